This design comes from an exercise in tuning for small area and a short achievable clock period on the open sky130 flow, not from production work. In this exercise RTL edits were held to simulation tests only and were not proved equivalent to the original. The runs stand in the order in which they began. Some may have run side by side, so a run need not build on the results above it, and the first need not be the original design. The series may have gaps, and a smaller design here may also do less where the tests do not look. Power is estimated from default activity; no workload was simulated.

==> design/flow/design.v <==
package core_pkg;
  localparam int DATA_W     = 32;
  localparam int REG_ADDR_W = 5;
  typedef logic [DATA_W-1:0]     data_t;
  typedef logic [DATA_W-1:0]     addr_t;
  typedef logic [REG_ADDR_W-1:0] reg_addr_t;
  typedef logic [31:0]           inst_t;
  typedef enum logic [5:0] {
    OP_SPECIAL = 6'h00,
    OP_ADDIU   = 6'h09,
    OP_ORI     = 6'h0d,
    OP_LUI     = 6'h0f
  } opcode_e;
  typedef enum logic [5:0] {
    F_SLL  = 6'h00,
    F_SRL  = 6'h02,
    F_ADDU = 6'h21,
    F_SUBU = 6'h23,
    F_AND  = 6'h24,
    F_OR   = 6'h25,
    F_XOR  = 6'h26,
    F_SLT  = 6'h2a
  } funct_e;
  typedef enum logic [3:0] {
    ALU_ADD,
    ALU_SUB,
    ALU_AND,
    ALU_OR,
    ALU_XOR,
    ALU_SLT,
    ALU_SLL,
    ALU_SRL,
    ALU_NOP
  } alu_op_e;
  typedef struct packed {
    addr_t pc;
    inst_t inst;
  } fetch_t;
  typedef struct packed {
    alu_op_e    alu_op;
    data_t      operand_a;
    data_t      operand_b;
    logic [4:0] shamt;
    logic       wb_en;
    reg_addr_t  wb_addr;
    addr_t      pc;
  } ex_req_t;
  typedef struct packed {
    logic      en;
    reg_addr_t addr;
    data_t     data;
    addr_t     pc;
  } wb_t;
endpackage
`timescale 1ns/1ps
module pc_fetch #(
  parameter core_pkg::addr_t RESET_PC = 32'hbfc0_0000
) (
  input  logic             clk,
  input  logic             reset_i,
  input  logic             stall_i,
  output core_pkg::addr_t  rom_addr_o,
  input  core_pkg::inst_t  rom_read_data_i,
  output core_pkg::fetch_t fetch_o
);
  core_pkg::addr_t pc;
  always_ff @(posedge clk) begin
    if (reset_i) begin
      pc <= RESET_PC;
    end else if (!stall_i) begin
      pc <= pc + core_pkg::addr_t'(4);
    end
  end
  assign rom_addr_o = pc;
  always_ff @(posedge clk) begin
    if (reset_i) begin
      fetch_o.inst <= '0;
    end else if (!stall_i) begin
      fetch_o.pc   <= pc;
      fetch_o.inst <= rom_read_data_i;
    end
  end
endmodule
`timescale 1ns/1ps
module decoder (
  input  logic                clk,
  input  logic                reset_i,
  input  logic                stall_i,
  input  core_pkg::fetch_t    fetch_i,
  output core_pkg::reg_addr_t rs_addr_o,
  output core_pkg::reg_addr_t rt_addr_o,
  input  core_pkg::data_t     rs_data_i,
  input  core_pkg::data_t     rt_data_i,
  input  core_pkg::wb_t       ex_fwd_i,
  input  core_pkg::wb_t       wb_i,
  output core_pkg::ex_req_t   ex_req_o
);
  core_pkg::opcode_e     opcode;
  core_pkg::funct_e      funct;
  core_pkg::reg_addr_t   rs_addr;
  core_pkg::reg_addr_t   rt_addr;
  core_pkg::reg_addr_t   rd_addr;
  logic [15:0] imm;
  core_pkg::data_t       rs_val;
  core_pkg::data_t       rt_val;
  core_pkg::ex_req_t     req;
  assign opcode  = core_pkg::opcode_e'(fetch_i.inst[31:26]);
  assign funct   = core_pkg::funct_e'(fetch_i.inst[5:0]);
  assign rs_addr = fetch_i.inst[25:21];
  assign rt_addr = fetch_i.inst[20:16];
  assign rd_addr = fetch_i.inst[15:11];
  assign imm     = fetch_i.inst[15:0];
  assign rs_addr_o = rs_addr;
  assign rt_addr_o = rt_addr;
  always_comb begin
    if (rs_addr == 5'd0) begin
      rs_val = '0;
    end else if (ex_fwd_i.en && ex_fwd_i.addr == rs_addr) begin
      rs_val = ex_fwd_i.data;
    end else if (wb_i.en && wb_i.addr == rs_addr) begin
      rs_val = wb_i.data;
    end else begin
      rs_val = rs_data_i;
    end
  end
  always_comb begin
    if (rt_addr == 5'd0) begin
      rt_val = '0;
    end else if (ex_fwd_i.en && ex_fwd_i.addr == rt_addr) begin
      rt_val = ex_fwd_i.data;
    end else if (wb_i.en && wb_i.addr == rt_addr) begin
      rt_val = wb_i.data;
    end else begin
      rt_val = rt_data_i;
    end
  end
  always_comb begin
    req.alu_op    = core_pkg::ALU_NOP;
    req.operand_a = rs_val;
    req.operand_b = rt_val;
    req.shamt     = fetch_i.inst[10:6];
    req.wb_addr   = rd_addr;
    req.pc        = fetch_i.pc;
    case (opcode)
      core_pkg::OP_SPECIAL: begin
        case (funct)
          core_pkg::F_SLL:   req.alu_op = core_pkg::ALU_SLL;
          core_pkg::F_SRL:   req.alu_op = core_pkg::ALU_SRL;
          core_pkg::F_ADDU:  req.alu_op = core_pkg::ALU_ADD;
          core_pkg::F_SUBU:  req.alu_op = core_pkg::ALU_SUB;
          core_pkg::F_AND:   req.alu_op = core_pkg::ALU_AND;
          core_pkg::F_OR:    req.alu_op = core_pkg::ALU_OR;
          core_pkg::F_XOR:   req.alu_op = core_pkg::ALU_XOR;
          core_pkg::F_SLT:   req.alu_op = core_pkg::ALU_SLT;
          default: req.alu_op = core_pkg::ALU_NOP;
        endcase
      end
      core_pkg::OP_ADDIU: begin
        req.alu_op    = core_pkg::ALU_ADD;
        req.operand_b = {{(core_pkg::DATA_W-16){imm[15]}}, imm};
        req.wb_addr   = rt_addr;
      end
      core_pkg::OP_ORI: begin
        req.alu_op    = core_pkg::ALU_OR;
        req.operand_b = {{(core_pkg::DATA_W-16){1'b0}}, imm};
        req.wb_addr   = rt_addr;
      end
      core_pkg::OP_LUI: begin
        req.alu_op    = core_pkg::ALU_OR;
        req.operand_a = '0;
        req.operand_b = {imm, {(core_pkg::DATA_W-16){1'b0}}};
        req.wb_addr   = rt_addr;
      end
      default: req.alu_op = core_pkg::ALU_NOP;
    endcase
    req.wb_en = (req.alu_op != core_pkg::ALU_NOP) && (req.wb_addr != '0);
  end
  always_ff @(posedge clk) begin
    if (reset_i) begin
      ex_req_o.alu_op <= core_pkg::ALU_NOP;
      ex_req_o.wb_en  <= 1'b0;
    end else if (!stall_i) begin
      ex_req_o <= req;
    end
  end
endmodule
`timescale 1ns/1ps
module reg_file (
  input  logic                clk,
  input  logic                reset_i,
  input  core_pkg::reg_addr_t rs_addr_i,
  input  core_pkg::reg_addr_t rt_addr_i,
  output core_pkg::data_t     rs_data_o,
  output core_pkg::data_t     rt_data_o,
  input  core_pkg::wb_t       wb_i
);
  localparam int NUM_REGS = 2**core_pkg::REG_ADDR_W;
  core_pkg::data_t regs [NUM_REGS];
  always_ff @(posedge clk) begin
    if (reset_i) begin
      for (int i = 0; i < NUM_REGS; i++) begin
        regs[i] <= '0;
      end
    end else if (wb_i.en) begin
      regs[wb_i.addr] <= wb_i.data;
    end
  end
  assign rs_data_o = (rs_addr_i == '0) ? '0 : regs[rs_addr_i];
  assign rt_data_o = (rt_addr_i == '0) ? '0 : regs[rt_addr_i];
endmodule
`timescale 1ns/1ps
module alu_stage (
  input  logic              clk,
  input  logic              reset_i,
  input  logic              stall_i,
  input  core_pkg::ex_req_t ex_req_i,
  output core_pkg::wb_t     ex_fwd_o,
  output core_pkg::wb_t     wb_o
);
  core_pkg::data_t result;
  core_pkg::wb_t   wb_q;
  always_comb begin
    case (ex_req_i.alu_op)
      core_pkg::ALU_ADD: result = ex_req_i.operand_a + ex_req_i.operand_b;
      core_pkg::ALU_SUB: result = ex_req_i.operand_a - ex_req_i.operand_b;
      core_pkg::ALU_AND: result = ex_req_i.operand_a & ex_req_i.operand_b;
      core_pkg::ALU_OR:  result = ex_req_i.operand_a | ex_req_i.operand_b;
      core_pkg::ALU_XOR: result = ex_req_i.operand_a ^ ex_req_i.operand_b;
      core_pkg::ALU_SLT: begin
        result = {{(core_pkg::DATA_W-1){1'b0}},
                  $signed(ex_req_i.operand_a) < $signed(ex_req_i.operand_b)};
      end
      core_pkg::ALU_SLL: result = ex_req_i.operand_b << ex_req_i.shamt;
      core_pkg::ALU_SRL: result = ex_req_i.operand_b >> ex_req_i.shamt;
      default: result = '0;
    endcase
  end
  always_comb begin
    ex_fwd_o.en   = ex_req_i.wb_en;
    ex_fwd_o.addr = ex_req_i.wb_addr;
    ex_fwd_o.data = result;
    ex_fwd_o.pc   = ex_req_i.pc;
  end
  always_ff @(posedge clk) begin
    if (reset_i) begin
      wb_q.en <= 1'b0;
    end else if (!stall_i) begin
      wb_q <= ex_fwd_o;
    end
  end
  always_comb begin
    wb_o    = wb_q;
    wb_o.en = wb_q.en & ~stall_i;
  end
endmodule
`timescale 1ns/1ps
module mips_core #(
  parameter core_pkg::addr_t RESET_PC = 32'hbfc0_0000
) (
  input  logic            clk,
  input  logic            reset_i,
  input  logic            stall_i,
  output logic [31:0]     rom_addr_o,
  input  logic [31:0]     rom_read_data_i,
  output logic            debug_wb_en_o,
  output logic [4:0]      debug_wb_addr_o,
  output logic [31:0]     debug_wb_data_o,
  output logic [31:0]     debug_wb_pc_o
);
  core_pkg::fetch_t    fetch;
  core_pkg::ex_req_t   ex_req;
  core_pkg::wb_t       ex_fwd;
  core_pkg::wb_t       wb;
  core_pkg::reg_addr_t rs_addr;
  core_pkg::reg_addr_t rt_addr;
  core_pkg::data_t     rs_data;
  core_pkg::data_t     rt_data;
  pc_fetch #(
    .RESET_PC (RESET_PC)
  ) u_pc_fetch (
    .clk             (clk),
    .reset_i         (reset_i),
    .stall_i         (stall_i),
    .rom_addr_o      (rom_addr_o),
    .rom_read_data_i (rom_read_data_i),
    .fetch_o         (fetch)
  );
  decoder u_decoder (
    .clk       (clk),
    .reset_i   (reset_i),
    .stall_i   (stall_i),
    .fetch_i   (fetch),
    .rs_addr_o (rs_addr),
    .rt_addr_o (rt_addr),
    .rs_data_i (rs_data),
    .rt_data_i (rt_data),
    .ex_fwd_i  (ex_fwd),
    .wb_i      (wb),
    .ex_req_o  (ex_req)
  );
  reg_file u_reg_file (
    .clk       (clk),
    .reset_i   (reset_i),
    .rs_addr_i (rs_addr),
    .rt_addr_i (rt_addr),
    .rs_data_o (rs_data),
    .rt_data_o (rt_data),
    .wb_i      (wb)
  );
  alu_stage u_alu_stage (
    .clk      (clk),
    .reset_i  (reset_i),
    .stall_i  (stall_i),
    .ex_req_i (ex_req),
    .ex_fwd_o (ex_fwd),
    .wb_o     (wb)
  );
  assign debug_wb_en_o   = wb.en;
  assign debug_wb_addr_o = wb.addr;
  assign debug_wb_data_o = wb.data;
  assign debug_wb_pc_o   = wb.pc;
endmodule
==> design/flow/constraint.sdc <==
create_clock -name core_clock -period 4.8 [get_ports {clk}]
set_input_delay 0.9600 -clock core_clock [delete_from_list [all_inputs] [get_ports {clk}]]
set_output_delay 0.9600 -clock core_clock [all_outputs]
set_load 0.01 [all_outputs]
==> design/flow/config.mk <==
export PLATFORM = sky130hd
export DESIGN_NAME = mips_core
export DESIGN_NICKNAME = mips_core
export VERILOG_FILES = /design/flow/design.v
export SDC_FILE = /design/flow/constraint.sdc
export NUM_CORES = 4
export LEC_CHECK = 0
export CAP_MARGIN = 20
export CORE_MARGIN = 2
export CORE_UTILIZATION = 35
export PLACE_DENSITY = 0.55
export SLEW_MARGIN = 20
==> design/flow/run.sh <==
#!/bin/bash
# synth_recipe.tcl (not shown) runs the flow's synth.tcl, then flattens the netlist and writes it again
# the make line also repeats each setting of config.mk as NAME=value (left out here)
make -C /OpenROAD-flow-scripts/flow DESIGN_CONFIG=/design/flow/config.mk WORK_HOME=/design/flow/orfs CLKGATE_MAP_FILE= SYNTH_SCRIPT=/design/flow/synth_recipe.tcl finish
==> implementation parameters, run 1 <==
Parameter                              Value

Run status
  Run status    complete, no violations

Global route
  Largest net degree at the start of global routing    75
  Number of global-route vias before repair    50000
  Global Route Usage Sum    approximately 25%
  Overflow after GRT    0
  First-pass GRT wire length    slightly below 400000 um
  Number of antenna violations at the first check in global routing    19

STA
  Final hold violation count    0
  Fin Setup TNS    0 ns
  Fin worst setup slack    0.329 ns
  Number of max-slew violations in the final report    0
  Transition time of the tightest slew-check pin    1.18 ns
  Clock skew    0.0426 ns
  Count of final setup violators    0
  Setup repair after global routing missed its margin    false
  Final critical delay including setup and external delays    4.47 ns
  Final period utilization    93.1%
  Max-slew headroom    21.0%
  Maximum clock frequency    224 MHz

Clocking
  Total number of clock tree sinks    1303
  Cts bufs inserted    about 150
  Post-CTS clock slew at the launch and capture registers of the worst setup and hold paths    0.06 ns
  Clock tree from TritonCTS    done
  Max H-tree Level    4
  Clock latency on the worst-skew pair    0.82 ns
  Maximum clock insertion buffer count    3
  CTS Root Cell    clkbuf_16
  Count of hold-fix buffers inserted at cts    0
  Number of gates given a new drive strength after cts    0
  Post-CTS Setup Repair Bufs    0

Worst setup path
  Slowest CP cell    a2111oi_0
  Start of the worst register-to-register path    u_decoder.ex_req_o[43]
  CP max stage delay    0.69 ns
  Maximum fanout along the worst path    10
  Worst setup path startpoint    u_decoder.ex_req_o[43]
  Endpoint kind of the worst setup timing path    flip-flop
  CP Class    reg2reg
  Setup slack of the most critical reg-to-reg path    0.33 ns
  Cells traversed along the worst timing path    ha_1, fa_1, nor2_1, o221ai_1, o21ai_1, o21ai_0, a2111oi_0, o2111ai_1, a21o_1, a221o_1
  Category of the worst setup path launch point    flip-flop
  Data required time of the critical path    5.32 ns
  Worst endpoint data arrival time    4.99 ns

Placement
  Final GP Congestion    0.968
  Final HPWL from detailed placement    182000 um
  Worst slack at placement    0.446 ns
  Port bufs    132

Drt
  Average vias per placed instance    5.90
  Routed wire length    roughly 280000 um
  Post-route DRC    0
  Number of DRC violations after detailed-routing iteration 0    5646
  Detail Route Antenna Nets    0
  TritonRoute pass-1 iters    5
  Total vias in the final route    roughly 50000
  Wire length per cell after detailed routing    32.8 um

Power and ir drop
  Sw Ratio    a little over a quarter
  Internal Power    0.0208 W
  Switching power of the nets    0.00779 W
  Sequential group share of total power    46.2%
  Worst ir drop on vdd    0.287 mV
  Combinational cell fraction of total power    roughly 14%
  Part of the power in the clock network    39.6%
  P_leak    29.6 nW
  Cell Pwr Density    338 nW/um^2

Floorplan
  Die Wd    466 um
  Core Footprint    212000 um^2
  Starting density of the core    35.2%
  FP Rows    169
  Total die area    217000 um^2
  Vertical extent of the die    approximately 470 um
  # IOs    137

Yosys
  Syn Inst Count    5459
  Avg Synthesized Cell Area    13.7 um^2
  Combinational family with the most area after synthesis    multiplexers
  Number of register bits inferred by synthesis    approximately 1300
  Post-synthesis instance area    74800 um^2
  Mux cell area share after synthesis    23.0%
  Synthesized-area fraction occupied by and/or/nand/nor cells    13.2%
  Proportion of synthesized chip area in sequential cells    around 51%
  Post-synthesis xor/xnor area fraction    less than 1%
  Synth unique cells    just under 90
  Yosys warnings    4
  Count of flip-flops with a built-in enable after synthesis    1225
  Post-synthesis compound-gate area fraction    5.95%
  Area share of fa/ha/maj cells after synthesis    1.88%
  Synth async-reset ratio    0%
  Dominant synthesized flop cell    edfxtp_1

Worst hold path
  Worst Hold Class    reg2reg
  Min-Delay Startpoint    u_decoder.ex_req_o[22]

Finish
  Count of nets after finishing    5599
  Share of final-layout standard cells stronger than drive strength 1    23.4%
  Area overhead of the layout relative to synthesis    13.3%

Job
  Max-cap violations    0
## cells in the final DEF, fill, tap and decap left out, types with 31 or more instances in the layout
cell	n
a211oi_1	57
o211ai_1	45
clkbuf_16	151
clkdlybuf4s50_1	130
nand3_1	46
edfxtp_1	1225
nor3_1	39
a21oi_1	142
o21ai_0	138
buf_4	245
clkbuf_1	31
xor2_1	41
inv_1	126
clkinv_1	33
nand2_1	195
mux2i_1	145
ha_1	109
mux4_2	687
nor2_4	33
and2_1	1031
nor2_1	243
dfxtp_1	68
## routing by layer
| layer | vias to the layer above | part of all wire (%) | track usage [%] | wire [um] |
|---|---|---|---|---|
| met1 | 25900 | 40 | 32.4 | 109000 |
| met5 | - | 0.028 | 0 | 77 |
| met4 | 8 | 4.3 | 9.91 | 12000 |
| met3 | 539 | 8.0 | 4.68 | 21900 |
| li1 | 20800 | - | - | - |
| met2 | 2361 | 48 | 41.4 | 132000 |
## synthesized netlist by cell type, drive strengths merged, types with 8 or more instances
library cell	number	area, um^2
nand3	48	240
xor2	41	359
o22ai	17	106
a22oi	17	128
dfxtp	78	1560
o211ai	45	338
nor4	20	125
o21ai	147	739
a2111oi	11	121
inv	129	484
a211o	8	70.1
a211oi	58	440
o221ai	10	87.6
nor2b	20	125
a31oi	23	144
nand2	195	732
a21o	24	180
buf	207	1180
or3	15	93.8
mux2	24	270
nand2b	22	138
or2	41	257
a221oi	31	278
mux2i	145	1450
o21bai	10	75.1
and3	17	106
nand4	16	100
nor3	42	215
a21oi	143	719
ha	109	1360
a221o	15	150
o21a	17	128
edfxtp	1225	36800
mux4	687	15500
o31ai	20	150
clkbuf	361	1360
nor2	278	1040
xnor2	16	140
and2	1032	6460
## registers in the layout, indices dropped and copies added, names as in the netlist, named ones only
| signal | cells |
|---|---|
| u_pc_fetch.fetch_o | 62 |
| u_pc_fetch.pc | 30 |
| u_decoder.ex_req_o | 109 |
| u_reg_file.regs | 1024 |
| u_alu_stage.wb_q | 68 |
## cell families after synthesis
logic type / Yosys count
other cells: 1
compound gates: 660
simple gates: 1774
fa+ha+maj: 111
mux: 856
buf+inv: 697
xor+xnor: 57
flops: 1303
## worst paths after layout
path	end	cells past startpoint
max	u_decoder.ex_req_o[43]	10
min	u_alu_stage.wb_q[22]	0
min reg2reg	u_alu_stage.wb_q[22]	0
max reg2reg	u_decoder.ex_req_o[43]	10
## area by class of cell
type                            count  area [um^2]
Fill cell                       19700       128000
Timing Repair Buffer              408         3790
Clock buffer                      184         3920
Multi-Input combinational cell   3462        33800
Clock inverter                     84          828
Antenna cell                        9         22.5
Inverter                          129          484
Tap cell                         2821         3530
Sequential cell                  1303        38400
## critical path: cells and delay by family, from the launching register on
| family | cells | cell delay [ns] |
|---|---|---|
| flops | 1 | 0.55 |
| fa+ha+maj | 2 | 0.75 |
| simple gates | 1 | 0.16 |
| compound gates | 7 | 2.72 |
## through the flow
step | power, W | cell area, um^2 | utilization [%] | hold slack (ns) | instances
2_1_floorplan | 0.0158 | 74900 | - | 0.400 | 5462
3_3_place_gp | 0.0174 | 79800 | 37.6 | 0.400 | 8118
3_5_place_dp | 0.0175 | 79900 | 37.6 | 0.405 | 8120
4_1_cts | 0.0287 | 84600 | 39.9 | 0.417 | 8388
5_1_grt | 0.0294 | 84700 | 39.9 | 0.422 | 8393
6_report | 0.0286 | 84700 | 39.9 | 0.414 | 8400
## power groups by stage
stage               Clock [W]  Sequential, W  Combinational (W)
detailed placement          0         0.0134            0.00401
floorplan                   0         0.0132            0.00253
finish                 0.0113         0.0132            0.00407
CTS                    0.0114         0.0132            0.00403
global route           0.0119         0.0132            0.00427
global placement            0         0.0134            0.00402
==> run 2, diff against run 1 <==
==> design/flow/design.v (replaced) <==
package core_pkg;
  localparam int DATA_W     = 32;
  localparam int REG_ADDR_W = 5;
endpackage
`timescale 1ns/1ps
module mips_core #(
  parameter logic [31:0] RESET_PC = 32'hbfc0_0000
) (
  input  logic            clk,
  input  logic            reset_i,
  input  logic            stall_i,
  output logic [31:0]     rom_addr_o,
  input  logic [31:0]     rom_read_data_i,
  output logic            debug_wb_en_o,
  output logic [4:0]      debug_wb_addr_o,
  output logic [31:0]     debug_wb_data_o,
  output logic [31:0]     debug_wb_pc_o
);
  wire adv = ~stall_i;
  logic [29:0] pc_q, wpc_q;
  always_ff @(posedge clk) begin
    if (reset_i) begin
      pc_q  <= RESET_PC[31:2];
      wpc_q <= RESET_PC[31:2] - 30'd3;
    end else if (adv) begin
      pc_q  <= pc_q + 30'd1;
      wpc_q <= wpc_q + 30'd1;
    end
  end
  assign rom_addr_o    = {pc_q, 2'b00};
  assign debug_wb_pc_o = {wpc_q, 2'b00};
  logic [31:0] f_inst;
  logic        f_valid;
  always_ff @(posedge clk) begin
    if (reset_i)  f_valid <= 1'b0;
    else if (adv) f_valid <= 1'b1;
  end
  always_ff @(posedge clk) begin
    if (adv) f_inst <= rom_read_data_i;
  end
  wire [5:0]  op  = f_inst[31:26];
  wire [5:0]  fn  = f_inst[5:0];
  wire [4:0]  rs  = f_inst[25:21];
  wire [4:0]  rt  = f_inst[20:16];
  wire [4:0]  rd  = f_inst[15:11];
  wire [4:0]  sh  = f_inst[10:6];
  wire [15:0] imm = f_inst[15:0];
  wire special = (op == 6'h00);
  wire d_sll   = special & (fn == 6'h00);
  wire d_srl   = special & (fn == 6'h02);
  wire d_addu  = special & (fn == 6'h21);
  wire d_subu  = special & (fn == 6'h23);
  wire d_and   = special & (fn == 6'h24);
  wire d_or    = special & (fn == 6'h25);
  wire d_xor   = special & (fn == 6'h26);
  wire d_slt   = special & (fn == 6'h2a);
  wire d_addiu = (op == 6'h09);
  wire d_ori   = (op == 6'h0d);
  wire d_lui   = (op == 6'h0f);
  wire d_rtype = d_sll | d_srl | d_addu | d_subu | d_and | d_or | d_xor | d_slt;
  wire d_itype = d_addiu | d_ori | d_lui;
  wire [4:0] d_dest = d_rtype ? rd : rt;
  wire d_en    = f_valid & (d_rtype | d_itype) & (d_dest != 5'd0);
  logic        e_en, w_en;
  logic [4:0]  e_dest, w_dest;
  logic [31:0] w_data;
  wire fwd_a = e_en & (rs == e_dest);
  wire fwd_b = e_en & (rt == e_dest) & d_rtype;
  wire byp_a = w_en & (rs == w_dest);
  wire byp_b = w_en & (rt == w_dest);
  logic [31:0] rf_q [1:31];
  logic [31:0] rf_a, rf_b;
  always_comb begin
    rf_a = '0;
    rf_b = '0;
    for (int r = 1; r < 32; r++) begin
      if (rs == 5'(r)) rf_a = rf_a | rf_q[r];
      if (rt == 5'(r)) rf_b = rf_b | rf_q[r];
    end
  end
  logic [31:0] d_imm;
  always_comb begin
    d_imm = '0;
    if (d_addiu) d_imm = {{16{imm[15]}}, imm};
    if (d_ori)   d_imm = {16'h0000, imm};
    if (d_lui)   d_imm = {imm, 16'h0000};
  end
  wire        d_subtract = d_subu | d_slt;
  wire [31:0] d_a = (byp_a ? w_data : rf_a) ^ {32{d_subtract}};
  wire [31:0] d_b = ~d_rtype ? d_imm : (byp_b ? w_data : rf_b);
  logic [31:0] e_a, e_b;
  logic        e_add, e_sub, e_slt, e_and, e_or, e_xor, e_sll, e_srl;
  logic [4:0]  e_sh;
  logic [31:0] result;
  always_ff @(posedge clk) begin
    if (reset_i)  e_en <= 1'b0;
    else if (adv) e_en <= d_en;
  end
  always_ff @(posedge clk) begin
    if (adv) begin
      e_dest    <= d_dest;
      e_a       <= fwd_a ? (result ^ {32{d_subtract}}) : d_a;
      e_b       <= fwd_b ? result : d_b;
      e_add     <= d_addu | d_addiu;
      e_sub     <= d_subu;
      e_slt     <= d_slt;
      e_and     <= d_and;
      e_or      <= d_or | d_ori;
      e_xor     <= d_xor;
      e_sll     <= d_sll | d_lui;           
      e_srl     <= d_srl;
      e_sh      <= d_lui ? 5'd0 : sh;
    end
  end
  wire [31:0] a = e_a;              
  wire [31:0] b = e_b;
  wire        subtract = e_sub | e_slt;
  logic [31:0] kg [0:5];
  logic [31:0] kt [0:5];
  always_comb begin
    kg[0] = a & b;
    kt[0] = a ^ b;
    for (int k = 0; k < 5; k++) begin
      for (int i = 0; i < 32; i++) begin
        if (i >= (1 << k)) begin
          if (k == 0 && i == 1) kg[1][1] = kg[0][1] | ((kt[0][1] & a[0]) & b[0]);
          else kg[k+1][i] = kg[k][i] | (kt[k][i] & kg[k][i - (1 << k)]);
          kt[k+1][i] = kt[k][i] & kt[k][i - (1 << k)];
        end else begin
          kg[k+1][i] = kg[k][i];
          kt[k+1][i] = kt[k][i];
        end
      end
    end
  end
  wire [31:0] sum  = kt[0] ^ {kg[5][30:0], 1'b0};    
  wire        cout = kg[5][31];
  wire        lt = (a[31] == b[31]) ? ~a[31] : cout;
  wire [31:0] shl = b << e_sh;
  wire [31:0] shr = b >> e_sh;
  wire        sel_sum = e_add | e_sub;
  assign result =
      ({32{sel_sum}} & (sum ^ {32{e_sub}}))  |
      ({32{e_and}}   & kg[0])                |
      ({32{e_or}}    & (kg[0] | kt[0]))      |
      ({32{e_xor}}   & kt[0])                |
      ({32{e_sll}}   & shl)                  |
      ({32{e_srl}}   & shr)                  |
      {31'd0, e_slt & lt};
  always_ff @(posedge clk) begin
    if (reset_i)  w_en <= 1'b0;
    else if (adv) w_en <= e_en;
  end
  always_ff @(posedge clk) begin
    if (adv) begin
      w_data <= result;
      w_dest <= e_dest;
    end
  end
  wire [31:0] rf_wdata = w_data & {32{~reset_i}};
  always_ff @(posedge clk) begin
    for (int r = 1; r < 32; r++) begin
      if (reset_i | (w_en & (w_dest == 5'(r)))) rf_q[r] <= rf_wdata;
    end
  end
  assign debug_wb_en_o   = w_en & ~stall_i;
  assign debug_wb_addr_o = w_dest;
  assign debug_wb_data_o = w_data;
endmodule
--- a/design/flow/config.mk
+++ b/design/flow/config.mk
@@ -7,6 +7,11 @@
 export LEC_CHECK = 0
 export CAP_MARGIN = 20
+export CELL_PAD_IN_SITES_DETAIL_PLACEMENT = 1
 export CORE_MARGIN = 2
-export CORE_UTILIZATION = 35
-export PLACE_DENSITY = 0.55
+export CORE_UTILIZATION = 30
+export CTS_CLUSTER_DIAMETER = 60
+export CTS_CLUSTER_SIZE = 24
+export PLACE_DENSITY = 0.5
+export SETUP_SLACK_MARGIN = 1.9
 export SLEW_MARGIN = 20
+export TNS_END_PERCENT = 20
==> implementation parameters, run 2 <==
Parameter                              Value

Run status
  Run status    complete, no violations

Yosys
  Avg Synthesized Cell Area    12.6 um^2 (-8.0%)
  Synth unique cells    101 (+13%)
  Yosys warnings    4 (unchanged)
  Leading post-synthesis cells by instance count    1143 x edfxtp_1, 599 x a22oi_1, 286 x nand2_1, 286 x nor2_1, 207 x clkbuf_1
  Dominant synthesized flop cell    edfxtp_1
  Share of the synthesized area in the top cell type    59.3% (+10 points)
  Number of register bits inferred by synthesis    1206 (-7.4%)
  Post-synthesis instance area    57900 um^2 (-23%)
  Synth async-reset ratio    0% (unchanged)
  Largest cells by area after synthesis    edfxtp_1 59%, a22oi_1 7.8%, a221oi_1 2.4%, a22o_1 2.3%, dfxtp_1 2.2%
  Count of flip-flops with a built-in enable after synthesis    1143 (-6.7%)
  Cell type contributing the most total cell area after synthesis    edfxtp_1
  Proportion of synthesized chip area in sequential cells    61.5% (+10 points)
  Syn Inst Count    4593 (-16%)
  Most repeated cell in the gate-level netlist after synthesis    edfxtp_1

Global route
  Largest net degree at the start of global routing    133 (+77%)
  Overflow after GRT    0 (unchanged)
  Number of global-route vias before repair    52200 (+4.4%)
  Global Route Usage Sum    33.1% (+8.1 points)
  Number of antenna violations at the first check in global routing    18 (-1)
  First-pass GRT wire length    451000 um (+17%)

Clocking
  Cts bufs inserted    109 (-27%)
  Max H-tree Level    3 (-1)
  Post-CTS clock slew at the launch and capture registers of the worst setup and hold paths    0.07 ns (about the same)
  CTS Root Cell    clkbuf_16
  Clock latency on the worst-skew pair    0.84 ns (+0.02 ns)
  Maximum clock insertion buffer count    3 (unchanged)
  Clock tree from TritonCTS    done
  Total number of clock tree sinks    1206 (-7.4%)

Worst setup path
  Critical path endpoint    e_a[2]
  Data required time of the critical path    5.34 ns (+0.02 ns)
  Setup slack of the most critical reg-to-reg path    1.30 ns (+0.98 ns)
  Start of the worst register-to-register path    f_inst[24]
  Endpoint kind of the worst setup timing path    flip-flop
  Worst reg2reg path depth    13 (+3)
  RR Endpoint    e_a[2]
  Worst endpoint data arrival time    4.04 ns (-0.95 ns)
  Worst setup path startpoint    f_inst[24]
  Category of the worst setup path launch point    flip-flop
  Maximum fanout along the worst path    11 (+1)
  CP Class    reg2reg

Finish
  Largest register by flop count    rf_q
  Area of the multi-input gates    23800 um^2 (-29%)
  Share of final-layout standard cells stronger than drive strength 1    28.3% (+4.8 points)
  Number of flip-flops in the largest register    992 (-3.1%)
  Commonest non-fill, non-tap cells in the layout    1143 x edfxtp_1, 596 x a22oi_1, 500 x buf_4
  Post-Route Utilization    39.7% (-0.18 points)
  Area overhead of the layout relative to synthesis    31.9%
  Commonest non-fill, non-tap cell in the layout    edfxtp_1
  Count of nets after finishing    5355 (-4.4%)
  Sequential cell area    35600 um^2 (-7.3%)
  Filler Cells Inserted    20000 (+1.5%)

Power and ir drop
  Overall Power    0.0285 W (-0.30%)
  Internal Power    0.0194 W (-6.6%)
  Sw Ratio    31.8% (+4.6 points)
  Switching power of the nets    0.00908 W (+17%)
  P_leak    27.2 nW (-8.1%)
  Sequential group share of total power    47.3% (+1.1 points)
  Worst ir drop on vdd    0.327 mV (+14%)
  Combinational cell fraction of total power    18.5% (+4.3 points)
  Part of the power in the clock network    34.2% (-5.4 points)
  Cell Pwr Density    374 nW/um^2 (+11%)

Job
  Max-cap violations    0 (unchanged)

Floorplan
  Starting density of the core    30.1% (-5.1 points)
  # IOs    137 (unchanged)
  Die Wd    443 um (-4.9%)
  Total die area    196000 um^2 (-9.6%)
  Vertical extent of the die    443 um (-4.9%)
  FP Rows    161 (-4.7%)
  Core Footprint    192000 um^2 (-9.5%)

Drt
  TritonRoute pass-1 iters    14 (+9)
  Total vias in the final route    54200 (+9.4%)
  Wire length per cell after detailed routing    43.1 um (+32%)
  Detail Route Antenna Nets    0 (unchanged)
  Routed wire length    340000 um (+24%)
  Number of DRC violations after detailed-routing iteration 0    11000 (+94%)
  Post-route DRC    0 (unchanged)
  Average vias per placed instance    6.87 (+16%)

STA
  Transition time of the tightest slew-check pin    1.26 ns (+0.0784 ns)
  Fin Setup TNS    0 ns (unchanged)
  Final critical delay including setup and external delays    3.50 ns (-0.975 ns)
  Setup repair after global routing missed its margin    true
  Final hold violation count    0 (unchanged)
  Maximum clock frequency    286 MHz (+28%)
  Number of max-slew violations in the final report    0 (unchanged)
  Final period utilization    72.8% (-20 points)
  Clock skew    0.114 ns (+0.0714 ns)
  Max-slew headroom    15.9% (-5.1 points)
  Count of final setup violators    0 (unchanged)

Placement
  Final GP Congestion    1.02 (+5.9%)
  Port bufs    132 (unchanged)
  Final HPWL from detailed placement    200000 um (+10%)

Worst hold path
  Worst Hold Class    reg2reg
run 2: changes by cell type after synthesis, sizes merged, moves of 112 or more:
| cell | delta |
|---|---|
| a22oi | +582 |
| and2 | -1020 |
| mux4 | -644 |
| a22o | +149 |
| nand3 | +112 |
| a221oi | +133 |
| clkbuf | -153 |
run 2: metal layers:
| metal | global-route usage (%) | share of wire (%) | vias up |
|---|---|---|---|
| met5 | 0 | 0.038 | - |
| met4 | 24.1 | 9.7 | 18 |
| met3 | 14.4 | 15 | 1714 |
| met2 | 48.0 | 41 | 5410 |
| met1 | 39.0 | 34 | 27100 |
| li1 | - | - | 20000 |
run 2: critical path, cell delays in order, from the launching register on:
cell and delay [ns]:
edfxtp_1 0.43, buf_6 0.14, buf_4 0.14, or3b_4 0.31, nor2_4 0.09, buf_4 0.16, buf_12 0.16, a22oi_1 0.25
nand2_1 0.09, nor4_1 0.38, nand4_1 0.19, o221ai_2 0.45, o21ai_0 0.22, xnor2_1 0.17
run 2: logic make-up (layout without fill, tap and decap cells):
group	after synthesis	in the layout	synth area share, %
compound gates	1528	1528	19.8
xor+xnor	110	110	1.66
fa+ha+maj	66	66	1.43
buf+inv	446	1197	3.28
flops	1206	1206	61.5
mux	115	115	3.02
other cells	1	16	0.00648
simple gates	1121	1124	9.32
run 2: timing repair:
action,4_1_cts,5_1_grt
setup endpoints to repair,298,305
pin swaps,208,95
hold buffers,0,0
hold endpoints to repair,0,0
gates resized for setup,512,162
gates cloned,11,2
setup buffers,372,71
run 2: worst min-delay path by stage:
| stage | start | slack (ns) | to | depth (start not counted) |
|---|---|---|---|---|
| 3_3_place_gp | f_valid | 0.45 | f_valid | 2 |
| 6_report | f_valid | 0.48 | f_valid | 2 |
| 2_1_floorplan | f_valid | 0.44 | f_valid | 2 |
| 4_1_cts | f_valid | 0.47 | f_valid | 2 |
| 5_1_grt | f_valid | 0.52 | f_valid | 2 |
| 3_5_place_dp | f_valid | 0.46 | f_valid | 2 |
run 2: power groups by stage:
| stage | Clock, W | Sequential (W) | Combinational [W] |
|---|---|---|---|
| final | 0.00976 | 0.0135 | 0.00528 |
| after global routing | 0.0101 | 0.0135 | 0.00535 |
| after CTS | 0.00978 | 0.0134 | 0.00469 |
| after detailed placement | 0 | 0.0137 | 0.00383 |
| after global placement | 0 | 0.0137 | 0.00378 |
| after floorplan | 0 | 0.0133 | 0.00199 |
run 2: per-stage QoR:
stage | hold WS, ns | instances | cell area (um^2) | setup WS, ns
after floorplan | 0.437 | 4596 | 58000 | 0.506
after global placement | 0.455 | 7208 | 64700 | 0.535
after detailed placement | 0.460 | 7213 | 64800 | 0.514
after CTS | 0.469 | 7803 | 74800 | 1.53
after global routing | 0.517 | 7878 | 76300 | 1.33
final | 0.476 | 7888 | 76300 | 1.30
run 2: area by class of cell:
class                           count  share of cell area [%]
Antenna cell                       12                  0.0393
Clock buffer                      118                    3.73
Clock inverter                     89                    1.40
Inverter                          111                   0.577
Multi-Input combinational cell   2947                    31.2
Sequential cell                  1206                    46.6
Tap cell                         2526                    4.14
Timing Repair Buffer              879                    12.3
==> run 3, diff against run 2 <==
--- a/design/flow/design.v
+++ b/design/flow/design.v
@@ -36,6 +36,14 @@
     else if (adv) f_valid <= 1'b1;
   end
+  logic [3:0] f_rs_hi, f_rt_hi;
+  logic [7:0] f_rs_lo, f_rt_lo;
   always_ff @(posedge clk) begin
-    if (adv) f_inst <= rom_read_data_i;
+    if (adv) begin
+      f_inst  <= rom_read_data_i;
+      f_rs_hi <= 4'b1 << rom_read_data_i[25:24];
+      f_rs_lo <= 8'b1 << rom_read_data_i[23:21];
+      f_rt_hi <= 4'b1 << rom_read_data_i[20:19];
+      f_rt_lo <= 8'b1 << rom_read_data_i[18:16];
+    end
   end
   wire [5:0]  op  = f_inst[31:26];
@@ -64,5 +72,7 @@
   logic        e_en, w_en;
   logic [4:0]  e_dest, w_dest;
-  logic [31:0] w_data;
+  logic [31:0] w_data;      
+  logic [31:0] w_rfdata;    
+  logic [4:0]  w_dest_out;  
   wire fwd_a = e_en & (rs == e_dest);
   wire fwd_b = e_en & (rt == e_dest) & d_rtype;
@@ -75,6 +85,6 @@
     rf_b = '0;
     for (int r = 1; r < 32; r++) begin
-      if (rs == 5'(r)) rf_a = rf_a | rf_q[r];
-      if (rt == 5'(r)) rf_b = rf_b | rf_q[r];
+      if (f_rs_hi[r >> 3] & f_rs_lo[r & 7]) rf_a = rf_a | ~rf_q[r];
+      if (f_rt_hi[r >> 3] & f_rt_lo[r & 7]) rf_b = rf_b | ~rf_q[r];
     end
   end
@@ -87,6 +97,6 @@
   end
   wire        d_subtract = d_subu | d_slt;
-  wire [31:0] d_a = (byp_a ? w_data : rf_a) ^ {32{d_subtract}};
-  wire [31:0] d_b = ~d_rtype ? d_imm : (byp_b ? w_data : rf_b);
+  wire [31:0] d_a = (byp_a ? w_rfdata : rf_a) ^ {32{d_subtract}};
+  wire [31:0] d_b = ~d_rtype ? d_imm : (byp_b ? w_rfdata : rf_b);
   logic [31:0] e_a, e_b;
   logic        e_add, e_sub, e_slt, e_and, e_or, e_xor, e_sll, e_srl;
@@ -140,6 +150,5 @@
   wire [31:0] shr = b >> e_sh;
   wire        sel_sum = e_add | e_sub;
-  assign result =
-      ({32{sel_sum}} & (sum ^ {32{e_sub}}))  |
+  wire [31:0] other =
       ({32{e_and}}   & kg[0])                |
       ({32{e_or}}    & (kg[0] | kt[0]))      |
@@ -148,4 +157,5 @@
       ({32{e_srl}}   & shr)                  |
       {31'd0, e_slt & lt};
+  assign result = ({32{sel_sum}} & (sum ^ {32{e_sub}})) | other;
   always_ff @(posedge clk) begin
     if (reset_i)  w_en <= 1'b0;
@@ -158,5 +168,11 @@
     end
   end
-  wire [31:0] rf_wdata = w_data & {32{~reset_i}};
+  always_ff @(posedge clk) begin
+    if (adv & e_en) begin
+      w_rfdata   <= result;
+      w_dest_out <= e_dest;
+    end
+  end
+  wire [31:0] rf_wdata = ~(w_rfdata & {32{~reset_i}});    
   always_ff @(posedge clk) begin
     for (int r = 1; r < 32; r++) begin
@@ -165,5 +181,5 @@
   end
   assign debug_wb_en_o   = w_en & ~stall_i;
-  assign debug_wb_addr_o = w_dest;
+  assign debug_wb_addr_o = w_dest_out;
   assign debug_wb_data_o = w_data;
 endmodule
--- a/design/flow/config.mk
+++ b/design/flow/config.mk
@@ -6,4 +6,5 @@
 export NUM_CORES = 4
 export LEC_CHECK = 0
+export ABC_AREA = 1
 export CAP_MARGIN = 20
 export CELL_PAD_IN_SITES_DETAIL_PLACEMENT = 1
@@ -13,5 +14,5 @@
 export CTS_CLUSTER_SIZE = 24
 export PLACE_DENSITY = 0.5
-export SETUP_SLACK_MARGIN = 1.9
+export SETUP_SLACK_MARGIN = 1.8
 export SLEW_MARGIN = 20
-export TNS_END_PERCENT = 20
+export TNS_END_PERCENT = 10
==> implementation parameters, run 3 <==
Parameter                              Value

Run status
  Run status    complete, no violations

Drt
  Routed wire length    337000 um (-1.0%)
  Number of DRC violations after detailed-routing iteration 0    9830 (-10%)
  TritonRoute pass-1 iters    9 (-5)
  Wire length per cell after detailed routing    37.7 um (-13%)
  Total vias in the final route    56800 (+4.8%)
  Average vias per placed instance    6.37 (-7.3%)
  Post-route DRC    0 (unchanged)
  Detail Route Antenna Nets    0 (unchanged)

Worst setup path
  CP Class    in2reg
  Start of the worst register-to-register path    f_rs_hi[2]
  Setup slack of the most critical reg-to-reg path    1.67 ns (+0.37 ns)
  Endpoint kind of the worst setup timing path    flip-flop
  Maximum fanout along the worst path    45 (+34)
  RR Endpoint    e_a[1]
  Data required time of the critical path    5.03 ns (-0.31 ns)
  Category of the worst setup path launch point    primary input
  Worst reg2reg path depth    12 (-1)
  Worst endpoint data arrival time    3.41 ns (-0.63 ns)

Placement
  Cell Count Post-Placement    8611 (+19%)
  Final HPWL from detailed placement    215000 um (+7.5%)
  Total cell area at the placement stage    67000 um^2 (+3.3%)
  Port bufs    132 (unchanged)
  Final GP Congestion    0.971 (-5.2%)

Floorplan
  Total die area    206000 um^2 (+4.9%)
  Core Footprint    202000 um^2 (+5.0%)
  Die Wd    454 um (+2.4%)
  Starting density of the core    30.1% (about the same)
  Vertical extent of the die    454 um (+2.4%)
  # IOs    137 (unchanged)
  FP Rows    165 (+2.5%)

Worst hold path
  Hold Crit Depth    2 (unchanged)
  Worst Hold Class    reg2reg
  End of the worst hold path    pc_q[11]
  Min-Delay Startpoint    pc_q[11]

Finish
  Number of flip-flops in the largest register    992 (unchanged)
  Share of final-layout standard cells stronger than drive strength 1    13.1% (-15 points)
  Area overhead of the layout relative to synthesis    20.0%
  Count of nets after finishing    6249 (+17%)
  Commonest non-fill, non-tap cells in the layout    1204 x edfxtp_1, 1003 x nand2_1, 965 x o22ai_1
  Largest register by flop count    rf_q
  Post-Layout Inst Area    72900 um^2 (-4.5%)
  Filler Cells Inserted    22300 (+11%)
  Number of standard cells in the final layout excluding fillers    8924 (+13%)
  Commonest non-fill, non-tap cell in the layout    edfxtp_1

STA
  Clock skew    0.0817 ns (-0.0322 ns)
  Maximum clock frequency    315 MHz (+10%)
  Final critical delay including setup and external delays    3.17 ns (-0.321 ns)
  Hold_ws    0.485 ns (+0.00832 ns)
  Number of max-slew violations in the final report    0 (unchanged)
  Final period utilization    66.1% (-6.7 points)
  Setup repair after global routing missed its margin    true
  Max-slew headroom    16.3% (+0.36 points)
  Final hold violation count    0 (unchanged)
  Transition time of the tightest slew-check pin    1.25 ns (-0.00540 ns)
  Count of final setup violators    0 (unchanged)
  Fin Setup TNS    0 ns (unchanged)

Yosys
  Area share of fa/ha/maj cells after synthesis    1.36% (-0.068 points)
  Post-synthesis xor/xnor area fraction    0.851% (-0.81 points)
  Avg Synthesized Cell Area    10.3 um^2 (-18%)
  Count of flip-flops with a built-in enable after synthesis    1204 (+5.3%)
  Largest cells by area after synthesis    edfxtp_1 60%, o22ai_1 10%, nand2_1 6.7%, nor2_1 4.4%, nand3_1 3.1%
  Combinational family with the most area after synthesis    simple AND/OR/NAND/NOR gates
  Cell type contributing the most total cell area after synthesis    edfxtp_1
  Dominant synthesized flop cell    edfxtp_1
  Most repeated cell in the gate-level netlist after synthesis    edfxtp_1
  Synth async-reset ratio    0% (unchanged)
  Synthesized-area fraction occupied by and/or/nand/nor cells    17.7% (+8.4 points)
  Post-synthesis compound-gate area fraction    13.8% (-5.9 points)
  Yosys warnings    4 (unchanged)
  Number of register bits inferred by synthesis    1267 (+5.1%)
  Proportion of synthesized chip area in sequential cells    61.6% (+0.098 points)
  Syn Inst Count    5884 (+28%)
  Leading post-synthesis cells by instance count    1204 x edfxtp_1, 1086 x nand2_1, 969 x o22ai_1
  Synth unique cells    67 (-34%)
  Post-synthesis instance area    60700 um^2 (+5.0%)
  Mux cell area share after synthesis    0.0330% (-3.0 points)
  Share of the synthesized area in the top cell type    59.5% (+0.20 points)

Power and ir drop
  Worst ir drop on vdd    0.335 mV (+2.5%)
  P_leak    25.5 nW (-6.2%)
  Overall Power    0.0276 W (-3.2%)
  Cell Pwr Density    379 nW/um^2 (+1.4%)

Clocking
  Post-CTS clock slew at the launch and capture registers of the worst setup and hold paths    0.07 ns (about the same)
  Max H-tree Level    3 (unchanged)
  Clock tree from TritonCTS    done
  Total number of clock tree sinks    1267 (+5.1%)
  CTS Root Cell    clkbuf_16
  Count of hold-fix buffers inserted at cts    0 (unchanged)
  Maximum clock insertion buffer count    3 (unchanged)
  Cts bufs inserted    107 (-1.8%)
  Clock latency on the worst-skew pair    0.82 ns (-0.02 ns)

Global route
  Largest net degree at the start of global routing    153 (+15%)
  Number of global-route vias before repair    54900 (+5.0%)
  Number of antenna violations at the first check in global routing    16 (-2)
  Global Route Usage Sum    31.3% (-1.8 points)
  Overflow after GRT    0 (unchanged)
  First-pass GRT wire length    450000 um (-0.24%)

Job
  Max-cap violations    0 (unchanged)
-- run 3: changes by cell type after synthesis, moves of 200 or more --
cell     before   now
o22ai_1      10   969
nand2_1     286  1086
a22oi_1     599     0
nor2_1      286   713
nand3_1     160   380
inv_1       107   307
-- run 3: per-layer routing --
layer | global-route usage, % | wire, um | vias up
li1 | - | - | 22300
met1 | 38.7 | 121000 | 28500
met2 | 46.6 | 145000 | 4723
met3 | 10.5 | 45200 | 1244
met4 | 20.4 | 25200 | 16
met5 | 0.303 | 164 | -
-- run 3: logic make-up (layout without fill, tap and decap cells) --
| kind of cell | after synthesis | in the layout |
|---|---|---|
| buf+inv | 644 | 995 |
| compound gates | 1346 | 1346 |
| other cells | 1 | 16 |
| mux | 2 | 2 |
| fa+ha+maj | 66 | 66 |
| simple gates | 2499 | 2501 |
| flops | 1267 | 1267 |
| xor+xnor | 59 | 59 |
-- run 3: worst max-delay path by stage --
stage | from | to | slack [ns] | depth (start not counted)
3_5_place_dp | reset_i | rf_q[13][22] | 0.94 | 4
3_3_place_gp | reset_i | rf_q[23][29] | 1.0 | 4
5_1_grt | reset_i | rf_q[22][10] | 1.60 | 4
2_1_floorplan | w_dest[4] | rf_q[10][0] | 1.23 | 4
6_report | reset_i | rf_q[11][15] | 1.63 | 4
4_1_cts | e_b[4] | e_a[25] | 1.60 | 15
-- run 3: worst max-delay path, stage by stage --
cell,delay (ns)
clkdlybuf4s50_1,0.55
inv_6,0.64
buf_4,0.45
nand2_1,0.70
-- run 3: final cells by class --
| class | count | area, um^2 | share of cell area, % |
|---|---|---|---|
| diodes | 12 | 30.0 | 0.0412 |
| clock buffers | 116 | 2730 | 3.75 |
| clock inverters | 85 | 995 | 1.36 |
| inverters | 320 | 1230 | 1.69 |
| multi-input cells | 3978 | 22200 | 30.4 |
| flip-flops and latches | 1267 | 37400 | 51.3 |
| well taps | 2672 | 3340 | 4.59 |
| repair buffers | 474 | 4970 | 6.82 |
-- run 3: stage by stage --
| step | setup WS [ns] | util [%] |
|---|---|---|
| 2_1_floorplan | 1.23 | - |
| 4_1_cts | 1.60 | 35.4 |
| 3_5_place_dp | 0.942 | 33.2 |
| 6_report | 1.63 | 36.1 |
| 3_3_place_gp | 0.995 | 33.2 |
| 5_1_grt | 1.60 | 36.1 |
-- run 3: repair_timing --
action	4_1_cts	5_1_grt
resized for setup	86	145
gates cloned	1	4
setup endpoints to repair	162	515
pin swaps	2	20
setup buffers	23	71
-- run 3: where the power goes --
group | internal, W | total (W) | switching (W)
Combinational | 0.00133 | 0.00501 | 0.00367
Sequential | 0.0127 | 0.0131 | 0.000396
Clock | 0.00457 | 0.00954 | 0.00496
==> run 4, diff against run 3 <==
--- a/design/flow/design.v
+++ b/design/flow/design.v
@@ -174,8 +174,10 @@
     end
   end
-  wire [31:0] rf_wdata = ~(w_rfdata & {32{~reset_i}});    
+  logic rst_q;
+  always_ff @(posedge clk) rst_q <= reset_i;
+  wire [31:0] rf_wdata = ~(w_rfdata & {32{~rst_q}});
   always_ff @(posedge clk) begin
     for (int r = 1; r < 32; r++) begin
-      if (reset_i | (w_en & (w_dest == 5'(r)))) rf_q[r] <= rf_wdata;
+      if (rst_q | (w_en & (w_dest == 5'(r)))) rf_q[r] <= rf_wdata;
     end
   end
--- a/design/flow/config.mk
+++ b/design/flow/config.mk
@@ -14,5 +14,5 @@
 export CTS_CLUSTER_SIZE = 24
 export PLACE_DENSITY = 0.5
-export SETUP_SLACK_MARGIN = 1.8
+export SETUP_SLACK_MARGIN = 1.9
 export SLEW_MARGIN = 20
 export TNS_END_PERCENT = 10
==> implementation parameters, run 4 <==
Parameter                              Value

Worst setup path
  Worst endpoint data arrival time    3.67 ns (+0.26 ns)
  CP Class    reg2reg
  Endpoint kind of the worst setup timing path    flip-flop
  Maximum fanout along the worst path    29 (-36%)
  Data required time of the critical path    5.28 ns (+0.25 ns)
  Start of the worst register-to-register path    f_rs_hi[1]
  Category of the worst setup path launch point    flip-flop
  Worst setup path startpoint    f_rs_hi[1]

Placement
  Final GP Congestion    1.00 (+3.2%)
  Port bufs    132 (unchanged)
  Final HPWL from detailed placement    209000 um (-3.0%)
  Cell Count Post-Placement    8597 (-0.16%)

Drt
  TritonRoute pass-1 iters    10 (+1)
  Total vias in the final route    57500 (+1.3%)
  Wire length per cell after detailed routing    38.0 um (+0.58%)
  Number of DRC violations after detailed-routing iteration 0    10300 (+4.9%)
  Detail Route Antenna Nets    0 (unchanged)
  Average vias per placed instance    6.38 (+0.25%)
  Routed wire length    342000 um (+1.6%)
  Post-route DRC    0 (unchanged)

Floorplan
  Die Wd    454 um (about the same)
  Total die area    206000 um^2 (about the same)
  # IOs    137 (unchanged)
  FP Rows    165 (unchanged)
  Vertical extent of the die    454 um (about the same)
  Core Footprint    202000 um^2 (unchanged)
  Starting density of the core    30.1% (about the same)

Worst hold path
  Worst Hold Class    reg2reg
  Min-Delay Startpoint    pc_q[29]

Power and ir drop
  Combinational cell fraction of total power    18.0% (about the same)
  P_leak    26.2 nW (+2.8%)
  Part of the power in the clock network    35.9% (+1.4 points)
  Cell Pwr Density    383 nW/um^2 (+1.1%)
  Sequential group share of total power    46.2% (-1.1 points)
  Sw Ratio    33.0% (+0.25 points)
  Switching power of the nets    0.00934 W (+3.4%)
  Internal Power    0.0190 W (+2.3%)
  Worst ir drop on vdd    0.306 mV (-8.8%)

Global route
  Number of antenna violations at the first check in global routing    25 (+9)
  Number of global-route vias before repair    55100 (+0.43%)
  Overflow after GRT    0 (unchanged)
  First-pass GRT wire length    447000 um (-0.53%)
  Largest net degree at the start of global routing    76 (-50%)
  Global Route Usage Sum    31.1% (-0.25 points)

Yosys
  Largest cells by area after synthesis    edfxtp_1 60%, o22ai_1 10%, nand2_1 6.8%, nor2_1 4.5%, nand3_1 3.0%
  Most repeated cell in the gate-level netlist after synthesis    edfxtp_1
  Dominant synthesized flop cell    edfxtp_1
  Yosys warnings    4 (unchanged)
  Count of flip-flops with a built-in enable after synthesis    1204 (unchanged)
  Post-synthesis instance area    60700 um^2 (about the same)
  Cell type contributing the most total cell area after synthesis    edfxtp_1
  Proportion of synthesized chip area in sequential cells    61.6% (about the same)
  Synth unique cells    67 (unchanged)
  Share of the synthesized area in the top cell type    59.5% (about the same)
  Synth async-reset ratio    0% (unchanged)
  Syn Inst Count    5902 (+0.31%)
  Number of register bits inferred by synthesis    1268 (+0.079%)
  Avg Synthesized Cell Area    10.3 um^2 (-0.33%)
  Leading post-synthesis cells by instance count    1204 x edfxtp_1, 1106 x nand2_1, 992 x o22ai_1

STA
  Final hold violation count    0 (unchanged)
  Final period utilization    66.4% (+0.29 points)
  Number of max-slew violations in the final report    0 (unchanged)
  Max-slew headroom    19.1% (+2.8 points)
  Maximum clock frequency    314 MHz (-0.44%)
  Fin Setup TNS    0 ns (unchanged)
  Setup repair after global routing missed its margin    true
  Count of final setup violators    0 (unchanged)
  Transition time of the tightest slew-check pin    1.21 ns (-0.0414 ns)
  Clock skew    0.114 ns (+0.0325 ns)
  Final critical delay including setup and external delays    3.19 ns (+0.0141 ns)

Clocking
  Total number of clock tree sinks    1268 (+0.079%)
  CTS Root Cell    clkbuf_16
  Max H-tree Level    3 (unchanged)
  Maximum clock insertion buffer count    3 (unchanged)
  Clock latency on the worst-skew pair    0.82 ns (about the same)
  Post-CTS clock slew at the launch and capture registers of the worst setup and hold paths    0.08 ns (about the same)
  Clock tree from TritonCTS    done
  Count of hold-fix buffers inserted at cts    0 (unchanged)
  Cts bufs inserted    112 (+4.7%)

Job
  Max-cap violations    0 (unchanged)

Finish
  Share of final-layout standard cells stronger than drive strength 1    14.2% (+1.1 points)
  Largest register by flop count    rf_q
  Number of flip-flops in the largest register    992 (unchanged)
  Count of nets after finishing    6327 (+1.2%)
  Commonest non-fill, non-tap cell in the layout    edfxtp_1
  Area overhead of the layout relative to synthesis    21.9%
  Number of standard cells in the final layout excluding fillers    9014 (+1.0%)
  Commonest non-fill, non-tap cells in the layout    1204 x edfxtp_1, 1033 x nand2_1, 987 x o22ai_1

Run status
  Run status    complete, no violations
[run 4: critical path, stage by stage, from the launching register on]
cell and delay (ns):
edfxtp_1 0.43, buf_4 0.20, buf_6 0.18, nand2_8 0.48, o22ai_1 0.15, nor2_1 0.13, nand4_1 0.10, nand3b_1 0.63
o21ai_2 0.25, nand2_1 0.11, nand3_1 0.11, nand2_1 0.07
[run 4: worst paths after layout]
path / endpoint / slack [ns] / cells after the start
max: e_a[20] / 1.61 / 11
min: pc_q[29] / 0.50 / 2
max reg2reg: e_a[20] / 1.61 / 11
min reg2reg: pc_q[29] / 0.50 / 2
[run 4: layout make-up]
| type | instances | area, um^2 |
|---|---|---|
| antenna | 17 | 42.5 |
| fill | 22200 | 128000 |
| inverter | 326 | 1270 |
| timing repair inverter | 2 | 12.5 |
| clock buffer | 116 | 2850 |
| timing repair buffer | 517 | 5690 |
| multi-input combinational | 3999 | 22200 |
| tap | 2672 | 3340 |
| clock inverter | 97 | 1230 |
| sequential | 1268 | 37400 |
[run 4: what timing repair did]
action                     4_1_cts  5_1_grt
setup endpoints to repair      216      309
setup buffers                   52      114
pin swaps                       10       38
gates resized for setup        123      142
cloned                           3       17
[run 4: power groups by stage]
stage | Sequential [W] | Clock (W) | Combinational (W)
2_1_floorplan | 0.0132 | 0 | 0.00209
4_1_cts | 0.0131 | 0.0102 | 0.00442
6_report | 0.0131 | 0.0102 | 0.00509
5_1_grt | 0.0131 | 0.0105 | 0.00509
3_5_place_dp | 0.0133 | 0 | 0.00425
3_3_place_gp | 0.0133 | 0 | 0.00418
[run 4: kinds of logic after synthesis]
logic type	Yosys count	share of synthesized area (%)
flops	1268	61.6
buf+inv	646	4.66
compound gates	1367	13.9
mux	4	0.0659
fa+ha+maj	66	1.36
xor+xnor	52	0.750
simple gates	2498	17.6
other cells	1	0.00617
[run 4: metal layers]
layer / routed length, um / track usage [%]
met5: 514 / 0
met1: 120000 / 38.0
met2: 144000 / 46.3
met3: 49000 / 11.0
met4: 28900 / 20.1
[run 4: stage by stage]
stage                     hold WS [ns]  cell area (um^2)  total power (W)  setup WS [ns]  util [%]
after floorplan                  0.437             60800           0.0153           1.23         -
after global placement           0.446             66500           0.0175          0.747      33.0
after detailed placement         0.480             66700           0.0176           1.00      33.1
after CTS                        0.497             71900           0.0277           1.68      35.7
after global routing             0.529             74000           0.0287           1.68      36.7
final                            0.495             74000           0.0283           1.61      36.7
==> run 5, diff against run 4 <==
--- a/design/flow/design.v
+++ b/design/flow/design.v
@@ -174,4 +174,12 @@
     end
   end
+  logic [3:0] w_dest_hi;
+  logic [7:0] w_dest_lo;
+  always_ff @(posedge clk) begin
+    if (adv) begin
+      w_dest_hi <= 4'b1 << e_dest[4:3];
+      w_dest_lo <= 8'b1 << e_dest[2:0];
+    end
+  end
   logic rst_q;
   always_ff @(posedge clk) rst_q <= reset_i;
@@ -179,5 +187,5 @@
   always_ff @(posedge clk) begin
     for (int r = 1; r < 32; r++) begin
-      if (rst_q | (w_en & (w_dest == 5'(r)))) rf_q[r] <= rf_wdata;
+      if (rst_q | (w_en & w_dest_hi[r >> 3] & w_dest_lo[r & 7])) rf_q[r] <= rf_wdata;
     end
   end
==> implementation parameters, run 5 <==
Parameter                              Value

Yosys
  Leading post-synthesis cells by instance count    1216 x edfxtp_1, 1088 x nand2_1, 972 x o22ai_1
  Count of flip-flops with a built-in enable after synthesis    1216 (+1.0%)
  Share of the synthesized area in the top cell type    59.7% (+0.22 points)
  Synth unique cells    59 (-12%)
  Avg Synthesized Cell Area    10.2 um^2 (-0.95%)
  Largest cells by area after synthesis    edfxtp_1 60%, o22ai_1 9.9%, nand2_1 6.7%, nor2_1 4.4%, nand3_1 4.0%
  Synth async-reset ratio    0% (unchanged)
  Number of register bits inferred by synthesis    1280 (+0.95%)
  Cell type contributing the most total cell area after synthesis    edfxtp_1
  Dominant synthesized flop cell    edfxtp_1
  Yosys warnings    4 (unchanged)
  Most repeated cell in the gate-level netlist after synthesis    edfxtp_1
  Proportion of synthesized chip area in sequential cells    61.8% (+0.21 points)
  Post-synthesis instance area    61100 um^2 (+0.63%)
  Syn Inst Count    5996 (+1.6%)

Worst setup path
  Start of the worst register-to-register path    f_rs_lo[7]
  Setup slack of the most critical reg-to-reg path    1.65 ns (+0.03 ns)
  CP Class    reg2reg
  Endpoint kind of the worst setup timing path    flip-flop
  Worst setup path startpoint    f_rs_lo[7]
  Worst reg2reg path depth    11 (unchanged)
  Worst endpoint data arrival time    3.69 ns (+0.02 ns)
  Data required time of the critical path    5.33 ns (+0.05 ns)
  RR Endpoint    e_a[13]
  Category of the worst setup path launch point    flip-flop
  Maximum fanout along the worst path    13 (-55%)

STA
  Fin worst setup slack    1.65 ns (+0.0348 ns)
  Maximum clock frequency    317 MHz (+1.1%)
  Transition time of the tightest slew-check pin    1.20 ns (-0.0146 ns)
  Final critical delay including setup and external delays    3.15 ns (-0.0348 ns)
  Hold_ws    0.479 ns (-0.0162 ns)
  Count of final setup violators    0 (unchanged)
  Final hold violation count    0 (unchanged)
  Number of max-slew violations in the final report    0 (unchanged)
  Max-slew headroom    20.0% (+0.97 points)
  Clock skew    0.0573 ns (-0.0569 ns)
  Final period utilization    65.7% (-0.72 points)
  Setup repair after global routing missed its margin    true
  Fin Setup TNS    0 ns (unchanged)

Global route
  Largest net degree at the start of global routing    118 (+55%)
  Number of global-route vias before repair    55700 (+1.0%)
  Global Route Usage Sum    31.2% (+0.13 points)
  Overflow after GRT    0 (unchanged)
  Number of antenna violations at the first check in global routing    20 (-20%)
  First-pass GRT wire length    451000 um (+0.95%)

Finish
  Commonest non-fill, non-tap cell in the layout    edfxtp_1
  Post-Route Utilization    36.1% (-0.57 points)
  Number of flip-flops in the largest register    992 (unchanged)
  Commonest non-fill, non-tap cells in the layout    1216 x edfxtp_1, 1008 x nand2_1, 970 x o22ai_1
  Count of nets after finishing    6366 (+0.62%)
  Area overhead of the layout relative to synthesis    19.6%
  Share of final-layout standard cells stronger than drive strength 1    11.9% (-2.3 points)
  Largest register by flop count    rf_q

Worst hold path
  Min-Delay Startpoint    f_valid
  Worst Hold Class    reg2reg
  End of the worst hold path    f_valid
  Hold Crit Depth    2 (unchanged)

Placement
  Worst slack at placement    0.949 ns (-0.0511 ns)
  Final GP Congestion    0.998 (-0.35%)
  Final HPWL from detailed placement    220000 um (+5.2%)
  Port bufs    132 (unchanged)

Power and ir drop
  Cell Pwr Density    386 nW/um^2 (+0.87%)
  Overall Power    0.0282 W (-0.40%)
  P_leak    26.1 nW (-0.32%)
  Worst ir drop on vdd    0.320 mV (+4.6%)

Floorplan
  Total die area    207000 um^2 (+0.62%)
  Die Wd    455 um (+0.31%)
  Vertical extent of the die    455 um (+0.31%)
  FP Rows    165 (unchanged)
  Core Footprint    202000 um^2 (+0.31%)
  Starting density of the core    30.2% (+0.096 points)
  # IOs    137 (unchanged)

Run status
  Run status    complete, no violations

Job
  Max-cap violations    0 (unchanged)

Clocking
  Clock latency on the worst-skew pair    0.81 ns (about the same)
  Cts bufs inserted    109 (-2.7%)
  CTS Root Cell    clkbuf_16
  Clock tree from TritonCTS    done
  Max H-tree Level    3 (unchanged)
  Post-CTS clock slew at the launch and capture registers of the worst setup and hold paths    0.08 ns (about the same)
  Total number of clock tree sinks    1280 (+0.95%)
  Maximum clock insertion buffer count    3 (unchanged)

Drt
  Wire length per cell after detailed routing    37.0 um (-2.4%)
  Total vias in the final route    57500 (-0.078%)
  Number of DRC violations after detailed-routing iteration 0    9862 (-4.4%)
  Post-route DRC    0 (unchanged)
  Routed wire length    335000 um (-2.2%)
  Average vias per placed instance    6.36 (-0.37%)
  TritonRoute pass-1 iters    6 (-4)
  Detail Route Antenna Nets    0 (unchanged)
## run 5: changes by cell type in the layout (fill, tap and decap cells not counted), moves of 15 or more
cell and change:
nand2_1 -25, o211ai_1 -15, o22ai_1 -17, o21ai_0 +18, nand4_1 +28, buf_12 -34, nand3_1 +116, inv_2 -24
inv_1 +85, o21ai_1 -23
## run 5: cell type report
cell class,instances,area [um^2]
Timing Repair Buffer,472,4470
Clock inverter,90,1300
Multi-Input combinational cell,4016,21900
Sequential cell,1280,37800
Inverter,386,1500
Tap cell,2672,3340
Fill cell,22500,129000
Antenna cell,7,17.5
Clock buffer,117,2820
## run 5: worst max-delay path, cell delays in order (launching register included)
cell,delay [ns]
edfxtp_1,0.52
buf_4,0.22
nand2_4,0.23
buf_6,0.33
o22ai_1,0.14
nor2_1,0.15
nand4_1,0.13
nand3b_1,0.51
o21ai_0,0.31
nand2_1,0.16
nand3_1,0.12
nand2_1,0.06
## run 5: cells by family after synthesis
family / after synthesis / synth area share, %
xor+xnor: 28 / 0.401
fa+ha+maj: 66 / 1.35
simple gates: 2617 / 18.5
flops: 1280 / 61.8
buf+inv: 705 / 4.81
other cells: 1 / 0.00614
compound gates: 1299 / 13.1
## run 5: where the power goes
part	switching [W]	total, W	internal (W)
Clock	0.00514	0.0103	0.00511
Combinational	0.00356	0.00478	0.00122
Sequential	0.000388	0.0132	0.0128
## run 5: routing by layer
layer / global-route usage, % / up-vias / part of all wire (%)
met2: 46.3 / 4749 / 42
met5: 0 / - / 0.045
met1: 38.7 / 28600 / 36
met4: 20.2 / 24 / 8.2
met3: 10.4 / 1490 / 13
li1: - / 22700 / -
## run 5: worst max-delay path by stage
stage                        endpoint  depth (start not counted)
after floorplan           rf_q[10][0]                          2
after global placement       pc_q[29]                         11
after detailed placement     pc_q[29]                         11
after CTS                      e_b[7]                         11
after global routing          e_b[17]                         12
final                         e_a[13]                         11
## run 5: repair_timing
action,4_1_cts,5_1_grt
pin swaps,6,8
gates cloned,1,1
setup buffers,55,29
gates resized for setup,131,68
endpoints found under the setup margin,158,143
hold endpoints to repair,0,0
hold buffers,0,0
## run 5: through the flow
step | instances | cell area, um^2
after CTS | 9002 | 72500
final | 9040 | 73100
after global placement | 8735 | 67000
after floorplan | 5999 | 61100
after detailed placement | 8739 | 67200
after global routing | 9034 | 73100
==> run 6, diff against run 5 <==
--- a/design/flow/config.mk
+++ b/design/flow/config.mk
@@ -9,9 +9,10 @@
 export CAP_MARGIN = 20
 export CELL_PAD_IN_SITES_DETAIL_PLACEMENT = 1
+export CELL_PAD_IN_SITES_GLOBAL_PLACEMENT = 1
 export CORE_MARGIN = 2
-export CORE_UTILIZATION = 30
+export CORE_UTILIZATION = 38
 export CTS_CLUSTER_DIAMETER = 60
 export CTS_CLUSTER_SIZE = 24
-export PLACE_DENSITY = 0.5
+export PLACE_DENSITY = 0.6
 export SETUP_SLACK_MARGIN = 1.9
 export SLEW_MARGIN = 20
==> implementation parameters, run 6 <==
Parameter                              Value

STA
  Setup repair after global routing missed its margin    true
  Final critical delay including setup and external delays    3.17 ns (+0.0154 ns)
  Number of max-slew violations in the final report    0 (unchanged)
  Final hold violation count    0 (unchanged)
  Maximum clock frequency    316 MHz (-0.48%)
  Final period utilization    66.0% (+0.32 points)
  Max-slew headroom    17.4% (-2.6 points)
  Transition time of the tightest slew-check pin    1.24 ns (+0.0439 ns)
  Count of final setup violators    0 (unchanged)
  Fin Setup TNS    0 ns (unchanged)
  Hold_ws    0.479 ns (-0.0000860 ns)
  Clock skew    0.0487 ns (-0.00859 ns)

Yosys
  Most repeated cell in the gate-level netlist after synthesis    edfxtp_1
  Post-synthesis xor/xnor area fraction    0.401% (unchanged)
  Post-synthesis compound-gate area fraction    13.1% (unchanged)
  Syn Inst Count    5996 (unchanged)
  Post-synthesis instance area    61100 um^2 (unchanged)
  Share of the synthesized area in the top cell type    59.7% (unchanged)
  Dominant synthesized flop cell    edfxtp_1
  Synth async-reset ratio    0% (unchanged)
  Area share of fa/ha/maj cells after synthesis    1.35% (unchanged)
  Number of register bits inferred by synthesis    1280 (unchanged)
  Yosys warnings    4 (unchanged)
  Combinational family with the most area after synthesis    simple AND/OR/NAND/NOR gates
  Avg Synthesized Cell Area    10.2 um^2 (unchanged)
  Largest cells by area after synthesis    edfxtp_1 60%, o22ai_1 9.9%, nand2_1 6.7%, nor2_1 4.4%, nand3_1 4.0%
  Leading post-synthesis cells by instance count    1216 x edfxtp_1, 1088 x nand2_1, 972 x o22ai_1
  Synth unique cells    59 (unchanged)
  Count of flip-flops with a built-in enable after synthesis    1216 (unchanged)
  Cell type contributing the most total cell area after synthesis    edfxtp_1
  Synthesized-area fraction occupied by and/or/nand/nor cells    18.5% (unchanged)
  Proportion of synthesized chip area in sequential cells    61.8% (unchanged)
  Mux cell area share after synthesis    0% (unchanged)

Clocking
  Clock tree from TritonCTS    done
  CTS Root Cell    clkbuf_16
  Max H-tree Level    3 (unchanged)
  Post-CTS clock slew at the launch and capture registers of the worst setup and hold paths    0.06 ns (-0.02 ns)
  Clock latency on the worst-skew pair    0.81 ns (about the same)
  Cts bufs inserted    117 (+7.3%)
  Total number of clock tree sinks    1280 (unchanged)
  Maximum clock insertion buffer count    3 (unchanged)

Floorplan
  Total die area    164000 um^2 (-21%)
  FP Rows    147 (-11%)
  Die Wd    405 um (-11%)
  Vertical extent of the die    405 um (-11%)
  Core Footprint    160000 um^2 (-21%)
  Starting density of the core    38.1% (+7.9 points)
  # IOs    137 (unchanged)

Global route
  Number of antenna violations at the first check in global routing    14 (-30%)
  Number of global-route vias before repair    54400 (-2.3%)
  Largest net degree at the start of global routing    129 (+9.3%)
  Overflow after GRT    0 (unchanged)
  First-pass GRT wire length    441000 um (-2.2%)
  Global Route Usage Sum    38.8% (+7.6 points)

Finish
  Commonest non-fill, non-tap cells in the layout    1216 x edfxtp_1, 1013 x nand2_1, 971 x o22ai_1
  Number of flip-flops in the largest register    992 (unchanged)
  Filler Cells Inserted    17400 (-23%)
  Share of final-layout standard cells stronger than drive strength 1    10.8% (-1.1 points)
  Count of nets after finishing    6277 (-1.4%)
  Commonest non-fill, non-tap cell in the layout    edfxtp_1
  Post-Layout Inst Area    71900 um^2 (-1.6%)
  Area overhead of the layout relative to synthesis    17.7%
  Largest register by flop count    rf_q

Drt
  Routed wire length    329000 um (-1.6%)
  Post-route DRC    0 (unchanged)
  Total vias in the final route    57000 (-0.87%)
  Wire length per cell after detailed routing    39.0 um (+5.3%)
  Number of DRC violations after detailed-routing iteration 0    10000 (+1.6%)
  Average vias per placed instance    6.75 (+6.2%)
  Detail Route Antenna Nets    0 (unchanged)
  TritonRoute pass-1 iters    8 (+2)

Worst setup path
  CP Class    reg2reg
  CP most frequent cell    nand2_1
  Endpoint kind of the worst setup timing path    flip-flop
  Data required time of the critical path    5.35 ns (+0.02 ns)
  CP max stage delay    0.48 ns (-0.04 ns)
  Buffers plus inverters on the worst setup path    2 (unchanged)
  Kind of cell with the highest combined delay on the critical path    simple AND/OR/NAND/NOR gates
  Start of the worst register-to-register path    f_rs_hi[0]
  Cells traversed along the worst timing path    buf_12, nand2_8, buf_4, o22ai_1, nor2_1, nand2_1, nor2_1, nand3_1, o21ai_0, nand2_1, nand2_1, xor2_2
  RR Endpoint    e_a[4]
  Setup slack of the most critical reg-to-reg path    1.63 ns (-0.02 ns)
  Worst endpoint data arrival time    3.72 ns (+0.03 ns)
  Worst setup path startpoint    f_rs_hi[0]
  Slowest CP cell    buf_4
  Worst reg2reg path depth    12 (+1)
  Category of the worst setup path launch point    flip-flop
  Maximum fanout along the worst path    13 (unchanged)

Worst hold path
  Hold Crit Depth    2 (unchanged)
  Worst Hold Class    reg2reg
  Min-Delay Startpoint    f_valid
  End of the worst hold path    f_valid

Power and ir drop
  Worst ir drop on vdd    0.328 mV (+2.5%)
  Overall Power    0.0283 W (+0.26%)
  Cell Pwr Density    393 nW/um^2 (+1.9%)
  P_leak    25.8 nW (-1.2%)

Placement
  Port bufs    132 (unchanged)
  Final GP Congestion    0.967 (-3.1%)
  Total cell area at the placement stage    66000 um^2 (-1.7%)
  Final HPWL from detailed placement    202000 um (-8.0%)

Job
  Max-cap violations    0 (unchanged)

Run status
  Run status    complete, no violations
run 6: cell counts after synthesis:
No cell type changed its count.
run 6: per-layer routing:
metal | track usage, % | wire, um
met1 | 54.5 | 129000
met2 | 54.7 | 133000
met3 | 10.4 | 45100
met4 | 20.0 | 21400
met5 | 0.268 | 137
run 6: worst reg2reg max path, delay by kind of cell, from the launching register on:
kind,cells,cell delay [ns]
XOR/XNOR,1,0.36
AO/OA/AOI/OAI,2,0.37
buffers and inverters,2,0.67
flip-flops,1,0.42
AND/OR/NAND/NOR,7,1.14
run 6: cells by family after synthesis:
family	count (synthesis)
adders and majority gates	66
DFF	1280
xor gates and xnor gates	28
AOI/OAI and AO/OA	1299
buffers and inverters	705
and+or+nand+nor	2617
other	1
run 6: worst max-delay path by stage:
stage | endpoint | slack [ns] | cells past startpoint
after floorplan | rf_q[10][0] | 1.52 | 2
after global placement | e_a[4] | 1.12 | 11
after detailed placement | e_a[4] | 1.06 | 11
after CTS | e_a[4] | 1.67 | 12
after global routing | e_a[17] | 1.66 | 17
final | e_a[4] | 1.63 | 12
run 6: stage by stage:
step / cells / utilization (%) / setup slack, ns
floorplan: 5999 / - / 1.52
global placement: 8148 / 41.2 / 1.12
detailed placement: 8149 / 41.2 / 1.06
CTS: 8401 / 44.5 / 1.67
global route: 8439 / 44.9 / 1.66
finish: 8442 / 44.9 / 1.63
run 6: what timing repair did:
item / in CTS / in global routing
pin swaps: 6 / 5
setup endpoints to repair: 135 / 145
setup buffers: 28 / 35
cloned: 2 / 3
hold buffers: 0 / 0
resized for setup: 128 / 68
run 6: final cells by class:
type                       count  area [um^2]  area share [%]
sequential                  1280        37800            52.5
multi-input combinational   4014        21800            30.3
timing repair buffer         377         3960            5.51
clock buffer                 123         2950            4.10
tap                         2160         2700            3.76
inverter                     386         1500            2.09
clock inverter                99         1220            1.69
antenna                        3         7.51          0.0104
run 6: where the power goes:
part	internal [W]	total, W	switching [W]	leakage, nW
sequential	0.0128	0.0132	0.000377	11.5
combinational	0.00118	0.00472	0.00354	12.3
clock	0.00520	0.0104	0.00519	2.03
total	0.0192	0.0283	0.00910	25.8
==> run 7, diff against run 6 <==
--- a/design/flow/config.mk
+++ b/design/flow/config.mk
@@ -11,9 +11,9 @@
 export CELL_PAD_IN_SITES_GLOBAL_PLACEMENT = 1
 export CORE_MARGIN = 2
-export CORE_UTILIZATION = 38
+export CORE_UTILIZATION = 34
 export CTS_CLUSTER_DIAMETER = 60
 export CTS_CLUSTER_SIZE = 24
-export PLACE_DENSITY = 0.6
-export SETUP_SLACK_MARGIN = 1.9
+export PLACE_DENSITY = 0.55
+export SETUP_SLACK_MARGIN = 2.0
 export SLEW_MARGIN = 20
-export TNS_END_PERCENT = 10
+export TNS_END_PERCENT = 20
==> implementation parameters, run 7 <==
Parameter                              Value

Power and ir drop
  Combinational cell fraction of total power    18.4% (+1.7 points)
  Switching power of the nets    0.00959 W (+5.3%)
  Internal Power    0.0204 W (+6.1%)
  P_leak    27.7 nW (+7.1%)
  Cell Pwr Density    390 nW/um^2 (-0.79%)
  Sw Ratio    32.0% (-0.16 points)
  Sequential group share of total power    44.0% (-2.6 points)
  Worst ir drop on vdd    0.293 mV (-11%)
  Part of the power in the clock network    37.6% (+0.9 points)

STA
  Max-slew headroom    11.9% (-5.5 points)
  Fin Setup TNS    0 ns (unchanged)
  Setup repair after global routing missed its margin    true
  Final critical delay including setup and external delays    3.00 ns (-0.173 ns)
  Number of max-slew violations in the final report    0 (unchanged)
  Clock skew    0.0520 ns (+0.00324 ns)
  Count of final setup violators    0 (unchanged)
  Final hold violation count    0 (unchanged)
  Maximum clock frequency    334 MHz (+5.8%)
  Final period utilization    62.4% (-3.6 points)
  Transition time of the tightest slew-check pin    1.32 ns (+0.0830 ns)

Floorplan
  FP Rows    155 (+5.4%)
  Core Footprint    179000 um^2 (+11%)
  Total die area    183000 um^2 (+12%)
  Starting density of the core    34.2% (-3.9 points)
  Die Wd    428 um (+5.7%)
  Vertical extent of the die    428 um (+5.7%)
  # IOs    137 (unchanged)

Finish
  Area of the multi-input gates    23100 um^2 (+6.0%)
  Share of final-layout standard cells stronger than drive strength 1    17.2% (+6.4 points)
  Number of flip-flops in the largest register    992 (unchanged)
  Largest register by flop count    rf_q
  Commonest non-fill, non-tap cells in the layout    1216 x edfxtp_1, 963 x o22ai_1, 947 x nand2_1
  Commonest non-fill, non-tap cell in the layout    edfxtp_1
  Sequential cell area    37800 um^2 (unchanged)
  Count of nets after finishing    6506 (+3.6%)
  Area overhead of the layout relative to synthesis    25.6%
  Filler Cells Inserted    19300 (+11%)
  Post-Layout Inst Area    76700 um^2 (+6.7%)

Global route
  Number of antenna violations at the first check in global routing    22 (+8)
  Global Route Usage Sum    37.4% (-1.5 points)
  Overflow after GRT    0 (unchanged)
  Largest net degree at the start of global routing    139 (+7.8%)
  Number of global-route vias before repair    55400 (+1.9%)
  First-pass GRT wire length    473000 um (+7.2%)

Drt
  Post-route DRC    0 (unchanged)
  Wire length per cell after detailed routing    40.6 um (+4.1%)
  TritonRoute pass-1 iters    6 (-2)
  Number of DRC violations after detailed-routing iteration 0    10200 (+1.5%)
  Detail Route Antenna Nets    0 (unchanged)
  Routed wire length    360000 um (+9.5%)
  Total vias in the final route    58500 (+2.7%)
  Average vias per placed instance    6.60 (-2.3%)

Worst setup path
  Endpoint kind of the worst setup timing path    flip-flop
  Maximum fanout along the worst path    20 (+7)
  Worst setup path startpoint    f_rs_hi[0]
  Critical path endpoint    e_a[16]
  Category of the worst setup path launch point    flip-flop
  Data required time of the critical path    5.35 ns (about the same)
  Start of the worst register-to-register path    f_rs_hi[0]
  Worst endpoint data arrival time    3.55 ns (-0.17 ns)
  CP Class    reg2reg
  Setup slack of the most critical reg-to-reg path    1.80 ns (+0.17 ns)
  Worst reg2reg path depth    12 (unchanged)
  RR Endpoint    e_a[16]

Clocking
  Count of hold-fix buffers inserted at cts    0 (unchanged)
  Clock latency on the worst-skew pair    0.84 ns (+0.03 ns)
  Total number of clock tree sinks    1280 (unchanged)
  Max H-tree Level    4 (+1)
  Cts bufs inserted    130 (+11%)
  Clock tree from TritonCTS    done
  Maximum clock insertion buffer count    3 (unchanged)
  CTS Root Cell    clkbuf_16
  Post-CTS clock slew at the launch and capture registers of the worst setup and hold paths    0.08 ns (+0.02 ns)

Placement
  Total cell area at the placement stage    66600 um^2 (+0.95%)
  Port bufs    132 (unchanged)
  Final HPWL from detailed placement    216000 um (+7.1%)
  Final GP Congestion    0.981 (+1.4%)

Yosys
  Most repeated cell in the gate-level netlist after synthesis    edfxtp_1
  Avg Synthesized Cell Area    10.2 um^2 (unchanged)
  Cell type contributing the most total cell area after synthesis    edfxtp_1
  Largest cells by area after synthesis    edfxtp_1 60%, o22ai_1 9.9%, nand2_1 6.7%, nor2_1 4.4%, nand3_1 4.0%
  Synth unique cells    59 (unchanged)
  Post-synthesis instance area    61100 um^2 (unchanged)
  Count of flip-flops with a built-in enable after synthesis    1216 (unchanged)
  Number of register bits inferred by synthesis    1280 (unchanged)
  Share of the synthesized area in the top cell type    59.7% (unchanged)
  Synth async-reset ratio    0% (unchanged)
  Yosys warnings    4 (unchanged)
  Proportion of synthesized chip area in sequential cells    61.8% (unchanged)
  Dominant synthesized flop cell    edfxtp_1
  Leading post-synthesis cells by instance count    1216 x edfxtp_1, 1088 x nand2_1, 972 x o22ai_1
  Syn Inst Count    5996 (unchanged)

Run status
  Run status    complete, no violations

Worst hold path
  Worst Hold Class    reg2reg

Job
  Max-cap violations    0 (unchanged)
## run 7: cell counts after synthesis
No cell type changed its count.
## run 7: per-stage QoR
stage	std cells	setup WS, ns	utilization (%)	hold slack, ns	power [W]
after floorplan	5999	1.52	-	0.434	0.0154
final	8873	1.80	43.0	0.469	0.0300
after global routing	8870	1.78	43.0	0.528	0.0304
after CTS	8744	1.88	41.5	0.480	0.0293
after global placement	8361	1.12	37.3	0.446	0.0178
after detailed placement	8364	1.15	37.3	0.467	0.0178
## run 7: kinds of logic after synthesis
| group | Yosys count | share of synthesized area, % |
|---|---|---|
| adders and majority gates | 66 | 1.35 |
| and+or+nand+nor | 2617 | 18.5 |
| DFF | 1280 | 61.8 |
| AOI/OAI and AO/OA | 1299 | 13.1 |
| buffers and inverters | 705 | 4.81 |
| other | 1 | 0.00614 |
| xor gates and xnor gates | 28 | 0.401 |
## run 7: power groups by stage
| stage | combinational, W | sequential (W) | clock (W) |
|---|---|---|---|
| final | 0.00551 | 0.0132 | 0.0113 |
| after detailed placement | 0.00434 | 0.0134 | 0 |
| after floorplan | 0.00206 | 0.0133 | 0 |
| after global placement | 0.00431 | 0.0134 | 0 |
| after CTS | 0.00482 | 0.0132 | 0.0113 |
| after global routing | 0.00552 | 0.0132 | 0.0117 |
## run 7: worst max-delay path, stage by stage, from the launching register on
cell and delay (ns):
edfxtp_1 0.52, nand2_4 0.21, buf_12 0.28, buf_4 0.21
o22ai_1 0.08, nor2_1 0.17, nand2_1 0.08, nor2_1 0.20
nand3b_1 0.33, o21ai_0 0.23, nand2_1 0.19, nand3_1 0.12
nand2_1 0.07
## run 7: worst min-delay path by stage
stage	slack, ns	cells past startpoint	from	end
floorplan	0.43	2	f_valid	f_valid
global placement	0.45	2	f_valid	f_valid
detailed placement	0.47	2	f_valid	f_valid
CTS	0.48	2	f_valid	f_valid
global route	0.53	2	f_valid	f_valid
finish	0.47	2	f_valid	f_valid
## run 7: layer usage
metal	vias to the layer above	share of wire [%]	GRT usage, %
li1	23000	-	-
met1	29800	39	51.2
met2	4704	41	52.5
met3	1043	14	11.9
met4	22	6.4	19.4
met5	-	0.045	0.234
## run 7: layout make-up
class	count	share of cell area [%]
Timing Repair Buffer	586	8.79
Clock buffer	139	4.39
Clock inverter	100	1.57
Multi-Input combinational cell	4018	30.1
Timing Repair inverter	3	0.0293
Antenna cell	6	0.0196
Sequential cell	1280	49.2
Inverter	386	2.00
Tap cell	2355	3.84
## run 7: timing repair
action,in CTS,in global routing
pin swaps,38,91
resized for setup,319,260
gates cloned,9,13
setup endpoints to repair,214,201
setup buffers,132,108
==> run 8, diff against run 7 <==
--- a/design/flow/design.v
+++ b/design/flow/design.v
@@ -72,6 +72,5 @@
   logic        e_en, w_en;
   logic [4:0]  e_dest, w_dest;
-  logic [31:0] w_data;      
-  logic [31:0] w_rfdata;    
+  logic [31:0] w_data;
   logic [4:0]  w_dest_out;  
   wire fwd_a = e_en & (rs == e_dest);
@@ -97,6 +96,6 @@
   end
   wire        d_subtract = d_subu | d_slt;
-  wire [31:0] d_a = (byp_a ? w_rfdata : rf_a) ^ {32{d_subtract}};
-  wire [31:0] d_b = ~d_rtype ? d_imm : (byp_b ? w_rfdata : rf_b);
+  wire [31:0] d_a = (byp_a ? w_data : rf_a) ^ {32{d_subtract}};
+  wire [31:0] d_b = ~d_rtype ? d_imm : (byp_b ? w_data : rf_b);
   logic [31:0] e_a, e_b;
   logic        e_add, e_sub, e_slt, e_and, e_or, e_xor, e_sll, e_srl;
@@ -169,8 +168,5 @@
   end
   always_ff @(posedge clk) begin
-    if (adv & e_en) begin
-      w_rfdata   <= result;
-      w_dest_out <= e_dest;
-    end
+    if (adv & e_en) w_dest_out <= e_dest;
   end
   logic [3:0] w_dest_hi;
@@ -184,5 +180,5 @@
   logic rst_q;
   always_ff @(posedge clk) rst_q <= reset_i;
-  wire [31:0] rf_wdata = ~(w_rfdata & {32{~rst_q}});
+  wire [31:0] rf_wdata = ~(w_data & {32{~rst_q}});
   always_ff @(posedge clk) begin
     for (int r = 1; r < 32; r++) begin
--- a/design/flow/config.mk
+++ b/design/flow/config.mk
@@ -11,9 +11,9 @@
 export CELL_PAD_IN_SITES_GLOBAL_PLACEMENT = 1
 export CORE_MARGIN = 2
-export CORE_UTILIZATION = 34
+export CORE_UTILIZATION = 38
 export CTS_CLUSTER_DIAMETER = 60
 export CTS_CLUSTER_SIZE = 24
-export PLACE_DENSITY = 0.55
-export SETUP_SLACK_MARGIN = 2.0
+export PLACE_DENSITY = 0.6
+export SETUP_SLACK_MARGIN = 1.9
 export SLEW_MARGIN = 20
-export TNS_END_PERCENT = 20
+export TNS_END_PERCENT = 10
==> implementation parameters, run 8 <==
Parameter                              Value

Clocking
  Post-CTS clock slew at the launch and capture registers of the worst setup and hold paths    0.07 ns (about the same)
  Max H-tree Level    3 (-1)
  Cts bufs inserted    115 (-12%)
  Clock latency on the worst-skew pair    0.80 ns (-0.04 ns)
  CTS Root Cell    clkbuf_16
  Total number of clock tree sinks    1248 (-2.5%)
  Clock tree from TritonCTS    done
  Maximum clock insertion buffer count    3 (unchanged)

Yosys
  Proportion of synthesized chip area in sequential cells    61.2% (-0.61 points)
  Mux cell area share after synthesis    0% (unchanged)
  Cell type contributing the most total cell area after synthesis    edfxtp_1
  Synthesized-area fraction occupied by and/or/nand/nor cells    18.8% (+0.30 points)
  Leading post-synthesis cells by instance count    1184 x edfxtp_1, 1088 x nand2_1, 972 x o22ai_1
  Post-synthesis instance area    60200 um^2 (-1.6%)
  Area share of fa/ha/maj cells after synthesis    1.37% (+0.022 points)
  Number of register bits inferred by synthesis    1248 (-2.5%)
  Synth unique cells    59 (unchanged)
  Post-synthesis compound-gate area fraction    13.3% (+0.21 points)
  Synth async-reset ratio    0% (unchanged)
  Post-synthesis xor/xnor area fraction    0.408% (+0.0064 points)
  Largest cells by area after synthesis    edfxtp_1 59%, o22ai_1 10%, nand2_1 6.8%, nor2_1 4.4%, nand3_1 4.1%
  Yosys warnings    4 (unchanged)
  Share of the synthesized area in the top cell type    59.1% (-0.64 points)
  Syn Inst Count    5964 (-0.53%)
  Dominant synthesized flop cell    edfxtp_1
  Count of flip-flops with a built-in enable after synthesis    1184 (-2.6%)
  Combinational family with the most area after synthesis    simple AND/OR/NAND/NOR gates
  Most repeated cell in the gate-level netlist after synthesis    edfxtp_1
  Avg Synthesized Cell Area    10.1 um^2 (-1.0%)

Floorplan
  Total die area    161000 um^2 (-12%)
  FP Rows    146 (-5.8%)
  Vertical extent of the die    402 um (-6.1%)
  Core Footprint    158000 um^2 (-12%)
  Starting density of the core    38.1% (+3.9 points)
  Die Wd    402 um (-6.1%)
  # IOs    137 (unchanged)

Finish
  Commonest non-fill, non-tap cell in the layout    edfxtp_1
  Commonest non-fill, non-tap cells in the layout    1184 x edfxtp_1, 1016 x nand2_1, 969 x o22ai_1
  Area overhead of the layout relative to synthesis    19.6%
  Number of flip-flops in the largest register    992 (unchanged)
  Largest register by flop count    rf_q
  Post-Layout Inst Area    72000 um^2 (-6.2%)
  Share of final-layout standard cells stronger than drive strength 1    12.6% (-4.5 points)
  Number of standard cells in the final layout excluding fillers    8442 (-4.9%)
  Count of nets after finishing    6369 (-2.1%)
  Filler Cells Inserted    17300 (-11%)

Global route
  First-pass GRT wire length    445000 um (-6.0%)
  Number of antenna violations at the first check in global routing    17 (-23%)
  Largest net degree at the start of global routing    155 (+12%)
  Number of global-route vias before repair    54100 (-2.2%)
  Global Route Usage Sum    39.6% (+2.3 points)
  Overflow after GRT    0 (unchanged)

Worst setup path
  Maximum fanout along the worst path    4 (-80%)
  Data required time of the critical path    3.84 ns (-1.51 ns)
  Cells traversed along the worst timing path    clkdlybuf4s50_1
  Category of the worst setup path launch point    flip-flop
  Setup slack of the most critical reg-to-reg path    1.65 ns (-0.15 ns)
  Worst endpoint data arrival time    2.28 ns (-1.27 ns)
  Buffers plus inverters on the worst setup path    1 (-1)
  Kind of cell with the highest combined delay on the critical path    flip-flops
  Slowest CP cell    edfxtp_1
  CP Class    reg2out
  CP max stage delay    0.84 ns (+0.32 ns)
  Endpoint kind of the worst setup timing path    primary output

STA
  Final critical delay including setup and external delays    3.24 ns (+0.240 ns)
  Final period utilization    67.4% (+5.0 points)
  Number of max-slew violations in the final report    0 (unchanged)
  Final hold violation count    0 (unchanged)
  Transition time of the tightest slew-check pin    1.23 ns (-0.0875 ns)
  Clock skew    0.0484 ns (-0.00359 ns)
  Fin worst setup slack    1.56 ns (-0.240 ns)
  Count of final setup violators    0 (unchanged)
  Setup repair after global routing missed its margin    true
  Maximum clock frequency    309 MHz (-7.4%)
  Max-slew headroom    17.4% (+5.5 points)
  Fin Setup TNS    0 ns (unchanged)

Drt
  Post-route DRC    0 (unchanged)
  TritonRoute pass-1 iters    6 (unchanged)
  Detail Route Antenna Nets    0 (unchanged)
  Average vias per placed instance    6.78 (+2.7%)
  Wire length per cell after detailed routing    39.9 um (-1.8%)
  Number of DRC violations after detailed-routing iteration 0    10500 (+2.8%)
  Total vias in the final route    57200 (-2.3%)
  Routed wire length    337000 um (-6.6%)

Placement
  Total cell area at the placement stage    65200 um^2 (-2.1%)
  Final GP Congestion    0.973 (-0.81%)
  Cell Count Post-Placement    8065 (-3.6%)
  Final HPWL from detailed placement    208000 um (-4.0%)
  Worst slack at placement    0.504 ns (-0.645 ns)
  Port bufs    132 (unchanged)

Job
  Max-cap violations    0 (unchanged)

Worst hold path
  Worst Hold Class    reg2reg

Power and ir drop
  Overall Power    0.0285 W (-4.8%)
  Cell Pwr Density    396 nW/um^2 (+1.6%)
  Worst ir drop on vdd    0.310 mV (+6.0%)
  P_leak    26.2 nW (-5.4%)

Run status
  Run status    complete, no violations
[run 8: cell types whose count changed after synthesis]
| cell | previous run | this run |
|---|---|---|
| edfxtp_1 | 1216 | 1184 |
[run 8: cell families (layout without fill, tap and decap cells)]
group | after synthesis | in the layout
xor+xnor | 28 | 28
buf+inv | 705 | 1099
other cells | 1 | 6
simple gates | 2617 | 2624
fa+ha+maj | 66 | 66
compound gates | 1299 | 1299
flops | 1248 | 1248
[run 8: worst min-delay path, delay by kind of cell (launching register included)]
kind / cells / cell delay (ns)
flip-flops: 1 / 0.33
AND/OR/NAND/NOR: 2 / 0.12
[run 8: repair_timing]
item | 4_1_cts | 5_1_grt
gates cloned | 5 | 8
hold buffers | 0 | 0
pin swaps | 6 | 25
setup buffers | 47 | 97
setup endpoints to repair | 123 | 171
gates resized for setup | 108 | 95
[run 8: report_power, final]
part	switching [W]	total, W	internal [W]
registers	0.000538	0.0133	0.0128
clock network	0.00502	0.0101	0.00507
logic	0.00379	0.00514	0.00135
total	0.00934	0.0285	0.0192
[run 8: worst paths after layout]
kind                   start                  end  cells after the start
setup / recovery  w_data[24]  debug_wb_data_o[24]                      1
hold / removal       f_valid              f_valid                      2
setup reg to reg  f_rs_lo[7]              e_a[18]                     10
hold reg to reg      f_valid              f_valid                      2
[run 8: cell type report]
class | instances | area (um^2) | area share (%)
antenna | 2 | 5.00 | 0.00695
multi-input combinational | 4021 | 21900 | 30.4
timing repair inverter | 1 | 7.51 | 0.0104
clock buffer | 120 | 2920 | 4.05
tap | 2072 | 2590 | 3.60
inverter | 386 | 1500 | 2.09
timing repair buffer | 495 | 5100 | 7.09
clock inverter | 97 | 1100 | 1.53
sequential | 1248 | 36800 | 51.2
[run 8: stage by stage]
stage | utilization (%) | hold WS (ns)
after floorplan | - | 0.434
after global placement | 41.3 | 0.443
after detailed placement | 41.3 | 0.454
after CTS | 44.6 | 0.474
after global routing | 45.6 | 0.537
final | 45.6 | 0.477
[run 8: metal layers]
metal	wire, um	vias to the layer above	global-route usage (%)
li1	-	22600	-
met3	45700	1116	10.5
met5	274	-	0
met2	137000	4623	56.1
met1	130000	28800	54.7
met4	23300	30	22.7
==> run 9, diff against run 8 <==
--- a/design/flow/config.mk
+++ b/design/flow/config.mk
@@ -11,9 +11,9 @@
 export CELL_PAD_IN_SITES_GLOBAL_PLACEMENT = 1
 export CORE_MARGIN = 2
-export CORE_UTILIZATION = 38
+export CORE_UTILIZATION = 34
 export CTS_CLUSTER_DIAMETER = 60
 export CTS_CLUSTER_SIZE = 24
-export PLACE_DENSITY = 0.6
-export SETUP_SLACK_MARGIN = 1.9
+export PLACE_DENSITY = 0.55
+export SETUP_SLACK_MARGIN = 2.0
 export SLEW_MARGIN = 20
-export TNS_END_PERCENT = 10
+export TNS_END_PERCENT = 20
==> implementation parameters, run 9 <==
Parameter                              Value

Global route
  Number of antenna violations at the first check in global routing    16 (-1)
  Overflow after GRT    0 (unchanged)
  Largest net degree at the start of global routing    143 (-7.7%)
  Number of global-route vias before repair    54600 (+0.83%)
  Global Route Usage Sum    36.4% (-3.2 points)
  First-pass GRT wire length    454000 um (+2.2%)

Drt
  Wire length per cell after detailed routing    38.8 um (-2.6%)
  Average vias per placed instance    6.49 (-4.3%)
  Detail Route Antenna Nets    0 (unchanged)
  Post-route DRC    0 (unchanged)
  TritonRoute pass-1 iters    6 (unchanged)
  Total vias in the final route    57200 (-0.024%)
  Routed wire length    342000 um (+1.7%)
  Number of DRC violations after detailed-routing iteration 0    10200 (-2.5%)

Floorplan
  Vertical extent of the die    425 um (+5.7%)
  FP Rows    154 (+5.5%)
  Core Footprint    176000 um^2 (+11%)
  # IOs    137 (unchanged)
  Die Wd    425 um (+5.7%)
  Total die area    180000 um^2 (+12%)
  Starting density of the core    34.2% (-3.9 points)

Finish
  Area overhead of the layout relative to synthesis    24.1%
  Commonest non-fill, non-tap cell in the layout    edfxtp_1
  Share of final-layout standard cells stronger than drive strength 1    15.6% (+3.0 points)
  Filler Cells Inserted    19200 (+11%)
  Number of standard cells in the final layout excluding fillers    8817 (+4.4%)
  Largest register by flop count    rf_q
  Number of flip-flops in the largest register    992 (unchanged)
  Commonest non-fill, non-tap cells in the layout    1184 x edfxtp_1, 983 x nand2_1, 970 x o22ai_1
  Count of nets after finishing    6466 (+1.5%)

Yosys
  Share of the synthesized area in the top cell type    59.1% (unchanged)
  Proportion of synthesized chip area in sequential cells    61.2% (unchanged)
  Count of flip-flops with a built-in enable after synthesis    1184 (unchanged)
  Avg Synthesized Cell Area    10.1 um^2 (unchanged)
  Synth async-reset ratio    0% (unchanged)
  Cell type contributing the most total cell area after synthesis    edfxtp_1
  Post-synthesis instance area    60200 um^2 (unchanged)
  Largest cells by area after synthesis    edfxtp_1 59%, o22ai_1 10%, nand2_1 6.8%, nor2_1 4.4%, nand3_1 4.1%
  Most repeated cell in the gate-level netlist after synthesis    edfxtp_1
  Yosys warnings    4 (unchanged)
  Dominant synthesized flop cell    edfxtp_1
  Syn Inst Count    5964 (unchanged)
  Number of register bits inferred by synthesis    1248 (unchanged)
  Leading post-synthesis cells by instance count    1184 x edfxtp_1, 1088 x nand2_1, 972 x o22ai_1
  Synth unique cells    59 (unchanged)

STA
  Max-slew headroom    18.1% (+0.73 points)
  Hold_ws    0.476 ns (-0.000840 ns)
  Fin Setup TNS    0 ns (unchanged)
  Final hold violation count    0 (unchanged)
  Transition time of the tightest slew-check pin    1.22 ns (-0.0110 ns)
  Final period utilization    61.9% (-5.5 points)
  Final critical delay including setup and external delays    2.97 ns (-0.263 ns)
  Count of final setup violators    0 (unchanged)
  Clock skew    0.0671 ns (+0.0188 ns)
  Number of max-slew violations in the final report    0 (unchanged)
  Setup repair after global routing missed its margin    true
  Maximum clock frequency    336 MHz (+8.9%)

Clocking
  Clock latency on the worst-skew pair    0.83 ns (+0.03 ns)
  Maximum clock insertion buffer count    3 (unchanged)
  Cts bufs inserted    118 (+2.6%)
  Max H-tree Level    3 (unchanged)
  Clock tree from TritonCTS    done
  CTS Root Cell    clkbuf_16
  Post-CTS clock slew at the launch and capture registers of the worst setup and hold paths    0.08 ns (about the same)
  Total number of clock tree sinks    1248 (unchanged)

Worst setup path
  Endpoint kind of the worst setup timing path    flip-flop
  Data required time of the critical path    5.05 ns (+1.21 ns)
  Worst endpoint data arrival time    3.23 ns (+0.95 ns)
  Category of the worst setup path launch point    flip-flop
  Maximum fanout along the worst path    33 (+29)
  Worst reg2reg path depth    3 (-7)
  CP Class    reg2reg

Run status
  Run status    complete, no violations

Worst hold path
  Hold Crit Depth    2 (unchanged)
  Worst Hold Class    reg2reg

Power and ir drop
  Part of the power in the clock network    35.9% (+0.5 points)
  Switching power of the nets    0.00959 W (+2.6%)
  Cell Pwr Density    391 nW/um^2 (-1.4%)
  Sequential group share of total power    45.4% (-1.2 points)
  Combinational cell fraction of total power    18.7% (+0.7 points)
  Sw Ratio    32.9% (+0.12 points)
  Worst ir drop on vdd    0.340 mV (+9.6%)
  P_leak    27.3 nW (+4.2%)
  Internal Power    0.0196 W (+2.1%)

Placement
  Port bufs    132 (unchanged)
  Final GP Congestion    1.00 (+2.9%)
  Final HPWL from detailed placement    218000 um (+5.1%)
  Cell Count Post-Placement    8343 (+3.4%)

Job
  Max-cap violations    0 (unchanged)
## run 9: layer usage
metal  share of wire [%]  wire length (um)  GRT usage [%]
met5               0.020                70              0
met4                 6.6             22700           20.1
met3                  12             40900           8.30
met2                  41            142000           52.4
met1                  40            137000           50.5
## run 9: layout make-up
type                       instances  area [um^2]  share of cell area (%)
clock buffer                     129         3040                    4.07
timing repair inverter             2         12.5                  0.0168
inverter                         386         1520                    2.04
antenna                            6         15.0                  0.0201
clock inverter                    97         1240                    1.66
sequential                      1248        36800                    49.3
tap                             2340         2930                    3.92
timing repair buffer             593         6460                    8.65
multi-input combinational       4016        22600                    30.3
## run 9: per-stage QoR
stage / util, % / cell area (um^2) / power, W / setup slack [ns]
2_1_floorplan: - / 60200 / 0.0155 / 1.52
3_3_place_gp: 37.3 / 65700 / 0.0180 / 1.05
3_5_place_dp: 37.4 / 65800 / 0.0180 / 1.20
4_1_cts: 41.1 / 72400 / 0.0286 / 1.72
5_1_grt: 42.4 / 74700 / 0.0297 / 1.90
6_report: 42.4 / 74700 / 0.0292 / 1.83
## run 9: power by group through the flow
stage / clock network, W / registers, W / logic (W)
after floorplan: 0 / 0.0133 / 0.00221
after global placement: 0 / 0.0135 / 0.00443
after detailed placement: 0 / 0.0135 / 0.00447
after CTS: 0.0105 / 0.0132 / 0.00488
after global routing: 0.0109 / 0.0133 / 0.00553
final: 0.0105 / 0.0133 / 0.00546
## run 9: cell families (layout without fill, tap and decap cells)
group / Yosys count / count (layout) / synth area share (%)
simple gates: 2617 / 2619 / 18.8
xor+xnor: 28 / 28 / 0.408
buf+inv: 705 / 1207 / 4.88
fa+ha+maj: 66 / 66 / 1.37
flops: 1248 / 1248 / 61.2
compound gates: 1299 / 1299 / 13.3
other cells: 1 / 10 / 0.00623
## run 9: critical path, stage by stage, from the launching register on
cell,delay (ns)
dfxtp_1,0.34
inv_4,0.63
buf_4,0.58
nand2_1,0.83
## run 9: path summary, 6_finish.rpt
path,from,endpoint,slack (ns)
max,rst_q,rf_q[20][21],1.83
min,f_valid,f_valid,0.48
max reg2reg,rst_q,rf_q[20][21],1.83
min reg2reg,f_valid,f_valid,0.48
## run 9: repair_timing
action	in CTS	in global routing
setup buffers	106	123
setup endpoints to repair	169	551
hold buffers	0	0
cloned	7	6
pin swaps	24	56
gates resized for setup	199	261
==> run 10, diff against run 9 <==
--- a/design/flow/config.mk
+++ b/design/flow/config.mk
@@ -11,9 +11,9 @@
 export CELL_PAD_IN_SITES_GLOBAL_PLACEMENT = 1
 export CORE_MARGIN = 2
-export CORE_UTILIZATION = 34
+export CORE_UTILIZATION = 38
 export CTS_CLUSTER_DIAMETER = 60
 export CTS_CLUSTER_SIZE = 24
-export PLACE_DENSITY = 0.55
-export SETUP_SLACK_MARGIN = 2.0
+export PLACE_DENSITY = 0.6
+export SETUP_SLACK_MARGIN = 1.7
 export SLEW_MARGIN = 20
-export TNS_END_PERCENT = 20
+export TNS_END_PERCENT = 10
==> implementation parameters, run 10 <==
Parameter                              Value

Finish
  Largest register by flop count    rf_q
  Share of final-layout standard cells stronger than drive strength 1    9.81% (-5.8 points)
  Count of nets after finishing    6224 (-3.7%)
  Commonest non-fill, non-tap cell in the layout    edfxtp_1
  Area overhead of the layout relative to synthesis    16.4%
  Post-Layout Inst Area    70000 um^2 (-6.2%)
  Number of flip-flops in the largest register    992 (unchanged)
  Commonest non-fill, non-tap cells in the layout    1184 x edfxtp_1, 1025 x nand2_1, 971 x o22ai_1
  Filler Cells Inserted    17300 (-9.7%)

Yosys
  Synth async-reset ratio    0% (unchanged)
  Dominant synthesized flop cell    edfxtp_1
  Yosys warnings    4 (unchanged)
  Count of flip-flops with a built-in enable after synthesis    1184 (unchanged)
  Synth unique cells    59 (unchanged)
  Leading post-synthesis cells by instance count    1184 x edfxtp_1, 1088 x nand2_1, 972 x o22ai_1
  Syn Inst Count    5964 (unchanged)
  Most repeated cell in the gate-level netlist after synthesis    edfxtp_1
  Proportion of synthesized chip area in sequential cells    61.2% (unchanged)
  Cell type contributing the most total cell area after synthesis    edfxtp_1
  Number of register bits inferred by synthesis    1248 (unchanged)
  Largest cells by area after synthesis    edfxtp_1 59%, o22ai_1 10%, nand2_1 6.8%, nor2_1 4.4%, nand3_1 4.1%
  Post-synthesis instance area    60200 um^2 (unchanged)
  Share of the synthesized area in the top cell type    59.1% (unchanged)
  Avg Synthesized Cell Area    10.1 um^2 (unchanged)

STA
  Final period utilization    70.3% (+8.4 points)
  Max-slew headroom    12.8% (-5.3 points)
  Count of final setup violators    0 (unchanged)
  Number of max-slew violations in the final report    0 (unchanged)
  Fin Setup TNS    0 ns (unchanged)
  Setup repair after global routing missed its margin    true
  Maximum clock frequency    296 MHz (-12%)
  Final hold violation count    0 (unchanged)
  Final critical delay including setup and external delays    3.38 ns (+0.404 ns)
  Clock skew    0.0499 ns (-0.0172 ns)
  Transition time of the tightest slew-check pin    1.30 ns (+0.0790 ns)

Placement
  Port bufs    132 (unchanged)
  Final GP Congestion    0.956 (-4.5%)
  Final HPWL from detailed placement    204000 um (-6.7%)
  Total cell area at the placement stage    65300 um^2 (-0.75%)

Global route
  Number of global-route vias before repair    53200 (-2.5%)
  First-pass GRT wire length    437000 um (-3.8%)
  Overflow after GRT    0 (unchanged)
  Largest net degree at the start of global routing    178 (+24%)
  Number of antenna violations at the first check in global routing    19 (+3)
  Global Route Usage Sum    38.9% (+2.5 points)

Drt
  Detail Route Antenna Nets    0 (unchanged)
  TritonRoute pass-1 iters    6 (unchanged)
  Post-route DRC    0 (unchanged)
  Average vias per placed instance    6.81 (+5.0%)
  Wire length per cell after detailed routing    39.1 um (+0.83%)
  Number of DRC violations after detailed-routing iteration 0    10200 (-0.41%)
  Total vias in the final route    56500 (-1.1%)
  Routed wire length    325000 um (-5.1%)

Worst setup path
  Slowest CP cell    o211ai_1
  CP Class    reg2reg
  Buffers plus inverters on the worst setup path    2 (unchanged)
  Category of the worst setup path launch point    flip-flop
  Worst endpoint data arrival time    3.89 ns (+0.66 ns)
  Maximum fanout along the worst path    14 (-58%)
  Data required time of the critical path    5.32 ns (+0.27 ns)
  Endpoint kind of the worst setup timing path    flip-flop
  Worst setup path startpoint    f_rt_hi[0]
  Start of the worst register-to-register path    f_rt_hi[0]
  Cells traversed along the worst timing path    buf_4, nand2_4, buf_4, o22ai_1, nor2_1, nand4_1, o211ai_1, o21ai_2, nand2_1, nand2_1
  CP max stage delay    0.77 ns (-0.06 ns)
  Kind of cell with the highest combined delay on the critical path    compound AO/OA/AOI/OAI gates

Clocking
  Max H-tree Level    3 (unchanged)
  Maximum clock insertion buffer count    3 (unchanged)
  CTS Root Cell    clkbuf_16
  Total number of clock tree sinks    1248 (unchanged)
  Clock latency on the worst-skew pair    0.79 ns (-0.04 ns)
  Clock tree from TritonCTS    done
  Cts bufs inserted    112 (-5.1%)
  Post-CTS clock slew at the launch and capture registers of the worst setup and hold paths    0.09 ns (about the same)

Power and ir drop
  P_leak    25.3 nW (-7.1%)
  Worst ir drop on vdd    0.315 mV (-7.4%)
  Cell Pwr Density    402 nW/um^2 (+3.0%)

Floorplan
  FP Rows    146 (-5.2%)
  Vertical extent of the die    402 um (-5.4%)
  Core Footprint    158000 um^2 (-10%)
  Die Wd    402 um (-5.4%)
  Starting density of the core    38.1% (+3.9 points)
  # IOs    137 (unchanged)
  Total die area    161000 um^2 (-10%)

Worst hold path
  Worst Hold Class    reg2reg
  Min-Delay Startpoint    f_valid

Run status
  Run status    complete, no violations

Job
  Max-cap violations    0 (unchanged)
[run 10: cell counts after synthesis]
Identical to the previous run, type by type.
[run 10: final timing paths]
| kind | to | slack (ns) | depth (start not counted) |
|---|---|---|---|
| worst min-delay path | f_valid | 0.48 | 2 |
| worst min register to register | f_valid | 0.48 | 2 |
| worst max register to register | e_b[0] | 1.42 | 10 |
| worst max-delay path | e_b[0] | 1.42 | 10 |
[run 10: power breakdown]
part           internal (W)  switching (W)  total, W
combinational       0.00120        0.00354   0.00474
clock               0.00505        0.00505    0.0101
sequential           0.0128       0.000568    0.0133
total                0.0190        0.00916    0.0282
[run 10: kinds of logic (layout without fill, tap and decap cells)]
family	count (synthesis)	in the layout	synth area share (%)
xor gates and xnor gates	28	28	0.408
DFF	1248	1248	61.2
buffers and inverters	705	957	4.88
adders and majority gates	66	66	1.37
AOI/OAI and AO/OA	1299	1299	13.3
other	1	11	0.00623
and+or+nand+nor	2617	2617	18.8
[run 10: tightest hold or removal path, delay by kind of cell, from the launching register on]
kind,cells,cell delay (ns)
flops,1,0.34
simple gates,2,0.12
[run 10: area by class of cell]
class / instances / area, um^2 / share of cell area (%)
clock buffer: 116 / 2840 / 4.06
multi-input combinational: 4014 / 21300 / 30.5
clock inverter: 94 / 1200 / 1.71
tap: 2072 / 2590 / 3.70
sequential: 1248 / 36800 / 52.6
timing repair buffer: 361 / 3710 / 5.30
antenna: 7 / 17.5 / 0.0250
inverter: 386 / 1480 / 2.12
[run 10: what timing repair did]
item                                    4_1_cts  5_1_grt
hold buffers                                  0        0
pin swaps                                     1        1
resized for setup                            38       48
setup buffers                                 4       18
endpoints found under the setup margin       59       71
[run 10: per-layer routing]
metal  vias up  part of all wire, %  GRT usage, %
li1      22300                    -             -
met1     28400                   39          54.8
met2      4747                   41          55.1
met3      1073                   13          9.54
met4         8                  6.7          20.7
met5         -                0.019             0
[run 10: per-stage QoR]
step / hold WS, ns / utilization, % / instances / setup WS [ns] / power [W]
floorplan: 0.434 / - / 5967 / 1.52 / 0.0155
global placement: 0.452 / 41.3 / 8055 / 0.749 / 0.0179
detailed placement: 0.466 / 41.4 / 8058 / 0.846 / 0.0179
CTS: 0.489 / 44.1 / 8272 / 1.55 / 0.0278
global route: 0.539 / 44.3 / 8291 / 1.53 / 0.0286
finish: 0.484 / 44.4 / 8298 / 1.42 / 0.0282
==> run 11, diff against run 10 <==
--- a/design/flow/config.mk
+++ b/design/flow/config.mk
@@ -11,9 +11,9 @@
 export CELL_PAD_IN_SITES_GLOBAL_PLACEMENT = 1
 export CORE_MARGIN = 2
-export CORE_UTILIZATION = 38
+export CORE_UTILIZATION = 34
 export CTS_CLUSTER_DIAMETER = 60
 export CTS_CLUSTER_SIZE = 24
-export PLACE_DENSITY = 0.6
-export SETUP_SLACK_MARGIN = 1.7
+export PLACE_DENSITY = 0.55
+export SETUP_SLACK_MARGIN = 2.1
 export SLEW_MARGIN = 20
-export TNS_END_PERCENT = 10
+export TNS_END_PERCENT = 20
==> implementation parameters, run 11 <==
Parameter                              Value

Run status
  Run status    complete, no violations

Finish
  Count of nets after finishing    6583 (+5.8%)
  Number of standard cells in the final layout excluding fillers    8940 (+7.7%)
  Share of final-layout standard cells stronger than drive strength 1    19.5% (+9.7 points)
  Area overhead of the layout relative to synthesis    27.9%
  Largest register by flop count    rf_q
  Sequential cell area    36800 um^2 (about the same)
  Commonest non-fill, non-tap cell in the layout    edfxtp_1
  Area of the multi-input gates    23400 um^2 (+9.7%)
  Commonest non-fill, non-tap cells in the layout    1184 x edfxtp_1, 965 x o22ai_1, 915 x nand2_1
  Filler Cells Inserted    19000 (+9.9%)
  Number of flip-flops in the largest register    992 (unchanged)

Worst setup path
  RR Endpoint    e_b[26]
  Category of the worst setup path launch point    flip-flop
  CP Class    reg2reg
  Maximum fanout along the worst path    8 (-6)
  Worst reg2reg path depth    13 (+3)
  Worst endpoint data arrival time    3.59 ns (-0.30 ns)
  Setup slack of the most critical reg-to-reg path    1.77 ns (+0.35 ns)
  Endpoint kind of the worst setup timing path    flip-flop
  Start of the worst register-to-register path    f_rt_hi[3]
  Data required time of the critical path    5.37 ns (+0.05 ns)

Drt
  TritonRoute pass-1 iters    5 (-1)
  Total vias in the final route    59200 (+4.7%)
  Detail Route Antenna Nets    0 (unchanged)
  Average vias per placed instance    6.62 (-2.8%)
  Post-route DRC    0 (unchanged)
  Routed wire length    359000 um (+10%)
  Number of DRC violations after detailed-routing iteration 0    10800 (+6.1%)
  Wire length per cell after detailed routing    40.1 um (+2.4%)

Global route
  Global Route Usage Sum    37.6% (-1.3 points)
  First-pass GRT wire length    469000 um (+7.3%)
  Number of antenna violations at the first check in global routing    21 (+2)
  Overflow after GRT    0 (unchanged)
  Number of global-route vias before repair    55900 (+4.9%)
  Largest net degree at the start of global routing    145 (-19%)

Clocking
  CTS Root Cell    clkbuf_16
  Count of hold-fix buffers inserted at cts    0 (unchanged)
  Maximum clock insertion buffer count    3 (unchanged)
  Post-CTS clock slew at the launch and capture registers of the worst setup and hold paths    0.07 ns (-0.02 ns)
  Max H-tree Level    3 (unchanged)
  Clock latency on the worst-skew pair    0.82 ns (+0.03 ns)
  Cts bufs inserted    121 (+8.0%)
  Total number of clock tree sinks    1248 (unchanged)
  Clock tree from TritonCTS    done

Yosys
  Cell type contributing the most total cell area after synthesis    edfxtp_1
  Leading post-synthesis cells by instance count    1184 x edfxtp_1, 1088 x nand2_1, 972 x o22ai_1
  Synth unique cells    59 (unchanged)
  Largest cells by area after synthesis    edfxtp_1 59%, o22ai_1 10%, nand2_1 6.8%, nor2_1 4.4%, nand3_1 4.1%
  Proportion of synthesized chip area in sequential cells    61.2% (unchanged)
  Most repeated cell in the gate-level netlist after synthesis    edfxtp_1
  Yosys warnings    4 (unchanged)
  Avg Synthesized Cell Area    10.1 um^2 (unchanged)
  Post-synthesis instance area    60200 um^2 (unchanged)
  Share of the synthesized area in the top cell type    59.1% (unchanged)
  Dominant synthesized flop cell    edfxtp_1
  Number of register bits inferred by synthesis    1248 (unchanged)
  Syn Inst Count    5964 (unchanged)
  Synth async-reset ratio    0% (unchanged)
  Count of flip-flops with a built-in enable after synthesis    1184 (unchanged)

STA
  Fin Setup TNS    0 ns (unchanged)
  Count of final setup violators    0 (unchanged)
  Maximum clock frequency    330 MHz (+12%)
  Setup repair after global routing missed its margin    true
  Final critical delay including setup and external delays    3.03 ns (-0.349 ns)
  Transition time of the tightest slew-check pin    1.18 ns (-0.123 ns)
  Clock skew    0.0543 ns (+0.00433 ns)
  Final hold violation count    0 (unchanged)
  Max-slew headroom    21.2% (+8.3 points)
  Final period utilization    63.0% (-7.3 points)
  Number of max-slew violations in the final report    0 (unchanged)

Job
  Max-cap violations    0 (unchanged)

Worst hold path
  Hold Crit Depth    2 (unchanged)
  End of the worst hold path    f_valid
  Worst Hold Class    reg2reg
  Min-Delay Startpoint    f_valid

Placement
  Final GP Congestion    0.964 (+0.84%)
  Final HPWL from detailed placement    219000 um (+7.6%)
  Port bufs    132 (unchanged)
  Cell Count Post-Placement    8353 (+3.7%)

Floorplan
  Die Wd    425 um (+5.7%)
  # IOs    137 (unchanged)
  Vertical extent of the die    425 um (+5.7%)
  Starting density of the core    34.2% (-3.9 points)
  FP Rows    154 (+5.5%)
  Core Footprint    176000 um^2 (+11%)
  Total die area    180000 um^2 (+12%)

Power and ir drop
  Sequential group share of total power    44.8% (-2.5 points)
  Combinational cell fraction of total power    20.1% (+3.3 points)
  Sw Ratio    33.4% (+0.89 points)
  Cell Pwr Density    384 nW/um^2 (-4.5%)
  Internal Power    0.0197 W (+3.6%)
  Worst ir drop on vdd    0.319 mV (+1.2%)
  P_leak    28.3 nW (+12%)
  Part of the power in the clock network    35.2% (-0.7 points)
  Overall Power    0.0296 W (+5.0%)
  Switching power of the nets    0.00988 W (+7.9%)
-- run 11: cell counts after synthesis --
No cell type changed its count.
-- run 11: worst max path at each step --
stage                     slack, ns                   to  cells after the start  startpoint
final                          1.77              e_b[26]                     13  f_rt_hi[3]
after global routing           1.70              e_b[26]                     13  f_rt_hi[3]
after CTS                      1.88  debug_wb_data_o[14]                      2  w_data[14]
after detailed placement       0.95               e_b[4]                      9  f_rt_hi[3]
after global placement         0.95               e_b[4]                      7  f_rt_hi[0]
after floorplan                1.52          rf_q[10][0]                      2        w_en
-- run 11: timing repair --
action | in CTS | in global routing
pin swaps | 54 | 113
gates cloned | 4 | 13
setup endpoints to repair | 283 | 321
resized for setup | 365 | 376
setup buffers | 180 | 148
-- run 11: per-layer routing --
metal	part of all wire (%)	vias to the layer above	track usage [%]	wire, um
met4	6.9	14	21.1	24700
met5	0.025	-	0	91
li1	-	23100	-	-
met2	41	4975	53.0	146000
met1	39	30000	52.0	138000
met3	14	1104	9.95	49100
-- run 11: final cells by class --
cell class	instances	share of cell area, %
flip-flops and latches	1248	47.9
multi-input cells	4016	30.4
repair buffers	707	10.3
clock buffers	129	4.03
well taps	2340	3.81
inverters	386	2.01
clock inverters	99	1.48
diodes	13	0.0423
repair inverters	2	0.0260
-- run 11: power groups by stage --
| stage | logic, W | registers, W | clock network (W) |
|---|---|---|---|
| floorplan | 0.00221 | 0.0133 | 0 |
| global placement | 0.00449 | 0.0135 | 0 |
| detailed placement | 0.00452 | 0.0135 | 0 |
| CTS | 0.00513 | 0.0132 | 0.0104 |
| global route | 0.00598 | 0.0133 | 0.0108 |
| finish | 0.00594 | 0.0132 | 0.0104 |
-- run 11: worst max-delay path, cell delays in order, from the launching register on --
cell      delay [ns]
edfxtp_1        0.47
buf_12          0.22
nand2_8         0.13
buf_12          0.16
buf_4           0.19
o22ai_1         0.08
nor2_1          0.26
nand2_1         0.11
nor2_1          0.19
nand4_1         0.46
o21ai_0         0.22
nand2_1         0.08
nand2_1         0.13
nand2_1         0.08
-- run 11: cell families after synthesis --
group | synth area share (%)
AOI/OAI and AO/OA | 13.3
xor gates and xnor gates | 0.408
adders and majority gates | 1.37
buffers and inverters | 4.88
DFF | 61.2
other | 0.00623
and+or+nand+nor | 18.8
-- run 11: per-stage QoR --
| step | setup WS (ns) | util, % | cell area, um^2 | hold WS, ns |
|---|---|---|---|---|
| floorplan | 1.52 | - | 60200 | 0.434 |
| global route | 1.70 | 43.7 | 76900 | 0.521 |
| finish | 1.77 | 43.7 | 76900 | 0.482 |
| detailed placement | 0.947 | 37.4 | 65800 | 0.461 |
| CTS | 1.88 | 41.8 | 73600 | 0.483 |
| global placement | 0.952 | 37.3 | 65700 | 0.446 |
==> run 12, diff against run 11 <==
--- a/design/flow/config.mk
+++ b/design/flow/config.mk
@@ -15,5 +15,5 @@
 export CTS_CLUSTER_SIZE = 24
 export PLACE_DENSITY = 0.55
-export SETUP_SLACK_MARGIN = 2.1
+export SETUP_SLACK_MARGIN = 2.2
 export SLEW_MARGIN = 20
-export TNS_END_PERCENT = 20
+export TNS_END_PERCENT = 30
==> implementation parameters, run 12 <==
Parameter                              Value

Yosys
  Largest cells by area after synthesis    edfxtp_1 59%, o22ai_1 10%, nand2_1 6.8%, nor2_1 4.4%, nand3_1 4.1%
  Cell type contributing the most total cell area after synthesis    edfxtp_1
  Leading post-synthesis cells by instance count    1184 x edfxtp_1, 1088 x nand2_1, 972 x o22ai_1
  Count of flip-flops with a built-in enable after synthesis    1184 (unchanged)
  Synth async-reset ratio    0% (unchanged)
  Dominant synthesized flop cell    edfxtp_1
  Synth unique cells    59 (unchanged)
  Yosys warnings    4 (unchanged)
  Number of register bits inferred by synthesis    1248 (unchanged)
  Avg Synthesized Cell Area    10.1 um^2 (unchanged)
  Proportion of synthesized chip area in sequential cells    61.2% (unchanged)
  Share of the synthesized area in the top cell type    59.1% (unchanged)
  Post-synthesis instance area    60200 um^2 (unchanged)
  Most repeated cell in the gate-level netlist after synthesis    edfxtp_1
  Syn Inst Count    5964 (unchanged)

Clocking
  Max H-tree Level    3 (unchanged)
  Count of hold-fix buffers inserted at cts    0 (unchanged)
  Clock latency on the worst-skew pair    0.82 ns (about the same)
  Total number of clock tree sinks    1248 (unchanged)
  CTS Root Cell    clkbuf_16
  Clock tree from TritonCTS    done
  Cts bufs inserted    115 (-5.0%)
  Maximum clock insertion buffer count    3 (unchanged)
  Post-CTS clock slew at the launch and capture registers of the worst setup and hold paths    0.07 ns (about the same)

STA
  Count of final setup violators    0 (unchanged)
  Setup repair after global routing missed its margin    true
  Clock skew    0.0375 ns (-0.0168 ns)
  Maximum clock frequency    328 MHz (-0.76%)
  Transition time of the tightest slew-check pin    1.25 ns (+0.0737 ns)
  Fin Setup TNS    0 ns (unchanged)
  Max-slew headroom    16.5% (-4.7 points)
  Final critical delay including setup and external delays    3.05 ns (+0.0231 ns)
  Hold_ws    0.475 ns (-0.00638 ns)
  Final hold violation count    0 (unchanged)
  Final period utilization    63.5% (+0.48 points)
  Number of max-slew violations in the final report    0 (unchanged)
  Fin worst setup slack    1.75 ns (-0.0231 ns)

Placement
  Final HPWL from detailed placement    218000 um (-0.68%)
  Worst slack at placement    1.16 ns (+0.215 ns)
  Port bufs    132 (unchanged)
  Total cell area at the placement stage    65600 um^2 (-0.23%)
  Final GP Congestion    0.963 (about the same)

Finish
  Number of flip-flops in the largest register    992 (unchanged)
  Share of final-layout standard cells stronger than drive strength 1    21.1% (+1.6 points)
  Commonest non-fill, non-tap cells in the layout    1184 x edfxtp_1, 960 x o22ai_1, 930 x nand2_1
  Area overhead of the layout relative to synthesis    29.6%
  Post-Route Utilization    44.3% (+0.57 points)
  Filler Cells Inserted    19000 (-0.15%)
  Post-Layout Inst Area    77900 um^2 (+1.3%)
  Largest register by flop count    rf_q
  Commonest non-fill, non-tap cell in the layout    edfxtp_1
  Count of nets after finishing    6632 (+0.74%)

Global route
  Number of antenna violations at the first check in global routing    28 (+33%)
  Largest net degree at the start of global routing    144 (-0.69%)
  Number of global-route vias before repair    55900 (+0.0090%)
  Overflow after GRT    0 (unchanged)
  First-pass GRT wire length    481000 um (+2.7%)
  Global Route Usage Sum    39.0% (+1.4 points)

Floorplan
  FP Rows    154 (unchanged)
  Starting density of the core    34.2% (unchanged)
  Vertical extent of the die    425 um (unchanged)
  Die Wd    425 um (unchanged)
  # IOs    137 (unchanged)
  Total die area    180000 um^2 (unchanged)
  Core Footprint    176000 um^2 (unchanged)

Drt
  Routed length on met3    50800 um (+3.6%)
  Routed wire length    366000 um (+2.2%)
  Wire length per cell after detailed routing    40.8 um (+1.7%)
  Wl on met1    141000 um (+1.6%)
  Post-route DRC    0 (unchanged)
  Routed met2 length    147000 um (+0.50%)
  Total vias in the final route    59800 (+0.94%)
  TritonRoute pass-1 iters    6 (+1)
  Top Metal Used    met5
  Number of DRC violations after detailed-routing iteration 0    10300 (-4.7%)
  Detail Route Antenna Nets    0 (unchanged)
  Average vias per placed instance    6.65 (+0.47%)

Worst setup path
  Critical path endpoint    e_a[15]
  CP Class    reg2reg
  Category of the worst setup path launch point    flip-flop
  Worst endpoint data arrival time    3.60 ns (about the same)
  Endpoint kind of the worst setup timing path    flip-flop
  RR Endpoint    e_a[15]
  Data required time of the critical path    5.35 ns (-0.02 ns)
  Worst setup path startpoint    f_rs_hi[1]
  Maximum fanout along the worst path    14 (+6)
  Setup slack of the most critical reg-to-reg path    1.75 ns (-0.02 ns)
  Worst reg2reg path depth    11 (-2)
  Start of the worst register-to-register path    f_rs_hi[1]

Run status
  Run status    complete, no violations

Worst hold path
  Worst Hold Class    reg2reg

Job
  Max-cap violations    0 (unchanged)

Power and ir drop
  Worst ir drop on vdd    0.300 mV (-6.0%)
  P_leak    28.5 nW (+0.91%)
  Cell Pwr Density    382 nW/um^2 (-0.53%)
-- run 12: cell counts after synthesis --
Identical to the previous run, type by type.
-- run 12: power breakdown --
part           internal (W)  leakage [nW]  total [W]  switching, W
registers            0.0128          11.3     0.0132      0.000490
logic               0.00188          15.2    0.00616       0.00428
clock network       0.00521          2.00     0.0104       0.00518
total                0.0199          28.5     0.0298       0.00995
-- run 12: layout make-up --
class                           instances  area [um^2]  area share (%)
Multi-Input combinational cell       4020        23600            30.3
Timing Repair Buffer                  759         8800            11.3
Inverter                              386         1530            1.96
Clock inverter                         94         1180            1.52
Tap cell                             2340         2930            3.76
Sequential cell                      1248        36900            47.3
Clock buffer                          123         2970            3.81
Antenna cell                           11         27.5          0.0353
Timing Repair inverter                  1         7.51         0.00963
-- run 12: per-stage QoR --
step	power, W	instances
3_5_place_dp	0.0180	8328
4_1_cts	0.0289	8840
6_report	0.0298	8982
5_1_grt	0.0302	8973
2_1_floorplan	0.0155	5967
3_3_place_gp	0.0180	8326
-- run 12: worst min-delay path by stage --
| stage | from | cells after the start | slack (ns) | to |
|---|---|---|---|---|
| after floorplan | f_valid | 2 | 0.43 | f_valid |
| after global placement | f_valid | 2 | 0.46 | f_valid |
| after detailed placement | f_valid | 2 | 0.46 | f_valid |
| after CTS | f_valid | 2 | 0.48 | f_valid |
| after global routing | wpc_q[27] | 1 | 0.52 | wpc_q[27] |
| final | f_valid | 2 | 0.48 | f_valid |
-- run 12: timing repair --
action                                   CTS  global route
pin swaps                                 74           129
setup buffers                            274           123
gates cloned                              21             7
gates resized for setup                  598           379
endpoints found under the setup margin  1075           828
-- run 12: kinds of logic (layout without fill, tap and decap cells) --
logic type,count (synthesis),in the layout,synth area share (%)
AND/OR/NAND/NOR,2617,2623,18.8
AO/OA/AOI/OAI,1299,1299,13.3
flip-flops,1248,1248,61.2
buffers and inverters,705,1363,4.88
adder cells (fa/ha/maj),66,66,1.37
XOR/XNOR,28,28,0.408
other,1,15,0.00623
-- run 12: worst max-delay path, stage by stage, from the launching register on --
cell	delay (ns)
edfxtp_1	0.42
buf_12	0.20
nand2_8	0.25
buf_6	0.25
o22ai_1	0.10
nor2_1	0.17
nand4_1	0.11
nand3b_1	0.69
o21ai_0	0.31
nand2_1	0.12
nand3_1	0.10
nand2_1	0.06
-- run 12: metal layers --
metal	vias up	track usage, %
li1	23200	-
met1	30200	53.1
met2	5092	54.0
met3	1219	11.9
met4	28	23.6
met5	-	0.291

afterwards: timing with drivers on the ports:
In the flow no input, the clock included, has a driving cell. The finished layouts below were timed again as built, in two steps.
Step 1, drivers: a clkbuf_16 drives clk and a buf_2 each remaining input, both assumed.
Step 2 adds t to the input delays and takes it off the output delays; t is the mean of the earliest and latest rising clock arrival at the registers after step 1. Input paths then give back, and output paths get back, about the clock's delay inside the block.
Slacks: no drivers / after step 1 / after step 2; pairs: no drivers / after step 1.
| run | t (ns) | slack for setup (ns) | hold slack, ns | worst setup path after step 2 | cell pins on the clock port's net |
|---|---|---|---|---|---|
| run 1 | 0.885 | 0.329 / 0.329 / 0.329 | 0.414 / 0.414 / 0.414 | register to register | 1 |
| run 2 | 0.875 | 1.304 / 1.304 / 1.049 | 0.476 / 0.476 / 0.476 | input to register | 1 |
| run 3 | 0.869 | 1.626 / 1.670 / 0.811 | 0.485 / 0.485 / 0.485 | input to register | 1 |
| run 4 | 0.854 | 1.612 / 1.612 / 1.612 | 0.495 / 0.495 / 0.495 | register to register | 1 |
| run 5 | 0.876 | 1.646 / 1.646 / 1.234 | 0.479 / 0.479 / 0.479 | input to register | 1 |
| run 6 | 0.859 | 1.631 / 1.631 / 1.265 | 0.479 / 0.479 / 0.479 | input to register | 1 |
| run 7 | 0.909 | 1.804 / 1.804 / 1.417 | 0.469 / 0.469 / 0.469 | input to register | 1 |
| run 8 | 0.869 | 1.565 / 1.470 / 1.251 | 0.477 / 0.477 / 0.477 | input to register | 1 |
| run 9 | 0.885 | 1.828 / 1.828 / 1.469 | 0.476 / 0.476 / 0.476 | input to register | 1 |
| run 10 | 0.849 | 1.424 / 1.424 / 1.424 | 0.484 / 0.484 / 0.484 | register to register | 1 |
| run 11 | 0.876 | 1.774 / 1.774 / 1.489 | 0.482 / 0.482 / 0.482 | input to register | 1 |
| run 12 | 0.885 | 1.751 / 1.751 / 1.539 | 0.475 / 0.475 / 0.475 | input to register | 1 |
After both steps every run listed still meets setup and hold. The setup slack of run 3, which loses most, moves by +0.044 ns with the drivers and by -0.815 ns with both steps.
